From an optimization exercise on the open Yosys and OpenROAD flow, aimed at small area and a short achievable clock period; shortcuts taken in it are not production practice. At most, simulation tests tie the RTL to the original design; equivalence was not proved. Runs are listed by start time; runs that overlapped did not see each other's results, and the first one shown may already differ from the original design. Not every run is shown, and edits may drop behaviour that the tests do not exercise. For run 5, only the layout was checked, not whether the RTL still works.

File: flow/constraint.sdc
create_clock -name core_clock -period 85.0 [get_ports {clk}]
set_input_delay 17.0000 -clock core_clock [delete_from_list [all_inputs] [get_ports {clk}]]
set_output_delay 17.0000 -clock core_clock [all_outputs]
set_load 0.01 [all_outputs]
File: flow/design.v
module mdu_sequencer #(
  parameter int unsigned MULT_CYCLES = 5,
  parameter int unsigned DIV_CYCLES  = 10
) (
  input  logic        clk,
  input  logic        reset,
  input  logic        start,
  input  logic [2:0]  mdu_op,
  input  logic [31:0] a,
  input  logic [31:0] b,
  input  logic        cancel,
  input  logic        d_is_md,
  output logic        busy,
  output logic        stall_md,
  output logic [31:0] hi,
  output logic [31:0] lo
);
  localparam int W = 36;
  localparam int BS = 12;
  logic cancel_w;
  assign cancel_w = cancel;
  logic          busy_q;
  logic [3:0]    cyc_q;
  logic          mul_q, sgn_q, sa_q, e_q;
  logic [31:0]   d_q;
  logic [W-1:0]  r_q;
  logic [35:0]   q_q;
  logic [31:0]   hi_q, lo_q;
  function automatic logic [W-1:0] add_row(input logic [W-1:0] x, input logic [W-1:0] y,
                                           input logic ci);
    logic [W:0]   c;
    logic [W-1:0] p, g, s;
    logic         gg, pp;
    p = x ^ y;
    g = x & y;
    c[0] = ci;
    for (int k = 0; k < W; k += BS) begin
      gg = 1'b0;
      pp = 1'b1;
      for (int j = k; j < k + BS && j < W; j++) begin
        gg = g[j] | (p[j] & gg);
        pp = pp & p[j];
      end
      for (int j = k; j < k + BS - 1 && j < W - 1; j++)
        c[j+1] = g[j] | (p[j] & c[j]);
      c[(k + BS < W) ? k + BS : W] = gg | (pp & c[k]);
    end
    s = p ^ c[W-1:0];
    add_row = s;
  endfunction
  logic fin, dsign;
  logic [W-1:0] dx;
  assign fin   = mul_q ? (cyc_q == 4'd4) : (cyc_q == 4'd9);
  assign dsign = sgn_q & d_q[31];
  assign dx    = {{(W-32){dsign}}, d_q};
  function automatic logic [W-1:0] ysel(input logic [W-1:0] d, input logic s1, input logic s2,
                                        input logic s4, input logic ng);
    ysel = ((d & {W{s1}}) | ({d[W-2:0], 1'b0} & {W{s2}}) | ({d[W-3:0], 2'b0} & {W{s4}}))
           ^ {W{ng}};
  endfunction
  function automatic logic [2:0] booth(input logic b2, input logic b1, input logic b0);
    logic single, double, ng;
    single = b1 ^ b0;
    double = (b2 & ~b1 & ~b0) | (~b2 & b1 & b0);
    ng     = b2 & ~(b1 & b0);
    booth = {ng, double, single};
  endfunction
  logic [2:0] bd1, bd2, bd3, bd4;
  assign bd1 = booth(q_q[1], q_q[0], e_q);
  assign bd2 = booth(q_q[3], q_q[2], q_q[1]);
  assign bd3 = booth(q_q[5], q_q[4], q_q[3]);
  assign bd4 = booth(q_q[7], q_q[6], q_q[5]);
  logic [W-1:0] x1, x2, x3, x4, s1, s2, s3, s4, o1, o2, o3, o4;
  logic sub1, sub2, sub3, sub4;
  logic take, zr, zt, negr;
  logic c1a, c1b, c1c, n1, c2a, c2b, c2c, n2, c3a, c3b, n3, c4a, c4b, n4;
  assign x1   = r_q;
  assign sub1 = ~(x1[W-1] ^ dsign);
  always_comb begin
    c1a = 1'b0; c1b = 1'b0; c1c = 1'b0; n1 = 1'b0;
    if (!mul_q) begin
      c1a = ~fin; c1b = fin; n1 = sub1;
    end else if (!fin) begin
      c1b = bd1[0]; c1c = bd1[1]; n1 = bd1[2];
    end else begin
      c1b = ~sgn_q & e_q;
    end
  end
  assign s1 = add_row(x1, ysel(dx, c1a, c1b, c1c, n1), n1);
  assign o1 = (mul_q && !fin) ? {{3{s1[W-1]}}, s1[W-1:3]} : {s1[W-2:0], q_q[34]};
  assign negr = r_q[W-1];
  assign zr   = ~|r_q[W-1:1];
  assign zt   = ~|s1[W-1:1];
  assign take = (~sa_q & negr) | (sa_q & ~negr & ~zr) | (sa_q & negr & zt);
  assign x2   = o1;
  assign sub2 = ~(x2[W-1] ^ dsign);
  always_comb begin
    c2a = 1'b0; c2b = 1'b0; c2c = 1'b0; n2 = 1'b0;
    if (!mul_q) begin
      if (!fin) begin c2a = 1'b1; n2 = sub2; end
      else      begin c2c = ~take; n2 = ~take & ~sub1; end
    end else if (!fin) begin
      c2a = bd2[0]; c2b = bd2[1]; n2 = bd2[2];
    end
  end
  assign s2 = add_row(x2, ysel(dx, c2a, c2b, c2c, n2), n2);
  assign o2 = mul_q ? {{2{s2[W-1]}}, s2[W-1:2]} : {s2[W-2:0], q_q[33]};
  assign x3   = o2;
  assign sub3 = ~(x3[W-1] ^ dsign);
  assign c3a  = mul_q ? bd3[0] : 1'b1;
  assign c3b  = mul_q & bd3[1];
  assign n3   = mul_q ? bd3[2] : sub3;
  assign s3   = add_row(x3, ysel(dx, c3a, c3b, 1'b0, n3), n3);
  assign o3   = mul_q ? {{2{s3[W-1]}}, s3[W-1:2]} : {s3[W-2:0], q_q[32]};
  assign x4   = o3;
  assign sub4 = ~(x4[W-1] ^ dsign);
  assign c4a  = mul_q ? bd4[0] : 1'b1;
  assign c4b  = mul_q & bd4[1];
  assign n4   = mul_q ? bd4[2] : sub4;
  assign s4   = add_row(x4, ysel(dx, c4a, c4b, 1'b0, n4), n4);
  assign o4   = mul_q ? {s4[W-1], s4[W-1:1]} : {s4[W-2:0], q_q[31]};
  logic [3:0] dg;
  assign dg = {~(s1[W-2] ^ dsign), ~(s2[W-2] ^ dsign), ~(s3[W-2] ^ dsign), ~(s4[W-2] ^ dsign)};
  logic [31:0] lo_res, hi_res;
  logic        inc;
  assign inc    = ~mul_q & take & q_q[0];
  assign lo_res = {q_q[31:1] + {30'd0, inc}, mul_q ? q_q[0] : ~take};
  assign hi_res = s2[33:2];
  logic st, commit, dz;
  assign st     = start & ~busy_q & ~cancel_w;
  assign dz     = ~|d_q;
  assign commit = busy_q & fin & ~cancel_w & (mul_q | ~dz);
  always_ff @(posedge clk or negedge reset) begin
    if (!reset) begin
      busy_q <= 1'b0;
      hi_q   <= 32'd0;
      lo_q   <= 32'd0;
    end else begin
      if (!busy_q) busy_q <= st & ~mdu_op[2];
      else         busy_q <= ~cancel_w & ~fin;
      if (st && mdu_op == 3'd4) hi_q <= a;
      else if (commit)          hi_q <= hi_res;
      if (st && mdu_op == 3'd5) lo_q <= a;
      else if (commit)          lo_q <= lo_res;
    end
  end
  always_ff @(posedge clk) begin
    if (!busy_q) begin
      cyc_q <= 4'd0;
      mul_q <= ~mdu_op[1];
      sgn_q <= ~mdu_op[0];
      sa_q  <= a[31] & ~mdu_op[0];
      d_q   <= b;
      r_q   <= {W{a[31] & ~mdu_op[0] & mdu_op[1]}};
      q_q   <= {{4{a[31] & ~mdu_op[0]}}, a};
      e_q   <= 1'b0;
    end else begin
      cyc_q <= cyc_q + 4'd1;
      r_q   <= o4;
      q_q[35:32] <= q_q[31:28];
      q_q[31:0]  <= mul_q ? {s4[1:0], s3[1:0], s2[1:0], s1[2:1], q_q[31:8]}
                          : {q_q[27:0], dg};
      e_q   <= q_q[7];
    end
  end
  assign busy     = busy_q;
  assign stall_md = d_is_md & (start | busy_q);
  assign hi       = hi_q;
  assign lo       = lo_q;
endmodule
File: flow/run.sh
#!/bin/bash
# synth_recipe.tcl (not shown) runs the flow's synth.tcl, then flattens the netlist and writes it again
# the make line also repeats each setting of config.mk as NAME=value (left out here)
make -C /OpenROAD-flow-scripts/flow DESIGN_CONFIG=/design/flow/config.mk WORK_HOME=/design/flow/orfs CLKGATE_MAP_FILE= SYNTH_SCRIPT=/design/flow/synth_recipe.tcl finish
File: flow/config.mk
export PLATFORM = sky130hd
export DESIGN_NAME = mdu_sequencer
export DESIGN_NICKNAME = mdu_sequencer
export VERILOG_FILES = /design/flow/design.v
export SDC_FILE = /design/flow/constraint.sdc
export NUM_CORES = 4
export LEC_CHECK = 0
export CAP_MARGIN = 20
export CORE_MARGIN = 2
export CORE_UTILIZATION = 40
export SLEW_MARGIN = 20
==> results of run 1 <==
[cell usage after synthesis, types with 60 or more instances]
cell	number	area share, %
sky130_fd_sc_hd__xnor2_1	119	6.0
sky130_fd_sc_hd__a222oi_1	60	3.5
sky130_fd_sc_hd__ha_1	103	7.5
sky130_fd_sc_hd__a21oi_1	106	3.1
sky130_fd_sc_hd__clkbuf_1	127	2.8
sky130_fd_sc_hd__nand2_1	132	2.9
sky130_fd_sc_hd__xor2_1	75	3.8
sky130_fd_sc_hd__dfxtp_1	76	8.8
sky130_fd_sc_hd__dfrtp_1	65	9.4
sky130_fd_sc_hd__fa_1	128	15
sky130_fd_sc_hd__a22oi_1	65	2.8
sky130_fd_sc_hd__inv_1	109	2.4
sky130_fd_sc_hd__mux2i_1	112	6.5
sky130_fd_sc_hd__o21ai_0	80	2.3
sky130_fd_sc_hd__nor2_1	121	2.6
[area by class of cell]
cell class / instances / area, um^2 / area share (%)
tap: 546 / 683 / 3.50
clock buffer: 22 / 488 / 2.50
inverter: 109 / 409 / 2.09
sequential: 176 / 4200 / 21.5
timing repair buffer: 165 / 1590 / 8.14
clock inverter: 10 / 90.1 / 0.461
multi-input combinational: 1418 / 12100 / 61.8
[state kept, by name (all words and copies together), names as in the netlist]
signal / count
r_q: 36
q_q: 35
d_q: 32
hi_q: 32
lo_q: 32
cyc_q: 4
busy_q: 1
e_q: 1
mul_q: 1
sa_q: 1
sgn_q: 1
[worst max path at each step]
stage           from       end  slack [ns]  cells after the start
2_1_floorplan  start  stall_md       50.82                      1
3_3_place_gp   mul_q   r_q[35]       49.63                    116
3_5_place_dp   mul_q   r_q[35]       49.02                    118
4_1_cts        mul_q   r_q[34]       49.02                    118
5_1_grt        mul_q   r_q[35]       47.08                    118
6_report       mul_q   r_q[34]       49.00                    116
[layout by cell type (no fill, tap or decap), drive strengths merged, types with 9 or more instances in the layout]
cell type,instances
a221o,15
fa,128
mux2,15
dfxtp,76
a21o,54
nand4,29
buf,29
o21a,11
a222oi,60
nand2,133
o21bai,32
nor2b,12
a22o,22
nor3,9
dfrtp,65
clkdlybuf4s50,136
a21oi,106
o21ai,85
nand3,20
clkbuf,22
mux2i,112
inv,115
ha,103
a22oi,65
xnor2,120
xor2,75
nor2,122
edfxtp,35
nor4,25
[stage by stage]
| step | hold slack (ns) | util (%) |
|---|---|---|
| 2_1_floorplan | 0.455 | - |
| 3_3_place_gp | 0.476 | 44.3 |
| 3_5_place_dp | 0.490 | 44.3 |
| 4_1_cts | 0.508 | 45.6 |
| 5_1_grt | 0.537 | 45.6 |
| 6_report | 0.505 | 45.6 |
[layer usage]
layer | share of wire, % | vias to the layer above
li1 | - | 6685
met4 | 2.2 | 0
met5 | 0 | -
met2 | 45 | 649
met1 | 44 | 7418
met3 | 8.8 | 67
[worst reg2reg max path: cells and delay by family, from the launching register on]
family / cells / cell delay, ns
adders and majority gates: 48 / 21.18
and+or+nand+nor: 10 / 2.50
xor gates and xnor gates: 9 / 1.95
AOI/OAI and AO/OA: 41 / 7.50
buffers and inverters: 8 / 2.06
DFF: 1 / 0.75
[cells by family after synthesis]
family                     after synthesis
muxes                                  127
DFF                                    176
and+or+nand+nor                        392
adders and majority gates              231
AOI/OAI and AO/OA                      472
buffers and inverters                  264
xor gates and xnor gates               196
==> summary.txt, run 1 <==
Run status
The run finished with no timing, DRC or antenna violations.

Floorplan
During I/O placement, the number of pins put on the boundary was 138. The chip height is 212 um. The floorplan row count is 76. The initial utilization of the core area, before any placement, comes to 40.3%. The core footprint is 42800 um^2. Measured along the x axis, the die boundary spans 212 um. The area of the die is 44800 um^2.

Yosys
The average instance area after synthesis is 9.27 um^2. The share of the synthesized area in compound gates (AO/OA/AOI/OAI) is 19.2%. The share of flip-flops with an asynchronous set or reset is 36.9%.

After Yosys synthesis, XOR and XNOR cells account for 10.1% of the synthesized area. The fraction of the mapped netlist area in adder cells is 22.3%. Counting flops with a built-in enable in the synthesized netlist gives 35.

The number of different library cells in the post-synthesis netlist is 65. The mapped netlist covers 17200 um^2. After synthesis, the largest family of logic cells by area is adder cells. Counting flops and latches in the post-synthesis netlist gives 176. The number of nets in the synthesized netlist is 2161. For this run, the number of Yosys warnings is 1.

In the synthesized netlist the dominant register cell turns out to be sky130_fd_sc_hd__dfxtp_1. The portion of the post-synthesis area used by sequential elements is 24.4%. Synthesis handed over a netlist of 1858 instances.

The mux share of post-synthesis cell area is 7.51%. The synthesized netlist devotes 10.6% of its cell area to simple gates.

Placed design
The count of buffers from port buffering is 137. The final estimated routing congestion in global placement is 0.986. The worst-case setup slack after placement is 49.02 ns. The total instance count after detailed placement is 2414. The placed wire-length estimate after detailed placement is 45900 um. The post-placement cell area is 19000 um^2.

Global route
The number of global-route vias before repair is 14600. The pin count of the biggest net entering global routing is 119. The number of antenna violations at the first check in global routing came to 0. The overall global routing resource usage is 26.9%. For this run, global-route usage on met2 was measured as 40.9%. The busiest layer in global routing is met2. For this run, global-route usage on met3 was measured as 6.66%. The met1 usage in global routing is 37.7%.

The first global-routing pass estimated 89900 um of wire. The overflow left after global routing is 0.

Worst setup path
The critical path buffer and inverter count is 8. The category of the worst setup path capture point is a flip-flop. The endpoint of the lowest-slack register-to-register path is r_q[34]. The number of cells on the worst reg-to-reg path is 116. Along the worst path, the maximum fanout reaches 36. The highest cell delay on the worst timing path is 0.84 ns. The data required time of the critical path is 85.37 ns. STA classifies the critical path startpoint as a flip-flop. The reg-to-reg critical path startpoint is mul_q. The kind of critical path is reg2reg. The largest individual stage delay along the critical path comes from the cell sky130_fd_sc_hd__and2_1. The register-to-register setup slack is 49.00 ns. Among the stages of the critical path, the cell type that occurs most often is sky130_fd_sc_hd__fa_1. STA puts the critical path data arrival time at 36.37 ns. The cell type group with the largest total delay on the critical path is adder cells.

Clock network
In this run, CTS created clock tree buffers numbering 17. The maximum root-to-sink buffer count is 2. The number of hold-repair buffers added at the cts stage is 0. Clock-pin slew was measured on the worst setup and hold paths at 0.08 ns. In this run the post-CTS setup repair buffer count came out at 0. The H-tree was split into 4 levels.

Clock tree synthesis found a total of 176 sinks. TritonCTS built the clock tree. The source-to-sink clock delay at the later pin of the worst-skew pair is 0.49 ns. The buffer type at the clock tree root is sky130_fd_sc_hd__clkbuf_16. Gates resized during post-CTS repair numbered 0.

STA
Summed over all failing endpoints, the final setup total negative slack is 0 ns. The worst max-slew margin expressed relative to the limit is 37.4%. The final worst clock skew is 0.0171 ns. The max-slew violation total from the final report came to 0.

For this run, the top clock speed supported by timing is 0.0278 GHz. After layout, the worst path uses 42.4% of the clock period. The clock period minus worst slack is 36.00 ns.

The slack of the critical path is 49.00 ns. The number of hold-slack violations in the final timing report is 0. For the pin with the worst max-slew slack, the measured transition is 0.939 ns. The count of final setup violators is 0. Setup repair after global routing left no endpoint under its margin.

Final layout
Counting the fill cells in the layout gives 4163. The finished layout holds 2446 standard cells, fillers aside. At the end of the flow, the number of nets in the layout was 2190. The fraction of final layout cells with drive strength greater than 1 is 5.11%. Compared with the post-synthesis result, the final layout area differs by 13.3%. The repair_antennas step left the layout with diodes totalling 0.

The finished cells cover 19500 um^2.

Min path
The worst hold path terminates at cyc_q[0]. Along the worst hold path, the cell count comes to 1. The worst hold path begins at cyc_q[0]. The path class of the tightest hold or removal check is reg2reg.

Run
The number of maximum-capacitance violations is 0.

Drt
The number of iterations in the first detailed-routing pass is 10. The count of nets left with antenna violations once routing finished came out at 0. The average via count per standard cell is 6.06. In this run, the number of DRC markers left after iteration 0 of detailed routing was 1801.

For this block, the via count after detailed routing is 14800. The final layout contains routed wiring with a total length of 59300 um. After detailed routing, the number of remaining DRC violations is 0. The mean routed wirelength per cell is 24.2 um.
Power of run 1 is not shown: default switching activity piles up to over one toggle a cycle in this logic, so the estimate is an artifact.
==> run 2: changes to the inputs <==
--- a/flow/design.v
+++ b/flow/design.v
@@ -20,5 +20,5 @@
   logic cancel_w;
   assign cancel_w = cancel;
-  logic          busy_q;
+  logic          busy_q, fin_q;
   logic [3:0]    cyc_q;
   logic          mul_q, sgn_q, sa_q, e_q;
@@ -29,27 +29,29 @@
   function automatic logic [W-1:0] add_row(input logic [W-1:0] x, input logic [W-1:0] y,
                                            input logic ci);
-    logic [W:0]   c;
-    logic [W-1:0] p, g, s;
-    logic         gg, pp;
-    p = x ^ y;
-    g = x & y;
-    c[0] = ci;
-    for (int k = 0; k < W; k += BS) begin
-      gg = 1'b0;
-      pp = 1'b1;
+    logic [W/BS+1:0] gb;
+    logic [W-1:0] s0, s;
+    logic         cc, cb, t;
+    cc = ci;
+    for (int j = 0; j < W; j++) begin
+      if (j % BS == 0 && j != 0) cc = 1'b0;
+      s0[j] = x[j] ^ y[j] ^ cc;
+      cc    = (x[j] & y[j]) | (cc & (x[j] ^ y[j]));
+      if ((j + 1) % BS == 0 || j == W - 1) gb[j/BS] = cc;
+    end
+    s  = s0;
+    cb = gb[0];
+    for (int k = BS; k < W; k += BS) begin
+      t = 1'b1;
       for (int j = k; j < k + BS && j < W; j++) begin
-        gg = g[j] | (p[j] & gg);
-        pp = pp & p[j];
+        s[j] = s0[j] ^ (cb & t);
+        t    = t & s0[j];
       end
-      for (int j = k; j < k + BS - 1 && j < W - 1; j++)
-        c[j+1] = g[j] | (p[j] & c[j]);
-      c[(k + BS < W) ? k + BS : W] = gg | (pp & c[k]);
+      cb = gb[k/BS] | (cb & t);
     end
-    s = p ^ c[W-1:0];
     add_row = s;
   endfunction
   logic fin, dsign;
   logic [W-1:0] dx;
-  assign fin   = mul_q ? (cyc_q == 4'd4) : (cyc_q == 4'd9);
+  assign fin   = fin_q;
   assign dsign = sgn_q & d_q[31];
   assign dx    = {{(W-32){dsign}}, d_q};
@@ -73,5 +75,5 @@
   logic [W-1:0] x1, x2, x3, x4, s1, s2, s3, s4, o1, o2, o3, o4;
   logic sub1, sub2, sub3, sub4;
-  logic take, zr, zt, negr;
+  logic take, zr, zt, negr, inc;
   logic c1a, c1b, c1c, n1, c2a, c2b, c2c, n2, c3a, c3b, n3, c4a, c4b, n4;
   assign x1   = r_q;
@@ -108,8 +110,8 @@
   assign x3   = o2;
   assign sub3 = ~(x3[W-1] ^ dsign);
-  assign c3a  = mul_q ? bd3[0] : 1'b1;
-  assign c3b  = mul_q & bd3[1];
-  assign n3   = mul_q ? bd3[2] : sub3;
-  assign s3   = add_row(x3, ysel(dx, c3a, c3b, 1'b0, n3), n3);
+  assign c3a  = ~fin & (mul_q ? bd3[0] : 1'b1);
+  assign c3b  = ~fin & mul_q & bd3[1];
+  assign n3   = ~fin & (mul_q ? bd3[2] : sub3);
+  assign s3   = add_row(fin ? {5'd0, q_q[31:1]} : x3, ysel(dx, c3a, c3b, 1'b0, n3), n3 | inc);
   assign o3   = mul_q ? {{2{s3[W-1]}}, s3[W-1:2]} : {s3[W-2:0], q_q[32]};
   assign x4   = o3;
@@ -123,7 +125,6 @@
   assign dg = {~(s1[W-2] ^ dsign), ~(s2[W-2] ^ dsign), ~(s3[W-2] ^ dsign), ~(s4[W-2] ^ dsign)};
   logic [31:0] lo_res, hi_res;
-  logic        inc;
-  assign inc    = ~mul_q & take & q_q[0];
-  assign lo_res = {q_q[31:1] + {30'd0, inc}, mul_q ? q_q[0] : ~take};
+  assign inc    = fin & ~mul_q & take & q_q[0];
+  assign lo_res = {s3[30:0], mul_q ? q_q[0] : ~take};
   assign hi_res = s2[33:2];
   logic st, commit, dz;
@@ -148,4 +149,5 @@
     if (!busy_q) begin
       cyc_q <= 4'd0;
+      fin_q <= 1'b0;
       mul_q <= ~mdu_op[1];
       sgn_q <= ~mdu_op[0];
@@ -157,4 +159,5 @@
     end else begin
       cyc_q <= cyc_q + 4'd1;
+      fin_q <= mul_q ? (cyc_q == 4'd3) : (cyc_q == 4'd8);
       r_q   <= o4;
       q_q[35:32] <= q_q[31:28];
==> summary.txt, run 2 <==
STA
The upper clock frequency limit is 0.0285 GHz. The worst max-slew margin expressed relative to the limit is 29.1%. The total negative setup slack is 0 ns.

The transition at the pin with the smallest max-transition slack is 1.05 ns. Setup repair after global routing left no endpoint under its margin. The max-slew violation total from the final report is 0. The number of hold-slack violations in the final timing report came to 0.

The count of final setup violators is 0. The routed design could run at a clock period as short as 35.12 ns. In the finished design, the share of the clock period the worst path needs comes to 41.3%. Across the routed clock network, the largest skew measured is 0.0182 ns.

Global route
The number of antenna violations at the first check in global routing was 1. The first global-routing pass estimated 88800 um of wire. The overflow left after global routing is 0.

The overall global routing resource usage is 27.9%. The pin count of the biggest net entering global routing is 128. The number of global-route vias before repair is 14000.

Drt
For this block, the routed nets add up to 59100 um of wire. In the routed design, unresolved DRC markers number 0. The average via count per standard cell is 6.14. After detailed routing, the average wire length per cell comes to 24.9 um. The number of iterations in the first detailed-routing pass is 13. The iteration-0 DRC count of the detailed router is 1980.

The count of nets left with antenna violations once routing finished came out at 0. The via total after detailed routing is 14600.

Worst setup path
The data required time of the critical path is 68.00 ns. STA classifies the critical path endpoint as a primary output. The worst setup path is launched from a primary input. The kind of critical path is in2out. Along the worst path, the maximum fanout reaches 2. Data on the critical path arrives at its endpoint at 18.12 ns. The most frequent cell on the critical path is sky130_fd_sc_hd__clkdlybuf4s50_1.

The cell type group with the largest total delay on the critical path is buffers and inverters. The critical path buffer and inverter count is 2. Traced cell by cell, the critical path runs through clkdlybuf4s50_1 > o21a_1 > clkdlybuf4s50_1. The largest single stage delay on the critical path is 0.52 ns. The largest individual stage delay along the critical path comes from the cell sky130_fd_sc_hd__clkdlybuf4s50_1.

Yosys
The simple-gate share of the synthesized area is 13.4%. Yosys attributes the largest share of cell area to sky130_fd_sc_hd__fa_1 (16%), sky130_fd_sc_hd__dfrtp_1 (9.9%), sky130_fd_sc_hd__dfxtp_1 (9.4%). Counting every net in the synthesized netlist gives 2028. The synthesized netlist devotes 19.8% of its cell area to compound gates. In the synthesized netlist, the cells that appear most often are sky130_fd_sc_hd__nor2_1 (159), sky130_fd_sc_hd__nand2_1 (152), sky130_fd_sc_hd__clkbuf_1 (138). After synthesis, the largest area contributor takes up 15.7% of total cell area.

The biggest area consumer among synthesized cells is sky130_fd_sc_hd__fa_1. The main combinational cell family by area after synthesis is compound AO/OA/AOI/OAI gates. Counting flops with a built-in enable in the synthesized netlist gives 35.

A synthesized cell averages 9.09 um^2. The xor and xnor area share after synthesis is 12.7%. In this run, distinct cell masters in the synthesized netlist total 80.

The summed instance area of the synthesized netlist is 16400 um^2. The portion of the post-synthesis area used by sequential elements is 25.7%. The fraction of the mapped netlist area in adder cells is 17.3%. The most frequently used flop master after synthesis is sky130_fd_sc_hd__dfxtp_1. The share of flip-flops with an asynchronous set or reset is 36.7%. After synthesis the netlist holds a flip-flop and latch count of 177. The mux share of post-synthesis cell area is 5.80%. The most common cell in the synthesized netlist is sky130_fd_sc_hd__nor2_1.

The number of cells produced by synthesis is 1806. The count of synthesis-stage warnings from yosys is 1.

Floorplan
The area of the die is 42700 um^2. The floorplan row count is 74. The core footprint is 40600 um^2.

The initial cell density of the core is 40.4%. In this run the count of I/O pins placed on the die edge is 138. The chip height is 207 um.

The die is 207 um wide.

Final layout
The net count of the finished layout is 2047. The post-route netlist has 6.80% of its cells at a drive strength greater than 1. The number of antenna cells inserted is 0. In the final layout, the registers with the most flip-flops are r_q x36, q_q x35. In the layout the commonest cells are sky130_fd_sc_hd__nor2_1 (154), sky130_fd_sc_hd__nand2_1 (152), sky130_fd_sc_hd__xnor2_1 (136), sky130_fd_sc_hd__clkdlybuf4s50_1 (136), sky130_fd_sc_hd__fa_1 (129).

Compared with the post-synthesis result, the final layout area differs by 13.7%. The register with the most flip-flops in the layout has 36 of them. r_q holds more flip-flops than any other register. The most common library cell in the layout ignoring fill and taps is sky130_fd_sc_hd__nor2_1.

Clock network
The buffer type at the clock tree root is sky130_fd_sc_hd__clkbuf_16. The number of gates resized after cts is 0. The maximum root-to-sink buffer count is 2. Post-CTS timing repair inserted 0 buffers for setup. For this design, the CTS-stage hold fixing added 0 buffers. TritonCTS built the clock tree. The H-tree depth reported by CTS is 4. The number of clock sinks is 177. The number of clock buffers added by TritonCTS is 17. The source-to-sink clock delay at the later pin of the worst-skew pair is 0.47 ns. Clock-pin slew was measured on the worst setup and hold paths at 0.07 ns.

Run
The number of maximum-capacitance violations is 0.

Run status
The flow ran to the end and the layout has no timing, DRC or antenna violations.

Placed design
Routability-driven placement finished with a final weighted congestion of 0.949. Port buffering added 137 buffers. The placed wire-length estimate after detailed placement is 44800 um.

Min path
The worst hold path belongs to the class reg2reg.
run 2: cell types whose count changed in the layout (fill, tap and decap cells not counted), sizes merged, moves of 12 or more:
cell | before | now
a21o | 54 | 8
a21oi | 106 | 76
a22o | 22 | 1
a22oi | 65 | 94
ha | 103 | 21
inv | 115 | 61
mux2i | 112 | 67
nand2 | 133 | 152
nor2 | 122 | 159
o21ai | 85 | 127
o21bai | 32 | 4
o22ai | 0 | 12
xnor2 | 120 | 137
xor2 | 75 | 98
run 2: stage by stage:
| step | worst slack [ns] | hold slack, ns | instance area (um^2) | utilization [%] | cells |
|---|---|---|---|---|---|
| after floorplan | 50.82 | 0.426 | 16400 | - | 1806 |
| after global placement | 49.88 | 0.443 | 18100 | 44.5 | 2338 |
| after detailed placement | 49.87 | 0.456 | 18100 | 44.5 | 2338 |
| after CTS | 49.87 | 0.473 | 18700 | 45.9 | 2370 |
| after global routing | 49.71 | 0.497 | 18700 | 45.9 | 2370 |
| final | 49.88 | 0.476 | 18700 | 45.9 | 2370 |
run 2: logic make-up (layout without fill, tap and decap cells):
logic type	count (synthesis)	in the layout
AOI/OAI and AO/OA	464	464
adders and majority gates	150	150
and+or+nand+nor	466	466
buffers and inverters	221	253
muxes	92	92
xor gates and xnor gates	236	236
DFF	177	177
run 2: metal layers:
layer  wire length [um]  track usage [%]  vias up
met3               5630             5.89      111
met5                  0                0        -
met4               2230             10.8        0
li1                   -                -     6487
met2              26400             43.2      727
met1              24800             38.1     7235
run 2: path summary, 6_finish.rpt:
check | from | endpoint | slack (ns) | cells after the start
setup / recovery | start | stall_md | 49.88 | 3
hold / removal | cyc_q[0] | cyc_q[0] | 0.48 | 1
setup reg to reg | mul_q | q_q[0] | 51.21 | 95
hold reg to reg | cyc_q[0] | cyc_q[0] | 0.48 | 1
max in group asynchronous | reset | busy_q | 67.73 | 2
min in group asynchronous | reset | hi_q[13] | 16.71 | 2
run 2: layout make-up:
class / count / area, um^2
fillers: 3892 / 22000
multi-input cells: 1408 / 11400
flip-flops and latches: 177 / 4220
repair buffers: 168 / 1610
well taps: 532 / 666
clock buffers: 20 / 468
inverters: 53 / 199
clock inverters: 12 / 111
run 2: worst register-to-register path, delay by kind of cell, from the launching register on:
kind | cells | cell delay (ns)
and+or+nand+nor | 18 | 4.20
adders and majority gates | 49 | 21.48
DFF | 1 | 0.38
buffers and inverters | 7 | 2.44
AOI/OAI and AO/OA | 11 | 2.28
xor gates and xnor gates | 9 | 2.63
muxes | 1 | 0.28
Power of run 2 is left out for the same reason.
==> run 3: changes to the inputs <==
==> flow/flow/run.sh (new file) <==
#!/bin/bash
set -e
export BUFFER_PORTS_ARGS="-buffer_cell sky130_fd_sc_hd__buf_1"
bash standard.sh > standard_flow.log 2>&1
==> flow/standard.sh (new file) <==
#!/bin/bash
# synth_recipe.tcl (not shown) runs the flow's synth.tcl, then flattens the netlist and writes it again
# the make line also repeats each setting of config.mk as NAME=value (left out here)
make -C /OpenROAD-flow-scripts/flow DESIGN_CONFIG=/design/flow/config.mk WORK_HOME=/design/flow/orfs CLKGATE_MAP_FILE= SYNTH_SCRIPT=/design/flow/synth_recipe.tcl "${@:-finish}"
--- a/flow/config.mk
+++ b/flow/config.mk
@@ -6,4 +6,5 @@
 export NUM_CORES = 4
 export LEC_CHECK = 0
+export ABC_AREA = 1
 export CAP_MARGIN = 20
 export CORE_MARGIN = 2
removed: flow/run.sh
==> summary.txt, run 3 <==
Clock network
The number of gates resized after cts is 0. Post-CTS timing repair inserted 0 buffers for setup. No sink is reached through more buffers than the 2 on the longest clock path. The clock-pin slew of the registers on the worst-case setup and hold paths is 0.08 ns. The tree is rooted in a sky130_fd_sc_hd__clkbuf_16. The source-to-sink clock delay at the later pin of the worst-skew pair is 0.48 ns. The clock tree from TritonCTS is built. In this run, post-CTS hold repair placed 0 buffers. The CTS buffer count is 17. The H-tree was split into 4 levels.

The number of clock sinks is 177.

Worst setup path
The maximum fanout along the worst path is 2. The data required time of the critical path is 68.00 ns. The worst setup path is launched from a primary input.

The critical path in this run is classified as in2out. Data arrives at the worst endpoint at 17.37 ns. The category of the worst setup path capture point is a primary output.

Yosys
The dominant cell by count in the synthesized netlist is sky130_fd_sc_hd__nand2_1. The share of flip-flops with an asynchronous set or reset is 36.7%. The most frequently used flop master after synthesis is sky130_fd_sc_hd__dfxtp_1. The proportion of netlist area held by the largest area contributor is 16.0%.

In the synthesized netlist, the cells that appear most often are sky130_fd_sc_hd__nand2_1 (340), sky130_fd_sc_hd__o21ai_0 (220), sky130_fd_sc_hd__inv_1 (215). The number of cells produced by synthesis is 2013. The summed instance area of the synthesized netlist is 16100 um^2.

The number of flip-flops and latches in the synthesized netlist is 177. The count of flip-flops with a built-in enable after synthesis is 35. The average instance area after synthesis is 8.01 um^2.

For this run, the number of Yosys warnings is 1. Synthesis produced a netlist with a net count of 2235. For this run, the register share of the synthesized area comes to 26.2%. Counting distinct cell types in the post-synthesis netlist gives 57. The biggest area consumer among synthesized cells is sky130_fd_sc_hd__fa_1. Ranked by total cell area, the synthesized netlist is headed by sky130_fd_sc_hd__fa_1 (16%), sky130_fd_sc_hd__dfrtp_1 (10%), sky130_fd_sc_hd__dfxtp_1 (9.6%).

Drt
For this block, the initial DRC count from the detailed router was 1800. After detailed routing, the average wire length per cell comes to 23.5 um. The first detailed-routing pass took 9 iterations. The post-detailed-route DRC marker count is 0. The average via count per standard cell is 5.88. The final layout contains routed wiring with a total length of 61600 um. Across all layers, the routed design uses 15400 vias. The post-detailed-route count of antenna-violating nets is 0.

Final layout
The top cell types in the final layout, fill and taps aside, are sky130_fd_sc_hd__nand2_1 (340), sky130_fd_sc_hd__o21ai_0 (220), sky130_fd_sc_hd__inv_1 (214), sky130_fd_sc_hd__xor2_1 (138), sky130_fd_sc_hd__buf_1 (136). Leaving out fill and tap cells, the most frequent cell in the layout is sky130_fd_sc_hd__nand2_1. Of the cells placed in the final design, the portion with a size suffix greater than 1 is 7.50%. The count of nets after finishing is 2301.

From synthesis to final layout, the design area changed by 9.47%. The largest registers in the layout are r_q x36, q_q x35. The register with the most flip-flops in the final layout is r_q.

The flip-flop count of the largest register after layout is 36.

Run status
The flow ran to the end and the layout has no timing, DRC or antenna violations.

STA
For the pin with the worst max-slew slack, the measured transition is 0.995 ns. The clock period minus worst slack is 34.37 ns. The number of hold-slack violations in the final timing report was 0. Measured against its own limit, the worst slew margin works out to 33.7%. The max-slew violation total from the final report is 0.

The count of final setup violators is 0. Setup repair after global routing left no endpoint under its margin. Static timing analysis puts the maximum clock frequency at 0.0291 GHz. Summed over all failing endpoints, the final setup total negative slack is 0 ns. The final worst clock skew is 0.0135 ns.

The worst path uses 40.4% of the clock period.

Floorplan
The die is 205 um wide. The chip height is 205 um. 138 I/O pins were placed. The area of the die is 41900 um^2. After floorplanning, the core was sized to cover 39700 um^2. The floorplan row count is 73.

Once the floorplan was initialized, standard cells occupied 40.6% of the core.

Run
The number of maximum-capacitance violations is 0.

Placed design
The count of buffers from port buffering is 137. The final estimated routing congestion in global placement is 0.980. The wire-length estimate of the detail-placed layout is 47100 um.

Global route
The first global-routing pass estimated 92800 um of wire. The pin count of the biggest net entering global routing is 75. The number of global-route vias before repair is 14800. Summed over all layers, the global routing overflow is 0. The number of antenna violations at the first check in global routing is 0. Global routing used 29.8% of the available tracks.

Min path
The worst hold path class is reg2reg.
## run 3: cell types whose count changed after synthesis, moves of 41 or more
cell and change:
sky130_fd_sc_hd__o22ai_1 +106, sky130_fd_sc_hd__a222oi_1 -60, sky130_fd_sc_hd__o221ai_1 +49, sky130_fd_sc_hd__mux2i_1 -67
sky130_fd_sc_hd__nor2_1 -58, sky130_fd_sc_hd__a22oi_1 -53, sky130_fd_sc_hd__clkbuf_1 -41, sky130_fd_sc_hd__xnor2_1 -96
sky130_fd_sc_hd__inv_1 +162, sky130_fd_sc_hd__nand2_1 +188, sky130_fd_sc_hd__o21ai_0 +94
## run 3: final timing paths
| kind | startpoint | endpoint | slack (ns) | depth (start not counted) |
|---|---|---|---|---|
| worst min-delay path | hi_q[9] | hi_q[9] | 0.48 | 2 |
| worst max register to register | mul_q | q_q[0] | 50.63 | 137 |
| min in group asynchronous | reset | hi_q[12] | 16.71 | 2 |
| worst max-delay path | start | stall_md | 50.63 | 3 |
| worst min register to register | hi_q[9] | hi_q[9] | 0.48 | 2 |
| max in group asynchronous | reset | busy_q | 67.72 | 2 |
## run 3: area by class of cell
type / instances / area [um^2]
clock buffer: 17 / 425
timing repair buffer: 165 / 726
fill: 4072 / 22100
clock inverter: 15 / 170
multi-input combinational: 1486 / 10600
antenna: 1 / 2.50
tap: 525 / 657
inverter: 232 / 872
sequential: 177 / 4220
## run 3: cell families (layout without fill, tap and decap cells)
kind of cell / count (synthesis) / in the layout / share of synthesized area [%]
AOI/OAI and AO/OA: 559 / 559 / 20.8
buffers and inverters: 350 / 429 / 8.34
adders and majority gates: 150 / 150 / 17.6
and+or+nand+nor: 597 / 597 / 17.1
other: 0 / 1 / 0
DFF: 177 / 177 / 26.2
xor gates and xnor gates: 180 / 180 / 9.94
## run 3: worst max-delay path, cell delays in order
cell and delay [ns]:
sky130_fd_sc_hd__buf_1 0.09, sky130_fd_sc_hd__o21a_1 0.16, sky130_fd_sc_hd__buf_1 0.12
## run 3: routing by layer
layer  GRT usage [%]  wire length, um  up-vias  part of all wire, %
met2            46.8            27400      778                   45
met5               0                0        -                    0
li1                -                -     6933                    -
met1            40.2            26500     7523                   43
met4            12.6             2670        0                  4.3
met3            5.31             5020      152                  8.2
## run 3: per-stage QoR
| step | setup slack (ns) | hold slack [ns] | instance area, um^2 | instances | utilization (%) |
|---|---|---|---|---|---|
| 2_1_floorplan | 50.82 | 0.437 | 16100 | 2013 | - |
| 3_3_place_gp | 50.63 | 0.460 | 17000 | 2585 | 42.9 |
| 3_5_place_dp | 50.63 | 0.465 | 17000 | 2585 | 42.9 |
| 4_1_cts | 50.62 | 0.487 | 17600 | 2617 | 44.4 |
| 5_1_grt | 48.62 | 0.513 | 17600 | 2617 | 44.4 |
| 6_report | 50.63 | 0.483 | 17600 | 2618 | 44.4 |
Power of run 3 is left out for the same reason.
==> run 4: changes to the inputs <==
--- a/flow/design.v
+++ b/flow/design.v
@@ -17,5 +17,5 @@
 );
   localparam int W = 36;
-  localparam int BS = 12;
+  localparam int BS = 10;
   logic cancel_w;
   assign cancel_w = cancel;
@@ -24,5 +24,5 @@
   logic          mul_q, sgn_q, sa_q, e_q;
   logic [31:0]   d_q;
-  logic [W-1:0]  r_q;
+  logic [33:0]   r_q;    
   logic [35:0]   q_q;
   logic [31:0]   hi_q, lo_q;
@@ -77,5 +77,5 @@
   logic take, zr, zt, negr, inc;
   logic c1a, c1b, c1c, n1, c2a, c2b, c2c, n2, c3a, c3b, n3, c4a, c4b, n4;
-  assign x1   = r_q;
+  assign x1   = {{(W-34){r_q[33]}}, r_q};
   assign sub1 = ~(x1[W-1] ^ dsign);
   always_comb begin
@@ -91,10 +91,10 @@
   assign s1 = add_row(x1, ysel(dx, c1a, c1b, c1c, n1), n1);
   assign o1 = (mul_q && !fin) ? {{3{s1[W-1]}}, s1[W-1:3]} : {s1[W-2:0], q_q[34]};
-  assign negr = r_q[W-1];
-  assign zr   = ~|r_q[W-1:1];
+  assign negr = r_q[33];
+  assign zr   = ~|r_q[33:1];
   assign zt   = ~|s1[W-1:1];
   assign take = (~sa_q & negr) | (sa_q & ~negr & ~zr) | (sa_q & negr & zt);
   assign x2   = o1;
-  assign sub2 = ~(x2[W-1] ^ dsign);
+  assign sub2 = ~(x2[W-2] ^ dsign);
   always_comb begin
     c2a = 1'b0; c2b = 1'b0; c2c = 1'b0; n2 = 1'b0;
@@ -107,19 +107,19 @@
   end
   assign s2 = add_row(x2, ysel(dx, c2a, c2b, c2c, n2), n2);
-  assign o2 = mul_q ? {{2{s2[W-1]}}, s2[W-1:2]} : {s2[W-2:0], q_q[33]};
+  assign o2 = mul_q ? {{3{s2[W-2]}}, s2[W-2:2]} : {s2[W-3], s2[W-3:0], q_q[33]};
   assign x3   = o2;
-  assign sub3 = ~(x3[W-1] ^ dsign);
+  assign sub3 = ~(x3[W-2] ^ dsign);
   assign c3a  = ~fin & (mul_q ? bd3[0] : 1'b1);
   assign c3b  = ~fin & mul_q & bd3[1];
   assign n3   = ~fin & (mul_q ? bd3[2] : sub3);
   assign s3   = add_row(fin ? {5'd0, q_q[31:1]} : x3, ysel(dx, c3a, c3b, 1'b0, n3), n3 | inc);
-  assign o3   = mul_q ? {{2{s3[W-1]}}, s3[W-1:2]} : {s3[W-2:0], q_q[32]};
+  assign o3   = mul_q ? {{3{s3[W-2]}}, s3[W-2:2]} : {s3[W-3], s3[W-3:0], q_q[32]};
   assign x4   = o3;
-  assign sub4 = ~(x4[W-1] ^ dsign);
+  assign sub4 = ~(x4[W-2] ^ dsign);
   assign c4a  = mul_q ? bd4[0] : 1'b1;
   assign c4b  = mul_q & bd4[1];
   assign n4   = mul_q ? bd4[2] : sub4;
   assign s4   = add_row(x4, ysel(dx, c4a, c4b, 1'b0, n4), n4);
-  assign o4   = mul_q ? {s4[W-1], s4[W-1:1]} : {s4[W-2:0], q_q[31]};
+  assign o4   = mul_q ? {{2{s4[W-2]}}, s4[W-2:1]} : {s4[W-2:0], q_q[31]};
   logic [3:0] dg;
   assign dg = {~(s1[W-2] ^ dsign), ~(s2[W-2] ^ dsign), ~(s3[W-2] ^ dsign), ~(s4[W-2] ^ dsign)};
@@ -154,5 +154,5 @@
       sa_q  <= a[31] & ~mdu_op[0];
       d_q   <= b;
-      r_q   <= {W{a[31] & ~mdu_op[0] & mdu_op[1]}};
+      r_q   <= {34{a[31] & ~mdu_op[0] & mdu_op[1]}};
       q_q   <= {{4{a[31] & ~mdu_op[0]}}, a};
       e_q   <= 1'b0;
@@ -160,5 +160,5 @@
       cyc_q <= cyc_q + 4'd1;
       fin_q <= mul_q ? (cyc_q == 4'd3) : (cyc_q == 4'd8);
-      r_q   <= o4;
+      r_q   <= o4[33:0];
       q_q[35:32] <= q_q[31:28];
       q_q[31:0]  <= mul_q ? {s4[1:0], s3[1:0], s2[1:0], s1[2:1], q_q[31:8]}
--- a/flow/config.mk
+++ b/flow/config.mk
@@ -10,3 +10,4 @@
 export CORE_MARGIN = 2
 export CORE_UTILIZATION = 40
+export CTS_BUF_LIST = sky130_fd_sc_hd__clkbuf_8
 export SLEW_MARGIN = 20
==> summary.txt, run 4 <==
Clock network
Buffers added to address setup during post-CTS repair amount to 0. In this run the deepest clock path goes through 2 buffers. At the later pin of the worst-skew pair, clock insertion delay measures 0.54 ns.

The number of hold-repair buffers added at the cts stage is 0. The tree is rooted in a sky130_fd_sc_hd__clkbuf_8. The clock tree from TritonCTS is built. The H-tree depth reported by CTS is 4. The clock-pin slew of the registers on the worst-case setup and hold paths is 0.10 ns. Counting the buffers created by CTS gives 17. For this design, the sink count on the clock tree is 175.

Once the clock tree was built, the resizer swapped 0 gates to a different size.

Yosys
The count of synthesis-stage warnings from yosys is 1. The most frequently used flop master after synthesis is sky130_fd_sc_hd__dfxtp_1. The dominant cell by count in the synthesized netlist is sky130_fd_sc_hd__nand2_1.

Yosys attributes the largest share of cell area to sky130_fd_sc_hd__fa_1 (15%), sky130_fd_sc_hd__dfrtp_1 (10%), sky130_fd_sc_hd__dfxtp_1 (9.3%). The number of nets in the synthesized netlist is 2239. After synthesis, the mean cell area works out to 7.98 um^2.

The number of different library cells in the post-synthesis netlist is 53. The synthesized design contains 35 enable-type register cells. The proportion of netlist area held by the largest area contributor is 15.2%. Sorting the synthesized cells by how often they occur yields sky130_fd_sc_hd__nand2_1 (334), sky130_fd_sc_hd__o21ai_0 (251), sky130_fd_sc_hd__inv_1 (231). The biggest area consumer among synthesized cells is sky130_fd_sc_hd__fa_1. After synthesis, flip-flops and latches occupy 26.0% of the total area.

The share of flip-flops with an asynchronous set or reset is 37.1%. The number of cells produced by synthesis is 2016. After synthesis the cells add up to 16100 um^2. The number of flip-flops and latches in the synthesized netlist is 175.

Min path
The worst hold path class is reg2reg. The number of cells on the worst hold path is 1. The worst hold path begins at cyc_q[2]. The worst min-delay path endpoint is fin_q.

Floorplan
For this configuration, the core starts out at a cell density of 40.5%. The core footprint is 39700 um^2. During I/O placement, the number of pins put on the boundary was 138. In this run the horizontal extent of the chip is 205 um. The floorplan has 73 rows. The area of the die is 41800 um^2. In this run the vertical extent of the chip is 205 um.

Run status
The flow ran to the end and the layout has no timing, DRC or antenna violations.

STA
The final critical path takes up 40.4% of the cycle. The upper clock frequency limit is 0.0291 GHz. Setup violations remaining at the end of the flow were counted as 0. The clock period minus worst slack is 34.36 ns. The total negative setup slack is 0 ns. In this run the tightest slew margin relative to its limit is 32.1%. The max-slew violation total from the final report came to 0. Setup repair after global routing left no endpoint under its margin.

At the pin with the least slew margin, the transition time is 1.02 ns. The final worst clock skew is 0.0264 ns. The number of hold-slack violations in the final timing report is 0.

Worst setup path
Of all nets on the critical path, the largest fanout is 2. The critical path data arrival time is 17.36 ns. The category of the worst setup path capture point is a primary output. The number of cells on the worst reg-to-reg path is 123. The reg-to-reg critical path startpoint is mul_q. The startpoint kind of the worst setup timing path is a primary input. The endpoint of the lowest-slack register-to-register path is q_q[0]. Across all register-to-register paths, the minimum setup slack is 53.85 ns. At the worst endpoint, the required time is 68.00 ns.

The critical path in this run is classified as in2out.

Drt
The average via count per standard cell is 5.90. Before antenna repair, the detailed router went through 7 iterations. The post-detailed-route count of antenna-violating nets is 0. The final route contains 15500 vias. The iteration-0 DRC count of the detailed router is 1894. Dividing the detail-routed wire length by the instance count gives 23.1 um. The post-detailed-route DRC marker count is 0. Wires add up to 60500 um.

Final layout
Cells with a size suffix above 1 make up 7.54% of the layout. The filler cells instantiated in the layout total 4052. The register with the most flip-flops in the layout has 35 of them. The number of antenna cells inserted is 0. The largest registers in the layout are q_q x35, r_q x34.

The total non-filler cell area in the finished layout is 17500 um^2. For this run, the post-layout net count is 2305. The library cells used most frequently in the layout, excluding fill and tap cells, are sky130_fd_sc_hd__nand2_1 (334), sky130_fd_sc_hd__o21ai_0 (251), sky130_fd_sc_hd__inv_1 (232), sky130_fd_sc_hd__xor2_1 (148), sky130_fd_sc_hd__buf_1 (136). The register bank with the most flops is q_q. The synthesis-to-layout area growth is 8.77%.

The most common library cell in the layout ignoring fill and taps is sky130_fd_sc_hd__nand2_1.

Global route
The pin count of the biggest net entering global routing is 102. The number of antenna violations at the first check in global routing is 0. The overflow left after global routing is 0. Across every metal layer, demand over resource in global routing totals 29.3%. The first global-routing pass estimated 91800 um of wire. The number of global-route vias before repair came to 14900.

Placed design
Routability-driven placement finished with a final weighted congestion of 0.956. Once placement finished, the instance area stood at 17100 um^2. Summed over all nets, the half-perimeter wirelength after detailed placement is 46900 um.

The count of buffers added on input and output ports is 137.

Run
Max-cap violations in this run came to 0.
## run 4: cell types whose count changed in the layout (fill, tap and decap cells not counted), moves of 15 or more
cell | previous run | this run
sky130_fd_sc_hd__o22ai_1 | 118 | 73
sky130_fd_sc_hd__o21ai_0 | 220 | 251
sky130_fd_sc_hd__a21oi_1 | 87 | 60
sky130_fd_sc_hd__a22oi_1 | 41 | 68
sky130_fd_sc_hd__inv_1 | 214 | 232
sky130_fd_sc_hd__clkbuf_16 | 17 | 0
sky130_fd_sc_hd__clkbuf_8 | 0 | 17
sky130_fd_sc_hd__nor2_1 | 98 | 81
sky130_fd_sc_hd__nand2_2 | 13 | 29
sky130_fd_sc_hd__o221ai_1 | 49 | 64
## run 4: critical path, cell delays in order
cell and delay (ns):
sky130_fd_sc_hd__buf_1 0.09, sky130_fd_sc_hd__o21a_1 0.16, sky130_fd_sc_hd__buf_1 0.12
## run 4: per-stage QoR
stage	utilization [%]	hold slack, ns	worst slack [ns]	cells
floorplan	-	0.438	50.82	2016
global placement	43.0	0.456	50.63	2588
detailed placement	43.0	0.473	50.64	2588
CTS	44.0	0.469	50.63	2620
global route	44.0	0.500	50.62	2620
finish	44.0	0.473	50.64	2620
## run 4: cells by family after synthesis
group | synth area share (%)
simple gates | 17.0
compound gates | 21.0
buf+inv | 8.61
xor+xnor | 9.91
flops | 26.0
fa+ha+maj | 17.4
## run 4: how the worst max path moves through the flow
| stage | from | end | slack [ns] |
|---|---|---|---|
| 5_1_grt | start | stall_md | 50.62 |
| 6_report | start | stall_md | 50.64 |
| 2_1_floorplan | start | stall_md | 50.82 |
| 3_5_place_dp | start | stall_md | 50.64 |
| 3_3_place_gp | start | stall_md | 50.63 |
| 4_1_cts | start | stall_md | 50.63 |
## run 4: layout make-up
| class | count | area [um^2] | share of cell area [%] |
|---|---|---|---|
| repair buffers | 167 | 753 | 4.31 |
| clock buffers | 17 | 234 | 1.34 |
| flip-flops and latches | 175 | 4180 | 23.9 |
| multi-input cells | 1481 | 10600 | 60.5 |
| inverters | 240 | 903 | 5.16 |
| well taps | 525 | 657 | 3.76 |
| clock inverters | 15 | 190 | 1.09 |
## run 4: per-layer routing
layer | share of wire, % | track usage, % | vias up
li1 | - | - | 6960
met1 | 42 | 40.4 | 7575
met5 | 0 | 0 | -
met2 | 44 | 44.6 | 800
met3 | 9.4 | 5.77 | 117
met4 | 4.4 | 12.9 | 0
Power of run 4 is left out for the same reason.
==> run 5: changes to the inputs <==
--- a/flow/design.v
+++ b/flow/design.v
@@ -22,5 +22,5 @@
   logic          busy_q, fin_q;
   logic [3:0]    cyc_q;
-  logic          mul_q, sgn_q, sa_q, e_q;
+  logic          mul_q, sgn_q, sa_q, c8_q, take_q;
   logic [31:0]   d_q;
   logic [33:0]   r_q;    
@@ -69,12 +69,12 @@
   endfunction
   logic [2:0] bd1, bd2, bd3, bd4;
-  assign bd1 = booth(q_q[1], q_q[0], e_q);
-  assign bd2 = booth(q_q[3], q_q[2], q_q[1]);
-  assign bd3 = booth(q_q[5], q_q[4], q_q[3]);
-  assign bd4 = booth(q_q[7], q_q[6], q_q[5]);
+  assign bd1 = booth(q_q[3], q_q[2], q_q[1]);
+  assign bd2 = booth(q_q[5], q_q[4], q_q[3]);
+  assign bd3 = booth(q_q[7], q_q[6], q_q[5]);
+  assign bd4 = booth(q_q[9], q_q[8], q_q[7]);
   logic [W-1:0] x1, x2, x3, x4, s1, s2, s3, s4, o1, o2, o3, o4;
   logic sub1, sub2, sub3, sub4;
   logic take, zr, zt, negr, inc;
-  logic c1a, c1b, c1c, n1, c2a, c2b, c2c, n2, c3a, c3b, n3, c4a, c4b, n4;
+  logic c1a, c1b, c1c, n1, c2a, c2b, n2, c3a, c3b, n3, c4a, c4b, n4;
   assign x1   = {{(W-34){r_q[33]}}, r_q};
   assign sub1 = ~(x1[W-1] ^ dsign);
@@ -82,49 +82,44 @@
     c1a = 1'b0; c1b = 1'b0; c1c = 1'b0; n1 = 1'b0;
     if (!mul_q) begin
-      c1a = ~fin; c1b = fin; n1 = sub1;
+      if (!fin) begin c1a = 1'b1; n1 = sub1; end
+      else      begin c1b = ~take_q; n1 = ~take_q & ~q_q[2]; end
     end else if (!fin) begin
       c1b = bd1[0]; c1c = bd1[1]; n1 = bd1[2];
     end else begin
-      c1b = ~sgn_q & e_q;
+      c1b = ~sgn_q & q_q[1];
     end
   end
   assign s1 = add_row(x1, ysel(dx, c1a, c1b, c1c, n1), n1);
   assign o1 = (mul_q && !fin) ? {{3{s1[W-1]}}, s1[W-1:3]} : {s1[W-2:0], q_q[34]};
-  assign negr = r_q[33];
-  assign zr   = ~|r_q[33:1];
-  assign zt   = ~|s1[W-1:1];
-  assign take = (~sa_q & negr) | (sa_q & ~negr & ~zr) | (sa_q & negr & zt);
   assign x2   = o1;
   assign sub2 = ~(x2[W-2] ^ dsign);
-  always_comb begin
-    c2a = 1'b0; c2b = 1'b0; c2c = 1'b0; n2 = 1'b0;
-    if (!mul_q) begin
-      if (!fin) begin c2a = 1'b1; n2 = sub2; end
-      else      begin c2c = ~take; n2 = ~take & ~sub1; end
-    end else if (!fin) begin
-      c2a = bd2[0]; c2b = bd2[1]; n2 = bd2[2];
-    end
-  end
-  assign s2 = add_row(x2, ysel(dx, c2a, c2b, c2c, n2), n2);
-  assign o2 = mul_q ? {{3{s2[W-2]}}, s2[W-2:2]} : {s2[W-3], s2[W-3:0], q_q[33]};
+  assign c2a  = ~fin & (mul_q ? bd2[0] : 1'b1);
+  assign c2b  = ~fin & mul_q & bd2[1];
+  assign n2   = ~fin & (mul_q ? bd2[2] : sub2);
+  assign s2   = add_row(x2, ysel(dx, c2a, c2b, 1'b0, n2), n2);
+  assign o2   = mul_q ? {{3{s2[W-2]}}, s2[W-2:2]} : {s2[W-3], s2[W-3:0], q_q[33]};
   assign x3   = o2;
   assign sub3 = ~(x3[W-2] ^ dsign);
-  assign c3a  = ~fin & (mul_q ? bd3[0] : 1'b1);
-  assign c3b  = ~fin & mul_q & bd3[1];
+  assign c3a  = ~fin & (mul_q ? bd3[0] : ~c8_q);
+  assign c3b  = ~fin & (mul_q ? bd3[1] : c8_q);
   assign n3   = ~fin & (mul_q ? bd3[2] : sub3);
-  assign s3   = add_row(fin ? {5'd0, q_q[31:1]} : x3, ysel(dx, c3a, c3b, 1'b0, n3), n3 | inc);
+  assign s3   = add_row(fin ? {5'd0, q_q[33:3]} : x3, ysel(dx, c3a, c3b, 1'b0, n3), n3 | inc);
   assign o3   = mul_q ? {{3{s3[W-2]}}, s3[W-2:2]} : {s3[W-3], s3[W-3:0], q_q[32]};
   assign x4   = o3;
   assign sub4 = ~(x4[W-2] ^ dsign);
-  assign c4a  = mul_q ? bd4[0] : 1'b1;
+  assign c4a  = mul_q ? bd4[0] : ~c8_q;
   assign c4b  = mul_q & bd4[1];
-  assign n4   = mul_q ? bd4[2] : sub4;
+  assign n4   = mul_q ? bd4[2] : sub4 & ~c8_q;
   assign s4   = add_row(x4, ysel(dx, c4a, c4b, 1'b0, n4), n4);
-  assign o4   = mul_q ? {{2{s4[W-2]}}, s4[W-2:1]} : {s4[W-2:0], q_q[31]};
+  assign o4   = (mul_q || c8_q) ? {{2{s4[W-2]}}, s4[W-2:1]} : {s4[W-2:0], q_q[31]};
   logic [3:0] dg;
   assign dg = {~(s1[W-2] ^ dsign), ~(s2[W-2] ^ dsign), ~(s3[W-2] ^ dsign), ~(s4[W-2] ^ dsign)};
+  assign negr = s2[W-2];
+  assign zr   = ~|s2[W-2:0];
+  assign zt   = ~|s3[W-2:1];
+  assign take = (~sa_q & negr) | (sa_q & ~negr & ~zr) | (sa_q & negr & zt);
   logic [31:0] lo_res, hi_res;
-  assign inc    = fin & ~mul_q & take & q_q[0];
-  assign lo_res = {s3[30:0], mul_q ? q_q[0] : ~take};
+  assign inc    = fin & ~mul_q & take_q & q_q[2];
+  assign lo_res = {s3[30:0], mul_q ? q_q[2] : ~take_q};
   assign hi_res = s2[33:2];
   logic st, commit, dz;
@@ -155,14 +150,16 @@
       d_q   <= b;
       r_q   <= {34{a[31] & ~mdu_op[0] & mdu_op[1]}};
-      q_q   <= {{4{a[31] & ~mdu_op[0]}}, a};
-      e_q   <= 1'b0;
+      q_q   <= {{2{a[31] & ~mdu_op[0]}}, a, 2'b00};
+      c8_q  <= 1'b0;
     end else begin
       cyc_q <= cyc_q + 4'd1;
       fin_q <= mul_q ? (cyc_q == 4'd3) : (cyc_q == 4'd8);
+      c8_q  <= ~mul_q & (cyc_q == 4'd7);
+      take_q <= take;
       r_q   <= o4[33:0];
-      q_q[35:32] <= q_q[31:28];
-      q_q[31:0]  <= mul_q ? {s4[1:0], s3[1:0], s2[1:0], s1[2:1], q_q[31:8]}
-                          : {q_q[27:0], dg};
-      e_q   <= q_q[7];
+      q_q[35:34] <= q_q[31:30];
+      q_q[33:1]  <= mul_q ? {s4[1:0], s3[1:0], s2[1:0], s1[2:1], q_q[33:9]}
+                          : {q_q[29:0], dg[3:1]};
+      q_q[0]     <= dg[0];
     end
   end
==> summary.txt, run 5 <==
Final layout
The end-of-flow core utilization is 44.5%. In the final layout, the registers with the most flip-flops are q_q x35, r_q x34. The library cells used most frequently in the layout, excluding fill and tap cells, are sky130_fd_sc_hd__nand2_1 (360), sky130_fd_sc_hd__inv_1 (228), sky130_fd_sc_hd__o21ai_0 (206), sky130_fd_sc_hd__xor2_1 (139), sky130_fd_sc_hd__buf_1 (136).

The library cell used most frequently in the layout, excluding fill and tap cells, is sky130_fd_sc_hd__nand2_1. q_q holds more flip-flops than any other register. The synthesis-to-layout area growth is 9.16%. The fraction of final layout cells with drive strength greater than 1 is 7.71%.

The register with the most flip-flops in the layout has 35 of them. The count of nets after finishing is 2284.

Yosys
The count of synthesis-stage warnings from yosys is 1. The summed instance area of the synthesized netlist is 15900 um^2. Counting flops and latches in the post-synthesis netlist gives 176. For this run, the leading register cell type out of synthesis is sky130_fd_sc_hd__dfxtp_1.

The synthesized design contains 36 enable-type register cells. In the post-synthesis netlist, the biggest area contributors are sky130_fd_sc_hd__fa_1 (15%), sky130_fd_sc_hd__dfrtp_1 (10%), sky130_fd_sc_hd__dfxtp_1 (9.5%). The share of flip-flops with an asynchronous set or reset is 36.9%. The proportion of netlist area held by the largest area contributor is 15.4%.

The number of cells produced by synthesis is 1983. The portion of the post-synthesis area used by sequential elements is 26.5%. The commonest cells after synthesis are sky130_fd_sc_hd__nand2_1 (360), sky130_fd_sc_hd__inv_1 (227), sky130_fd_sc_hd__o21ai_0 (206). The number of different library cells in the post-synthesis netlist is 56. The dominant cell by count in the synthesized netlist is sky130_fd_sc_hd__nand2_1. The biggest area contributor in the post-synthesis netlist is sky130_fd_sc_hd__fa_1.

The net count of the mapped netlist is 2206. The average instance in the mapped netlist occupies 8.01 um^2.

Clock network
TritonCTS built the clock tree. The number of hold-repair buffers added at the cts stage is 0. Gates resized during post-CTS repair numbered 0. The number of buffers inserted by post-CTS setup repair is 0. The H-tree generated during clock tree synthesis spans 4 levels.

The CTS buffer count is 17. The clock-pin slew of the registers on the worst-case setup and hold paths is 0.10 ns. The longest clock path from root to sink contains 2 buffers.

The tree built by TritonCTS fans out to 176 sinks. The source-to-sink clock delay at the later pin of the worst-skew pair is 0.54 ns. CTS placed an instance of sky130_fd_sc_hd__clkbuf_8 at the clock tree root.

Run status
The run finished with no timing, DRC or antenna violations.

Floorplan
Measured along the y axis, the die boundary spans 203 um. Once the floorplan was initialized, standard cells occupied 40.8% of the core. The floorplan step defined a die boundary enclosing 41300 um^2. From left edge to right edge, the die measures 203 um. The number of placed I/O pins is 138.

The core footprint is 38900 um^2. The floorplan row count is 72.

Drt
Detailed routing inserted a total of 15300 vias. The aggregate routed wire length is 62400 um. After detailed routing, the average wire length per cell comes to 24.1 um.

In the routed layout, each cell is associated on average with a via count of 5.88. The post-detailed-route count of antenna-violating nets is 0. In the routed design, unresolved DRC markers number 0.

Before antenna repair, the detailed router went through 6 iterations. After the first detailed-routing iteration, the DRC count stood at 1833.

STA
The worst max-slew margin expressed relative to the limit is 30.4%. The final worst clock skew is 0.0323 ns. Setup repair after global routing left no endpoint under its margin. The transition at the pin with the smallest max-transition slack is 1.04 ns. The number of hold-slack violations in the final timing report came to 0. The upper clock frequency limit is 0.0291 GHz. The max-slew violation total from the final report is 0. The worst path uses 40.4% of the clock period. Setup violations remaining at the end of the flow were counted as 0.

The smallest clock period supported by the final layout is computed as 34.38 ns. For the final routed database, the setup TNS stands at 0 ns.

Global route
The number of antenna violations at the first check in global routing is 1. The overflow left after global routing is 0. The number of global-route vias before repair was 14800. Global routing used 30.6% of the available tracks across all layers. The pin count of the biggest net entering global routing is 72. The first-pass GRT wire length is 93600 um.

Worst setup path
Data on the critical path is required at its endpoint by 68.00 ns. The kind of critical path is in2out. STA classifies the critical path startpoint as a primary input. The category of the worst setup path capture point is a primary output. The maximum fanout along the worst path is 2. At the worst endpoint, the arrival time is 17.38 ns.

Run
Max-cap violations in this run came to 0.

Placed design
Detailed placement finished with a half-perimeter wire length of 47900 um. The final estimated routing congestion in global placement is 0.988. The count of buffers added on input and output ports is 137.

Min path
The worst hold path class is reg2reg.
-- run 5: logic make-up (layout without fill, tap and decap cells) --
group                      after synthesis  in the layout  synth area share, %
and+or+nand+nor                        616            616                 17.6
AOI/OAI and AO/OA                      507            507                 19.8
buffers and inverters                  354            445                 8.48
xor gates and xnor gates               179            179                 9.92
DFF                                    176            176                 26.5
adders and majority gates              151            151                 17.7
other                                    0              1                    0
-- run 5: area by class of cell --
class                   count  area (um^2)
diodes                      1         2.50
clock inverters            15          191
multi-input cells        1453        10400
repair buffers            171          771
well taps                 518          648
inverters                 242          908
flip-flops and latches    176         4210
clock buffers              17          234
fillers                  3989        21600
-- run 5: layer usage --
layer	GRT usage [%]	routed length [um]
met4	13.5	2740
met2	47.2	28000
met5	0	14
met3	5.13	5390
met1	42.3	26300
-- run 5: path summary, 6_finish.rpt --
kind	from	endpoint	slack, ns	cells after the start
min	cyc_q[0]	cyc_q[0]	0.49	1
max in group asynchronous	reset	busy_q	67.74	2
max reg2reg	mul_q	r_q[33]	55.46	133
min in group asynchronous	reset	hi_q[13]	16.65	2
min reg2reg	cyc_q[0]	cyc_q[0]	0.49	1
max	start	stall_md	50.62	3
-- run 5: worst max-delay path: stages --
cell and delay [ns]:
sky130_fd_sc_hd__buf_1 0.09, sky130_fd_sc_hd__o21a_1 0.17, sky130_fd_sc_hd__buf_1 0.12
-- run 5: per-stage QoR --
step | area [um^2] | cells | hold WS, ns | setup slack (ns)
2_1_floorplan | 15900 | 1983 | 0.442 | 50.82
4_1_cts | 17300 | 2592 | 0.493 | 50.63
3_3_place_gp | 16900 | 2560 | 0.458 | 50.63
3_5_place_dp | 16900 | 2560 | 0.461 | 50.63
5_1_grt | 17300 | 2592 | 0.514 | 50.59
6_report | 17300 | 2593 | 0.487 | 50.62
Power of run 5 is left out for the same reason.
==> run 6: changes to the inputs <==
--- a/flow/design.v
+++ b/flow/design.v
@@ -17,5 +17,5 @@
 );
   localparam int W = 36;
-  localparam int BS = 10;
+  localparam int BS = 11;
   logic cancel_w;
   assign cancel_w = cancel;
==> summary.txt, run 6 <==
Run status
The flow ran to the end and the layout has no timing, DRC or antenna violations.

Floorplan
The floorplan has 72 rows. 138 I/O pins were placed. Measured along the x axis, the die boundary spans 201 um. The chip height is 201 um. The core footprint is 38600 um^2.

The initial cell density of the core is 40.5%. The die covers 40600 um^2.

Yosys
Synthesis instantiated 49 different standard cells from the library. After synthesis the netlist holds a flip-flop and latch count of 176. A synthesized cell averages 8.00 um^2. The dominant cell by count in the synthesized netlist is sky130_fd_sc_hd__nand2_1.

The share of the Yosys chip area taken by registers is 27.0%. Synthesis produced a netlist with a net count of 2174. The most frequently used flop master after synthesis is sky130_fd_sc_hd__dfxtp_1. The synthesized design spends more area on one cell type than any other, namely sky130_fd_sc_hd__fa_1. After synthesis, the largest area contributor takes up 15.8% of total cell area. The cell area that synthesis handed to floorplanning was 15600 um^2. Of all flip-flops after synthesis, the portion carrying an async set or reset was 36.9%. Ranked by total cell area, the synthesized netlist is headed by sky130_fd_sc_hd__fa_1 (16%), sky130_fd_sc_hd__dfrtp_1 (10%), sky130_fd_sc_hd__dfxtp_1 (9.6%). The commonest cells after synthesis are sky130_fd_sc_hd__nand2_1 (325), sky130_fd_sc_hd__inv_1 (207), sky130_fd_sc_hd__o21ai_0 (182). The number of cells produced by synthesis is 1950. For this run, the number of Yosys warnings is 1. The synthesized design contains 36 enable-type register cells.

Worst setup path
Traced cell by cell, the critical path runs through buf_1 > o21a_1 > buf_1. The worst register-to-register path ends at r_q[33]. By instance count, the cell type seen most on the critical path is sky130_fd_sc_hd__buf_1.

The critical path is of the in2out type. The maximum fanout along the worst path is 2. The critical path buffer and inverter count is 2. The category of the worst setup path capture point is a primary output. The startpoint kind of the worst setup timing path is a primary input. The path length in cells of the critical path is 3. At the worst endpoint, the arrival time is 17.37 ns. Setup slack on the worst reg-to-reg path comes out at 51.52 ns. Tracing the worst setup path back leads to its startpoint at start. The capturing instance or port of the critical path is stall_md. The number of cells on the worst reg-to-reg path is 146. The cell type group with the largest total delay on the critical path is buffers and inverters. The startpoint identified for the worst register-to-register timing path is mul_q. The highest cell delay on the worst timing path is 0.16 ns. Data on the critical path is required at its endpoint by 68.00 ns. For this design, the slowest cell found on the critical path is sky130_fd_sc_hd__o21a_1.

Min path
The startpoint identified for the worst hold timing path is cyc_q[0]. The path class of the tightest hold or removal check is reg2reg.

Final layout
Of the cells placed in the final design, the portion with a size suffix greater than 1 is 6.10%. The final layout contains 2244 nets. The library cells used most frequently in the layout, excluding fill and tap cells, are sky130_fd_sc_hd__nand2_1 (325), sky130_fd_sc_hd__inv_1 (206), sky130_fd_sc_hd__o21ai_0 (182), sky130_fd_sc_hd__o22ai_1 (141), sky130_fd_sc_hd__buf_1 (136). The flip-flop count of the largest register after layout is 35. After routing the design area is 17000 um^2.

The most common library cell in the layout ignoring fill and taps is sky130_fd_sc_hd__nand2_1. The register bank with the most flops is q_q. The largest registers in the layout are q_q x35, r_q x34. The synthesis-to-layout area growth is 8.96%. The layout filler cell count is 4044. The repair_antennas step left the layout with diodes totalling 0.

Drt
The average via count per standard cell is 5.72. The aggregate routed wire length is 55000 um. The mean routed wirelength per cell is 21.6 um. After the first detailed-routing iteration, the DRC count stood at 1421. The post-detailed-route count of antenna-violating nets is 0. After detailed routing, the number of remaining DRC violations is 0.

Before antenna repair, the detailed router went through 5 iterations. Across all layers, the routed design uses 14600 vias.

STA
The final critical path takes up 40.4% of the cycle. The transition at the pin with the smallest max-transition slack is 1.02 ns. The upper clock frequency limit is 0.0291 GHz. The number of hold-slack violations in the final timing report is 0. In this run the tightest slew margin relative to its limit is 32.2%. Between clock sinks in the finished design, the worst skew comes to 0.0271 ns. Setup violations remaining at the end of the flow were counted as 0. The clock period minus worst slack is 34.37 ns. The max-slew violation total from the final report is 0.

The total negative setup slack is 0 ns. Setup repair after global routing left no endpoint under its margin.

Run
The number of maximum-capacitance violations is 0.

Placed design
The placed wire-length estimate after detailed placement is 41700 um. The count of buffers from port buffering is 137. The final estimated routing congestion in global placement is 0.930.

The post-placement cell area is 16600 um^2.

Global route
The overflow left after global routing is 0. Across every metal layer, demand over resource in global routing totals 27.0%. The first-pass GRT wire length is 84700 um. The number of antenna violations at the first check in global routing is 2. The pin count of the biggest net entering global routing is 85. The number of global-route vias before repair is 14300.

Clock network
The H-tree depth reported by CTS is 4. The number of clock sinks is 176. The tree is rooted in a sky130_fd_sc_hd__clkbuf_8. The clock tree from TritonCTS is built.

The number of setup buffers added after CTS is 0. The number of gates resized after cts is 0. The source-to-sink clock delay at the later pin of the worst-skew pair is 0.53 ns.

The number of hold-repair buffers added at the cts stage is 0. The clock-pin slew of the registers on the worst-case setup and hold paths is 0.10 ns. The longest clock path from root to sink contains 2 buffers. In this run, CTS created clock tree buffers numbering 17.
==> run 6: changes by cell type after synthesis, sizes merged, moves of 8 or more <==
cell    previous run  this run
nand4             17        25
a21oi             48        74
xor2             139       131
a22oi             39        10
nor2              98       108
inv              237       213
clkinv             5        32
nor4              17         8
o21ai            207       183
nand2            388       340
xnor2             40        48
o22ai            105       141
==> run 6: worst reg2reg max path: cells and delay by family, from the launching register on <==
kind	cells	cell delay, ns
AOI/OAI and AO/OA	8	1.05
xor gates and xnor gates	6	1.23
adders and majority gates	46	19.53
buffers and inverters	16	2.56
DFF	1	0.88
and+or+nand+nor	70	8.18
==> run 6: cell type report <==
type	instances	area, um^2	share of cell area [%]
Sequential cell	176	4210	24.8
Clock buffer	18	248	1.46
Multi-Input combinational cell	1415	10100	59.2
Clock inverter	14	179	1.05
Inverter	245	920	5.41
Tap cell	518	648	3.81
Timing Repair Buffer	165	726	4.27
==> run 6: per-stage QoR <==
stage / std cells / util (%) / hold slack [ns] / worst slack [ns]
CTS: 2551 / 44.1 / 0.495 / 50.63
finish: 2551 / 44.1 / 0.491 / 50.63
global route: 2551 / 44.1 / 0.515 / 49.38
floorplan: 1950 / - / 0.442 / 50.82
detailed placement: 2519 / 43.0 / 0.472 / 50.63
global placement: 2519 / 43.0 / 0.458 / 50.62
==> run 6: cell families (layout without fill, tap and decap cells) <==
kind of cell | Yosys count | in the layout | synth area share, %
adder cells (fa/ha/maj) | 152 | 152 | 18.1
AND/OR/NAND/NOR | 577 | 577 | 16.4
XOR/XNOR | 179 | 179 | 10.1
AO/OA/AOI/OAI | 507 | 507 | 19.7
flip-flops | 176 | 176 | 27.0
buffers and inverters | 359 | 442 | 8.78
==> run 6: layer usage <==
metal	share of wire [%]	vias up	GRT usage [%]
met5	0.045	-	0
met2	44	684	41.9
met1	45	7080	38.7
met3	7.8	101	3.43
li1	-	6729	-
met4	3.2	4	9.61
==> run 6: worst min path at each step <==
stage / depth (start not counted) / end
final: 1 / cyc_q[0]
after CTS: 2 / lo_q[15]
after floorplan: 1 / cyc_q[0]
after global placement: 1 / cyc_q[0]
after global routing: 1 / cyc_q[0]
after detailed placement: 2 / lo_q[15]
Power of run 6 is left out for the same reason.
==> run 7: changes to the inputs <==
--- a/flow/design.v
+++ b/flow/design.v
@@ -17,5 +17,5 @@
 );
   localparam int W = 36;
-  localparam int BS = 11;
+  localparam int BS = 9;
   logic cancel_w;
   assign cancel_w = cancel;
==> flow/flow/run.sh (replaced) <==
#!/bin/bash
# The standard ORFS layout with these changes:
#  - ABC maps with its area-oriented standard-cell mapper (amap) instead of
#    "map -B 0.9" (a private copy of the ORFS scripts with only
#    abc_area.script replaced; registers and all other steps unchanged);
#  - port buffers use the smallest plain buffer (buf_1).
set -e
rm -rf orfs_scripts
cp -r "$FLOW_HOME/scripts" orfs_scripts
cp flow/abc_area.script orfs_scripts/abc_area.script
export SCRIPTS_DIR="$PWD/orfs_scripts"
export BUFFER_PORTS_ARGS="-buffer_cell sky130_fd_sc_hd__buf_1"
export SETUP_SLACK_MARGIN=50.6
bash standard.sh > standard_flow.log 2>&1
==> flow/flow/abc_area.script (new file) <==
strash
dch
amap
topo
stime -c
buffer -c
upsize -c
dnsize -c
==> summary.txt, run 7 <==
Yosys
The count of synthesis-stage warnings from yosys is 1. In the synthesized netlist the dominant register cell turns out to be sky130_fd_sc_hd__dfxtp_1. When the netlist entered floorplanning its net count stood at 2047.

In the synthesized netlist, the cells that appear most often are sky130_fd_sc_hd__nor2_1 (201), sky130_fd_sc_hd__o21ai_0 (188), sky130_fd_sc_hd__o22ai_1 (178). The share of flip-flops with an asynchronous set or reset is 36.9%. After synthesis, flip-flops and latches occupy 28.3% of the total area.

The number of flip-flops and latches in the synthesized netlist is 176. In this run the mean area of a mapped cell was 8.15 um^2. Counting flops with a built-in enable in the synthesized netlist gives 36. The netlist uses 59 different library cells. Counting every instance in the synthesized netlist gives 1824.

The dominant cell by count in the synthesized netlist is sky130_fd_sc_hd__nor2_1. The proportion of netlist area held by the largest area contributor is 16.4%. Sorting the synthesized cells by area gives the leading types as sky130_fd_sc_hd__fa_1 (16%), sky130_fd_sc_hd__dfrtp_1 (11%), sky130_fd_sc_hd__dfxtp_1 (10%). The cell area that synthesis handed to floorplanning was 14900 um^2.

The largest total area in the synthesized netlist belongs to sky130_fd_sc_hd__fa_1.

Worst setup path
The kind of critical path is in2out. On the worst path, the slowest cell contributes a delay of 0.16 ns. Among all stages on the critical path, the largest delay is contributed by sky130_fd_sc_hd__o21a_1. The startpoint identified for the worst register-to-register timing path is mul_q.

The critical path data arrival time is 17.36 ns. The critical path contains buffers and inverters numbering 2 combined. The worst setup path startpoint is start.

The cell type group with the largest total delay on the critical path is buffers and inverters. The path length in cells of the critical path is 3. The category of the worst setup path capture point is a primary output. Data on the critical path is required at its endpoint by 68.00 ns.

Across all register-to-register paths, the minimum setup slack is 52.86 ns. The maximum fanout along the worst path is 2. Measured in cells, the most critical reg-to-reg path has a length of 174. In this design, the critical path's most frequently occurring cell is sky130_fd_sc_hd__buf_1. The critical path ends at stall_md. Traced cell by cell, the critical path runs through buf_1 > o21a_1 > buf_1. The startpoint kind of the worst setup timing path is a primary input. The endpoint of the lowest-slack register-to-register path is r_q[33].

Drt
The count of nets left with antenna violations once routing finished came out at 0. Detailed routing inserted a total of 15200 vias. Summed over all nets, wire length on met3 after detailed routing comes to 5310 um. The mean routed wirelength per cell is 24.4 um. After detailed routing, the number of vias per cell comes to 6.35. The highest metal layer with signal wires is met5. The routed design uses 27000 um of met2 wire.

The routed design has 58200 um of wire. The post-detailed-route DRC marker count is 0. After the first detailed-routing iteration, the DRC count stood at 1845. The met1 wire length is 23600 um.

Before antenna repair, the detailed router went through 9 iterations.

Clock network
In this run, post-CTS hold repair placed 0 buffers. The later pin in the worst-skew pair is clocked with a latency of 0.53 ns. The root buffer cell chosen for the clock tree is sky130_fd_sc_hd__clkbuf_8. The number of clock sinks is 176. The H-tree depth reported by CTS is 4. After clock tree synthesis, the clock-pin slew on the worst setup and hold paths is 0.10 ns.

The clock tree from TritonCTS is built. Counting along the longest clock path gives a buffer depth of 2. The CTS buffer count is 17.

Final layout
From synthesis to final layout, the design area changed by 11.7%. The library cells used most frequently in the layout, excluding fill and tap cells, are sky130_fd_sc_hd__nor2_1 (196), sky130_fd_sc_hd__o21ai_0 (188), sky130_fd_sc_hd__o22ai_1 (178), sky130_fd_sc_hd__a21oi_1 (157), sky130_fd_sc_hd__nand2_1 (140). The flip-flop count of the largest register after layout is 35.

The number of antenna diodes in the final layout is 0. The most common library cell in the layout ignoring fill and taps is sky130_fd_sc_hd__nor2_1. The largest registers in the layout are q_q x35, r_q x34. The layout filler cell count is 3701. The post-route netlist has 8.07% of its cells at a drive strength greater than 1. In the final design database the tool counted 2130 nets. q_q holds more flip-flops than any other register.

STA
The worst max-slew margin expressed relative to the limit is 21.9%. The max-slew violation total from the final report is 0. The upper clock frequency limit is 0.0291 GHz. The total negative setup slack is 0 ns. The count of final setup violators is 0. The number of hold-slack violations in the final timing report was 0.

The transition at the pin with the smallest max-transition slack is 1.17 ns. The fraction of the cycle the final worst path needs is 40.4%. Subtracting the final worst setup slack from the clock period gives 34.36 ns. Setup repair after global routing left no endpoint under its margin. The final worst clock skew is 0.0219 ns.

Placed design
The count of buffers from port buffering is 137. Routability-driven placement finished with a final weighted congestion of 0.964. The placed wire-length estimate after detailed placement is 42900 um.

Run status
The flow ran to the end and the layout has no timing, DRC or antenna violations.

Global route
Summed over all layers, the global routing overflow is 0. The number of global-route vias before repair is 14100. The first-pass GRT wire length is 86300 um. The number of antenna violations at the first check in global routing is 1. The overall global routing resource usage is 29.5%. Entering global routing, the biggest net connects 98 pins.

Floorplan
The number of placed I/O pins is 138. The floorplan step set the die width to 197 um. The chip height is 197 um. The die covers 38700 um^2.

The floorplan row count is 70. The initial cell density of the core is 40.6%. The core region is 36600 um^2.

Min path
The worst hold path class is reg2reg.

Run
The tool flagged a number of max-cap violations equal to 0.
-- run 7: cell type report --
class,count,area [um^2],share of cell area (%)
multi-input cells,1354,9690,58.3
flip-flops and latches,176,4210,25.3
repair buffers,195,1080,6.50
inverters,162,623,3.75
well taps,468,586,3.52
clock buffers,19,262,1.57
clock inverters,13,160,0.964
repair inverters,1,5.00,0.0301
-- run 7: worst min path at each step --
stage	startpoint	endpoint	slack, ns	cells after the start
3_3_place_gp	cyc_q[0]	cyc_q[0]	0.42	1
6_report	cyc_q[0]	cyc_q[0]	0.46	1
3_5_place_dp	cyc_q[0]	cyc_q[0]	0.43	1
4_1_cts	cyc_q[0]	cyc_q[0]	0.46	1
5_1_grt	cyc_q[0]	cyc_q[0]	0.50	1
2_1_floorplan	cyc_q[0]	cyc_q[0]	0.41	1
-- run 7: layer usage --
metal	vias up	GRT usage [%]
li1	6862	-
met1	7355	39.7
met2	781	47.1
met3	156	5.10
met4	2	12.1
met5	-	0
-- run 7: kinds of logic after synthesis --
logic type	share of synthesized area (%)
compound gates	32.4
buf+inv	7.63
xor+xnor	0.177
fa+ha+maj	18.9
simple gates	12.6
flops	28.3
-- run 7: timing repair --
action,CTS,global route
endpoints found under the setup margin,0,20
setup buffers,0,10
gates resized for setup,0,35
hold endpoints to repair,0,0
-- run 7: metrics by stage --
| stage | cell area [um^2] | hold WS (ns) | utilization [%] | setup slack, ns | instances |
|---|---|---|---|---|---|
| after global routing | 16600 | 0.498 | 45.4 | 50.53 | 2388 |
| final | 16600 | 0.457 | 45.4 | 50.64 | 2388 |
| after floorplan | 14900 | 0.410 | - | 50.82 | 1824 |
| after global placement | 15900 | 0.424 | 43.4 | 50.64 | 2341 |
| after CTS | 16300 | 0.458 | 44.6 | 50.64 | 2373 |
| after detailed placement | 15900 | 0.434 | 43.4 | 50.64 | 2341 |
Power of run 7 is left out for the same reason.
==> run 8: changes to the inputs <==
==> flow/flow/run.sh (replaced) <==
#!/bin/bash
# The standard ORFS layout with two changes:
#  - ABC maps with its area-oriented standard-cell mapper (amap) instead of
#    "map -B 0.9" (a private copy of the ORFS scripts with only
#    abc_area.script replaced; registers and all other steps are unchanged);
#  - port buffers use the smallest plain buffer (buf_1).
set -e
rm -rf orfs_scripts
cp -r "$FLOW_HOME/scripts" orfs_scripts
cp flow/abc_area.script orfs_scripts/abc_area.script
export SCRIPTS_DIR="$PWD/orfs_scripts"
export BUFFER_PORTS_ARGS="-buffer_cell sky130_fd_sc_hd__buf_1"
bash standard.sh > standard_flow.log 2>&1
==> summary.txt, run 8 <==
Final layout
The repair_antennas step left the layout with diodes totalling 0. The largest registers in the layout are q_q x35, r_q x34. The library cells used most frequently in the layout, excluding fill and tap cells, are sky130_fd_sc_hd__nor2_1 (196), sky130_fd_sc_hd__o21ai_0 (188), sky130_fd_sc_hd__o22ai_1 (178), sky130_fd_sc_hd__a21oi_1 (158), sky130_fd_sc_hd__nand2_1 (141). Fill cells in the final layout number 3720. The register with the most flip-flops in the layout has 35 of them. The synthesis-to-layout area growth is 9.74%. In the final design database the tool counted 2115 nets.

Leaving out fill and tap cells, the most frequent cell in the layout is sky130_fd_sc_hd__nor2_1. The fraction of final layout cells with drive strength greater than 1 is 6.98%. The register bank with the most flops is q_q.

Worst setup path
The startpoint kind of the worst setup timing path is a primary input. The data required time of the critical path is 68.00 ns. The critical path is of the in2out type. Along the worst path, the maximum fanout reaches 2.

STA classifies the critical path endpoint as a primary output. At the worst endpoint, the arrival time is 17.36 ns.

STA
For the finished layout, the period the worst path requires is 34.36 ns. Setup violations remaining at the end of the flow were counted as 0. The transition at the pin with the smallest max-transition slack is 1.18 ns. The total negative setup slack is 0 ns. Dividing the final minimum period by the clock period gives 40.4%.

The upper clock frequency limit is 0.0291 GHz. The max-slew violation total from the final report is 0. Setup repair after global routing left no endpoint under its margin. The number of hold-slack violations in the final timing report is 0. The final worst clock skew is 0.0241 ns. The worst max-slew margin expressed relative to the limit is 21.6%.

Yosys
The number of different library cells in the post-synthesis netlist is 59. Counting instances in the post-synthesis netlist gives the leading cell types as sky130_fd_sc_hd__nor2_1 (201), sky130_fd_sc_hd__o21ai_0 (188), sky130_fd_sc_hd__o22ai_1 (178). The count of synthesis-stage warnings from yosys is 1.

The number of cells produced by synthesis is 1824. The most frequently used flop master after synthesis is sky130_fd_sc_hd__dfxtp_1. Each instance of the synthesized netlist takes up on average 8.15 um^2. The summed instance area of the synthesized netlist is 14900 um^2. The main combinational cell family by area after synthesis is compound AO/OA/AOI/OAI gates. The synthesized design spends more area on one cell type than any other, namely sky130_fd_sc_hd__fa_1. After synthesis, flip-flops and latches occupy 28.3% of the total area. The share of flip-flops with an asynchronous set or reset is 36.9%. The number of flip-flops and latches in the synthesized netlist is 176. The share of the synthesized area in compound gates (AO/OA/AOI/OAI) is 32.4%. Yosys attributes the largest share of cell area to sky130_fd_sc_hd__fa_1 (16%), sky130_fd_sc_hd__dfrtp_1 (11%), sky130_fd_sc_hd__dfxtp_1 (10%).

The count of flip-flops with a built-in enable after synthesis is 36. The xor and xnor area share after synthesis is 0.177%. The proportion of netlist area held by the largest area contributor is 16.4%. The simple-gate share of the synthesized area is 12.6%. The mux share of post-synthesis cell area is 0%.

The synthesized netlist devotes 18.9% of its cell area to adder and majority cells. The number of nets in the synthesized netlist is 2047. The dominant cell by count in the synthesized netlist is sky130_fd_sc_hd__nor2_1.

Drt
The average via count per standard cell is 6.35. Once detail routing completed, the nets flagged for antenna violations numbered 0. After detailed routing, the average wire length per cell comes to 24.1 um. The via total after detailed routing is 15100. The number of iterations in the first detailed-routing pass is 9.

The aggregate routed wire length is 57200 um. The detailed router finished its first iteration with 1780 violations. For this run, design rule violations remaining after detail routing come to 0.

Global route
The first-pass GRT wire length is 86300 um. The number of antenna violations at the first check in global routing is 1. Global routing used 29.5% of the available tracks. The overflow left after global routing is 0.

The number of global-route vias before repair was 14100. Entering global routing, the biggest net connects 98 pins.

Placed design
The placed wire-length estimate after detailed placement is 42900 um. The count of buffers from port buffering is 137. The final estimated routing congestion in global placement is 0.964.

Floorplan
The floorplan step defined a die boundary enclosing 38700 um^2. The chip width is 197 um. The initial utilization of the core area, before any placement, comes to 40.6%.

The floorplan has 70 rows. Pin placement for this block handled 138 I/O pins. The die is 197 um tall. The core region is 36600 um^2.

Clock network
The number of buffers inserted by post-CTS setup repair is 0. The clock tree from TritonCTS is built. The number of gates resized after cts is 0.

The CTS buffer count is 17. The H-tree was split into 4 levels. Buffers inserted to repair hold after CTS numbered 0. The clock-pin slew of the registers on the worst-case setup and hold paths is 0.10 ns. The source-to-sink clock delay at the later pin of the worst-skew pair is 0.53 ns.

The clock passes through at most 2 buffers. The number of clock sinks is 176. CTS placed an instance of sky130_fd_sc_hd__clkbuf_8 at the clock tree root.

Run status
The flow ran to the end and the layout has no timing, DRC or antenna violations.

Min path
The worst hold path class is reg2reg.

Run
The number of maximum-capacitance violations is 0.
## run 8: layer usage
metal	part of all wire (%)	wire length, um	global-route usage [%]	vias to the layer above
met5	0.023	13	0	-
met4	3.9	2200	12.1	2
met3	9.3	5310	5.10	142
met2	46	26300	47.1	794
met1	41	23400	39.7	7295
li1	-	-	-	6833
## run 8: critical path, stage by stage
cell	delay [ns]
sky130_fd_sc_hd__buf_1	0.09
sky130_fd_sc_hd__o21a_1	0.16
sky130_fd_sc_hd__buf_1	0.12
## run 8: cells by family after synthesis
group                    count (synthesis)
AO/OA/AOI/OAI                          764
XOR/XNOR                                 3
adder cells (fa/ha/maj)                151
buffers and inverters                  295
flip-flops                             176
AND/OR/NAND/NOR                        435
## run 8: metrics by stage
step	setup WS [ns]	instances	util, %	hold slack [ns]	cell area (um^2)
floorplan	50.82	1824	-	0.410	14900
global placement	50.64	2341	43.4	0.424	15900
detailed placement	50.64	2341	43.4	0.434	15900
CTS	50.64	2373	44.6	0.458	16300
global route	48.20	2373	44.6	0.498	16300
finish	50.64	2373	44.6	0.455	16300
## run 8: final timing paths
check / startpoint / end / slack, ns / depth (start not counted)
hold / removal: cyc_q[0] / cyc_q[0] / 0.46 / 1
hold reg to reg: cyc_q[0] / cyc_q[0] / 0.46 / 1
max in group asynchronous: reset / lo_q[29] / 67.80 / 2
min in group asynchronous: reset / hi_q[6] / 16.66 / 2
setup / recovery: start / stall_md / 50.64 / 3
setup reg to reg: sgn_q / r_q[33] / 50.79 / 187
## run 8: final cells by class
class | instances | area, um^2 | share of cell area, %
clock buffer | 19 | 262 | 1.60
timing repair buffer | 182 | 853 | 5.23
multi-input combinational | 1353 | 9640 | 59.1
clock inverter | 13 | 160 | 0.981
inverter | 162 | 611 | 3.74
tap | 468 | 586 | 3.59
sequential | 176 | 4210 | 25.8
Power of run 8 is left out for the same reason.

what the ideal ports hide:
The flow's constraints put no driver on any port. The routed layouts listed below were extracted and timed again, unchanged, in two steps.
Step 1: set_driving_cell puts a clkbuf_16 on clk and a buf_2 on each other input, an assumption about the parent block.
Step 2 moves the port delays by t, midway between the first and last clock arrival at a register: inputs arrive t later, outputs are due t later. That takes back most of the time a late clock gives input paths.
Slacks: ideal / step 1 / step 2; pairs: ideal / step 1.
| run | shift t [ns] | setup WS [ns] | worst slew at a driven data input, ns |
|---|---|---|---|
| run 1 | 0.539 | 48.998 / 48.998 / 48.998 | 0.05 |
| run 2 | 0.516 | 49.879 / 49.854 / 49.854 | 0.04 |
| run 3 | 0.522 | 50.625 / 50.605 / 50.605 | 0.05 |
| run 4 | 0.576 | 50.637 / 50.614 / 50.614 | 0.04 |
| run 5 | 0.576 | 50.625 / 50.601 / 50.601 | 0.05 |
| run 6 | 0.560 | 50.631 / 50.611 / 50.611 | 0.04 |
| run 7 | 0.568 | 50.636 / 50.606 / 50.606 | 0.05 |
| run 8 | 0.567 | 50.636 / 50.605 / 50.605 | 0.05 |
After both steps setup and hold are still met in every run listed. For run 8, which loses most, drivers alone change the setup slack by -0.031 ns; drivers and shift together by -0.031 ns.
